From an optimization exercise on the open Yosys and OpenROAD flow, aimed at a short achievable clock period and few clock cycles; shortcuts taken in it are not production practice.
In this exercise RTL edits were held to simulation tests only and were not proved equivalent to the original.
Order is by start time. A run may have started before the one above it ended, and the first run may already hold edits.
Not every run is shown, and edits may drop behaviour that the tests do not exercise.
Power and IR drop assume default switching activity.

===== flow/design.v =====
package core_pkg;
   typedef enum logic [2:0] {
      StIdle,
      StFetch,
      StDecode,
      StExec,
      StMem,
      StWb,
      StHalt
   } state_e;
   typedef enum logic [2:0] {
      AluAnd,
      AluSub,
      AluAdd,
      AluOrr,
      AluMov
   } alu_op_e;
   localparam logic [1:0] OpDp  = 2'b00;
   localparam logic [1:0] OpMem = 2'b01;
   localparam logic [1:0] OpBr  = 2'b10;
   localparam logic [3:0] CmdAnd = 4'b0000;
   localparam logic [3:0] CmdSub = 4'b0010;
   localparam logic [3:0] CmdAdd = 4'b0100;
   localparam logic [3:0] CmdCmp = 4'b1010;
   localparam logic [3:0] CmdOrr = 4'b1100;
   localparam logic [3:0] CmdMov = 4'b1101;
   localparam logic [3:0] CondEq = 4'b0000;
   localparam logic [3:0] CondNe = 4'b0001;
   localparam logic [3:0] CondCs = 4'b0010;
   localparam logic [3:0] CondCc = 4'b0011;
   localparam logic [3:0] CondMi = 4'b0100;
   localparam logic [3:0] CondPl = 4'b0101;
   localparam logic [3:0] CondVs = 4'b0110;
   localparam logic [3:0] CondVc = 4'b0111;
   localparam logic [3:0] CondHi = 4'b1000;
   localparam logic [3:0] CondLs = 4'b1001;
   localparam logic [3:0] CondGe = 4'b1010;
   localparam logic [3:0] CondLt = 4'b1011;
   localparam logic [3:0] CondGt = 4'b1100;
   localparam logic [3:0] CondLe = 4'b1101;
   localparam logic [3:0] CondAl = 4'b1110;
   localparam logic [3:0] CondNv = 4'b1111;
   localparam int FlagN = 3;
   localparam int FlagZ = 2;
   localparam int FlagC = 1;
   localparam int FlagV = 0;
   function automatic logic cond_pass(input logic [3:0] cond, input logic [3:0] nzcv);
      logic n, z, c, v, pass;
      n = nzcv[FlagN];
      z = nzcv[FlagZ];
      c = nzcv[FlagC];
      v = nzcv[FlagV];
      pass = 1'b0;
      case (cond)
         CondEq:  pass = z;
         CondNe:  pass = !z;
         CondCs:  pass = c;
         CondCc:  pass = !c;
         CondMi:  pass = n;
         CondPl:  pass = !n;
         CondVs:  pass = v;
         CondVc:  pass = !v;
         CondHi:  pass = c && !z;
         CondLs:  pass = !c || z;
         CondGe:  pass = (n == v);
         CondLt:  pass = (n != v);
         CondGt:  pass = !z && (n == v);
         CondLe:  pass = z || (n != v);
         CondAl:  pass = 1'b1;
         default: pass = 1'b0;
      endcase
      cond_pass = pass;
   endfunction
endpackage
module core_alu
#(
   parameter int DATA_W = 32
) (
   input  core_pkg::alu_op_e op_i,
   input  logic [DATA_W-1:0] a_i,
   input  logic [DATA_W-1:0] b_i,
   output logic [DATA_W-1:0] result_o,
   output logic [3:0]        nzcv_o
);
   logic [DATA_W:0] sum;
   logic            carry;
   logic            ovf;
   always_comb begin
      sum      = '0;
      result_o = '0;
      carry    = 1'b0;
      ovf      = 1'b0;
      case (op_i)
         core_pkg::AluAdd: begin
            sum      = {1'b0, a_i} + {1'b0, b_i};
            result_o = sum[DATA_W-1:0];
            carry    = sum[DATA_W];
            ovf      = (a_i[DATA_W-1] == b_i[DATA_W-1]) && (result_o[DATA_W-1] != a_i[DATA_W-1]);
         end
         core_pkg::AluSub: begin
            sum      = {1'b0, a_i} - {1'b0, b_i};
            result_o = sum[DATA_W-1:0];
            carry    = !sum[DATA_W];
            ovf      = (a_i[DATA_W-1] != b_i[DATA_W-1]) && (result_o[DATA_W-1] != a_i[DATA_W-1]);
         end
         core_pkg::AluAnd:  result_o = a_i & b_i;
         core_pkg::AluOrr:  result_o = a_i | b_i;
         core_pkg::AluMov:  result_o = b_i;
         default: result_o = '0;
      endcase
      nzcv_o = {result_o[DATA_W-1], (result_o == '0), carry, ovf};
   end
endmodule
module multicycle_core
#(
   parameter int DATA_W   = 32,
   parameter int ADDR_W   = 11,
   parameter int RESET_PC = 0
) (
   input  logic              clk_i,
   input  logic              rst_ni,
   input  logic              start_i,
   output logic [ADDR_W-1:0] imem_addr_o,
   input  logic [31:0]       imem_rdata_i,
   output logic              dmem_req_o,
   output logic              dmem_we_o,
   output logic [ADDR_W-1:0] dmem_addr_o,
   output logic [DATA_W-1:0] dmem_wdata_o,
   input  logic [DATA_W-1:0] dmem_rdata_i,
   input  logic              dmem_ack_i,
   output logic [3:0]        flags_o,
   output logic              halted_o,
   input  logic [3:0]        dbg_sel_i,
   output logic [DATA_W-1:0] dbg_data_o
);
   core_pkg::state_e            state_q, state_d;
   logic [DATA_W-1:0] pc_q, pc_d;
   logic [31:0]       ir_q, ir_d;
   logic [3:0]        flags_q, flags_d;
   logic [DATA_W-1:0] res_q, res_d;
   logic              wb_en_q, wb_en_d;
   logic              req_q, req_d;
   logic              we_q, we_d;
   logic [ADDR_W-1:0] maddr_q, maddr_d;
   logic [DATA_W-1:0] wdata_q, wdata_d;
   logic [DATA_W-1:0] rf_q [16];
   logic              rf_we;
   logic [3:0] cond, cmd, rn, rd, rm;
   logic [1:0] op;
   logic       imm_bit, s_bit, u_bit;
   assign cond    = ir_q[31:28];
   assign op      = ir_q[27:26];
   assign imm_bit = ir_q[25];
   assign cmd     = ir_q[24:21];
   assign u_bit   = ir_q[23];
   assign s_bit   = ir_q[20];
   assign rn      = ir_q[19:16];
   assign rd      = ir_q[15:12];
   assign rm      = ir_q[3:0];
   logic [DATA_W-1:0] pc_plus8, rn_val, rm_val, rd_val, op2, imm12, ea, br_off;
   assign pc_plus8 = pc_q + DATA_W'(4);
   assign rn_val   = (rn == 4'hF) ? pc_plus8 : rf_q[rn];
   assign rm_val   = (rm == 4'hF) ? pc_plus8 : rf_q[rm];
   assign rd_val   = (rd == 4'hF) ? pc_plus8 : rf_q[rd];
   assign op2      = imm_bit ? {{(DATA_W-8){1'b0}}, ir_q[7:0]} : rm_val;
   assign imm12    = {{(DATA_W-12){1'b0}}, ir_q[11:0]};
   assign ea       = u_bit ? (rn_val + imm12) : (rn_val - imm12);
   assign br_off   = {{(DATA_W-26){ir_q[23]}}, ir_q[23:0], 2'b00};
   logic unused_ea;
   assign unused_ea = ^{ea[DATA_W-1:ADDR_W+2], ea[1:0]};
   core_pkg::alu_op_e           alu_op;
   logic              dp_valid;
   logic [DATA_W-1:0] alu_res;
   logic [3:0]        alu_nzcv;
   always_comb begin
      alu_op   = core_pkg::AluAnd;
      dp_valid = 1'b1;
      case (cmd)
         core_pkg::CmdAnd:  alu_op = core_pkg::AluAnd;
         core_pkg::CmdSub:  alu_op = core_pkg::AluSub;
         core_pkg::CmdAdd:  alu_op = core_pkg::AluAdd;
         core_pkg::CmdOrr:  alu_op = core_pkg::AluOrr;
         core_pkg::CmdMov:  alu_op = core_pkg::AluMov;
         core_pkg::CmdCmp:  alu_op = core_pkg::AluSub;
         default: dp_valid = 1'b0;
      endcase
   end
   core_alu #(
      .DATA_W(DATA_W)
   ) u_alu (
      .op_i    (alu_op),
      .a_i     (rn_val),
      .b_i     (op2),
      .result_o(alu_res),
      .nzcv_o  (alu_nzcv)
   );
   always_comb begin
      state_d = state_q;
      pc_d    = pc_q;
      ir_d    = ir_q;
      flags_d = flags_q;
      res_d   = res_q;
      wb_en_d = wb_en_q;
      req_d   = req_q;
      we_d    = we_q;
      maddr_d = maddr_q;
      wdata_d = wdata_q;
      rf_we   = 1'b0;
      case (state_q)
         core_pkg::StIdle: begin
            if (start_i) state_d = core_pkg::StFetch;
         end
         core_pkg::StFetch: state_d = core_pkg::StDecode;
         core_pkg::StDecode: begin
            ir_d    = imem_rdata_i;
            pc_d    = pc_q + DATA_W'(4);
            state_d = core_pkg::StExec;
         end
         core_pkg::StExec: begin
            wb_en_d = 1'b0;
            if (cond == core_pkg::CondNv) begin
               state_d = core_pkg::StHalt;
            end else if (!core_pkg::cond_pass(cond, flags_q)) begin
               state_d = core_pkg::StFetch;
            end else begin
               case (op)
                  core_pkg::OpDp: begin
                     state_d = core_pkg::StWb;
                     if (dp_valid) begin
                        res_d   = alu_res;
                        wb_en_d = (cmd != core_pkg::CmdCmp);
                        if (s_bit || (cmd == core_pkg::CmdCmp)) flags_d = alu_nzcv;
                     end
                  end
                  core_pkg::OpMem: begin
                     req_d   = 1'b1;
                     we_d    = !s_bit;
                     maddr_d = ea[ADDR_W+1:2];
                     wdata_d = rd_val;
                     wb_en_d = s_bit;
                     state_d = core_pkg::StMem;
                  end
                  core_pkg::OpBr: begin
                     pc_d    = pc_plus8 + br_off;
                     state_d = core_pkg::StFetch;
                  end
                  default: state_d = core_pkg::StFetch;
               endcase
            end
         end
         core_pkg::StMem: begin
            if (dmem_ack_i) begin
               req_d = 1'b0;
               we_d  = 1'b0;
               if (we_q) begin
                  state_d = core_pkg::StFetch;
               end else begin
                  res_d   = dmem_rdata_i;
                  state_d = core_pkg::StWb;
               end
            end
         end
         core_pkg::StWb: begin
            rf_we   = wb_en_q;
            state_d = core_pkg::StFetch;
         end
         core_pkg::StHalt: state_d = core_pkg::StHalt;
         default: state_d = core_pkg::StIdle;
      endcase
   end
   always_ff @(posedge clk_i or negedge rst_ni) begin
      if (!rst_ni) begin
         state_q <= core_pkg::StIdle;
         pc_q    <= DATA_W'(RESET_PC);
         ir_q    <= '0;
         flags_q <= '0;
         res_q   <= '0;
         wb_en_q <= 1'b0;
         req_q   <= 1'b0;
         we_q    <= 1'b0;
         maddr_q <= '0;
         wdata_q <= '0;
         for (int i = 0; i < 16; i++) rf_q[i] <= '0;
      end else begin
         state_q <= state_d;
         pc_q    <= pc_d;
         ir_q    <= ir_d;
         flags_q <= flags_d;
         res_q   <= res_d;
         wb_en_q <= wb_en_d;
         req_q   <= req_d;
         we_q    <= we_d;
         maddr_q <= maddr_d;
         wdata_q <= wdata_d;
         if (rf_we && (rd != 4'hF)) rf_q[rd] <= res_q;
      end
   end
   assign imem_addr_o  = pc_q[ADDR_W+1:2];
   assign dmem_req_o   = req_q;
   assign dmem_we_o    = we_q;
   assign dmem_addr_o  = maddr_q;
   assign dmem_wdata_o = wdata_q;
   assign flags_o      = flags_q;
   assign halted_o     = (state_q == core_pkg::StHalt);
   assign dbg_data_o   = (dbg_sel_i == 4'hF) ? pc_q : rf_q[dbg_sel_i];
endmodule

===== flow/run.sh =====
#!/bin/bash
# synth_recipe.tcl (not shown) runs the flow's synth.tcl, then flattens the netlist and writes it again
# the make line also repeats each setting of config.mk as NAME=value (left out here)
make -C /OpenROAD-flow-scripts/flow DESIGN_CONFIG=/design/flow/config.mk WORK_HOME=/design/flow/orfs CLKGATE_MAP_FILE= SYNTH_SCRIPT=/design/flow/synth_recipe.tcl finish

===== flow/config.mk =====
export PLATFORM = sky130hd
export DESIGN_NAME = multicycle_core
export DESIGN_NICKNAME = multicycle_core
export VERILOG_FILES = /design/flow/design.v
export SDC_FILE = /design/flow/constraint.sdc
export NUM_CORES = 4
export LEC_CHECK = 0
export CAP_MARGIN = 20
export CORE_MARGIN = 2
export CORE_UTILIZATION = 40
export SLEW_MARGIN = 20

===== flow/constraint.sdc =====
create_clock -name core_clock -period 6.5 [get_ports {clk_i}]
set_input_delay 1.3000 -clock core_clock [delete_from_list [all_inputs] [get_ports {clk_i}]]
set_output_delay 1.3000 -clock core_clock [all_outputs]
set_load 0.01 [all_outputs]

==> impl_metrics.json, run 1 <==
{
  "status": "timing/DRC/antenna clean",
  "std_cell_rows": 124,
  "clock_path_buffers": 3,
  "dp.cells": 6597,
  "drc": 0,
  "cp_slowest_stage_delay_ps": 540,
  "crit_fanout": 9,
  "finalCritPeriodShare": 0.971,
  "synth_edf_count": 0,
  "cp.required_ps": 7040,
  "worst-slew-pin-transition_ps": 1170,
  "initial_core_util": 0.402,
  "avgSynthCellArea_um2": 9.14,
  "fin_crit_ps": 6310,
  "startpoint": "ir_q[1]",
  "cpMaxStageDelayCell": "a2111oi_0",
  "cts_tree": "done",
  "antenna_found_initial": 16,
  "reg2reg_slack_ps": 190,
  "synth_cell_type_count": 110,
  "ff2ff_path_depth": 21,
  "layoutNonFillerInstCount": 6739,
  "synth_area_leader_cell": "dfrtp_1",
  "first_pass_iters": 12,
  "slew_headroom": 0.220,
  "clock-sinks": 627,
  "arrival_ps": 6850,
  "synthFlopType": "dfrtp_1",
  "rr_endpoint": "flags_q[1]",
  "crit_path_end_kind": "flip-flop",
  "fmax_mhz": 159,
  "die_area_um2": 117000,
  "hold_viol_final": 0,
  "r2r_start": "ir_q[1]",
  "grt_pass1_vias": 47200,
  "drt_iter0_drc": 10600,
  "finalSetupTns_ps": 0,
  "ys_warn_count": 3,
  "cts-htree-levels": 3,
  "ys_top_cells_by_count": "dfrtp_1, mux2_2, a22oi_1",
  "synthArstFlopShare": 1.00,
  "placed_cell_area_um2": 51100,
  "numCtsBuffers": 74,
  "core_um2": 114000,
  "areaGrowthSynthToFinish_pct": 17.2,
  "hpwl_um": 180000,
  "overflow": 0,
  "yosysMostFrequentCell": "dfrtp_1",
  "synth_fp_nets": 5231,
  "design_area_um2": 53700,
  "rsz0062_at_grt": "false",
  "crit_end": "flags_q[1]",
  "max_cap_viol_count": 0,
  "worstSetupPathType": "flip-flop to flip-flop",
  "io_buffers": 164,
  "viasPerCell": 7.40,
  "drive_above_1_share": 0.224,
  "vias": 49900,
  "track_usage": 0.440,
  "wl_per_cell_um": 39.3,
  "final_antenna_net_count": 0,
  "cellPowerDensity_nw_per_um2": 484,
  "grt_pass1_wl_um": 369000,
  "synth_top_area_share": 0.342,
  "slew_viol_final": 0,
  "fp.dieH_um": 343,
  "path_clk_slew_ps": 60,
  "cts_root_buf": "clkbuf_16",
  "ys_seq_area_frac": 0.342,
  "min_path_type": "flip-flop to flip-flop",
  "leakagePower_uw": 0.0228,
  "fin_nets": 5377,
  "gp_congestion": 1.07,
  "ir_drop_mv": 0.257,
  "yosys-top-cells-area": "dfrtp_1, mux2_2, a22oi_1, ha_1, nand2_1",
  "setup_viol": 0,
  "cp_common_cell": "o21ai_0",
  "worstPathCellList": "inv_1 > ha_2 > nor2_1 > a32o_2 > and2_1 > o31ai_2 > o21ai_0 > ha_1 > fa_1 > a211oi_1 > o211ai_1 > a21oi_1 > a21oi_2 > a31oi_2 > o31ai_2 > a2111oi_1 > buf_4 > o21ai_0 > a2111oi_0 > o22a_1 > o21ai_0",
  "die_w_um": 343,
  "postSynthCellCount": 5016,
  "ios": 165,
  "crit_path_start_kind": "flip-flop",
  "drt-total-wl_um": 265000,
  "insertion_delay_ps": 690,
  "grt_max_degree": 148,
  "synth_area_um2": 45800,
  "fin_worst_skew_ps": 27.1,
  "ys_ff_latch": 627
}
[report_power, final]
group          internal (µW)  switching, µW  leakage [µW]
sequential              4320           1280       0.00859
combinational           5400          10500        0.0130
clock                   2590           1910       0.00125
[stage by stage]
step                      setup slack [ps]  hold WS (ps)   util  total power [µW]
after floorplan                        939           448      -             13500
after global placement                 275           459  0.448             20600
after detailed placement               215           467  0.448             20600
after CTS                              168           481  0.470             25100
after global routing                  20.4           502  0.471             26800
final                                  192           476  0.471             26000
[layout by cell type (no fill, tap or decap), types with 137 or more instances in the layout]
cell type / Yosys / routed
buf_4: 14 / 321
a21oi_1: 281 / 279
nand3_1: 144 / 142
mux2_2: 535 / 535
nand2_1: 383 / 382
ha_1: 141 / 137
nor2_1: 286 / 255
dfrtp_1: 627 / 624
clkdlybuf4s50_1: 0 / 163
o21ai_0: 226 / 224
a22oi_1: 450 / 450
[area by class of cell]
| class | instances | area (µm²) |
|---|---|---|
| flip-flops and latches | 627 | 15700 |
| fillers | 10900 | 60300 |
| inverters | 132 | 498 |
| repair buffers | 520 | 4760 |
| well taps | 1512 | 1890 |
| diodes | 8 | 20.0 |
| multi-input cells | 3807 | 28300 |
| clock inverters | 33 | 390 |
| clock buffers | 100 | 2160 |
[layer usage]
metal | vias up | global-route usage | share of wire | wire length [µm]
li1 | 19700 | - | - | -
met1 | 24400 | 0.561 | 0.38 | 99500
met2 | 4419 | 0.622 | 0.40 | 107000
met3 | 1335 | 0.155 | 0.13 | 34800
met4 | 20 | 0.301 | 0.088 | 23400
met5 | - | 0 | 0.00056 | 149
[worst max-delay path: cells and delay by family (launching register included)]
kind | cells | cell delay [ps]
AOI/OAI and AO/OA | 14 | 3820
adders and majority gates | 3 | 1160
buffers and inverters | 2 | 380
DFF | 1 | 500
and+or+nand+nor | 2 | 260
[how the worst min path moves through the flow]
| stage | from | endpoint | slack (ps) | depth (start not counted) |
|---|---|---|---|---|
| 3_3_place_gp | wb_en_q | wb_en_q | 460 | 2 |
| 4_1_cts | wb_en_q | wb_en_q | 480 | 2 |
| 5_1_grt | wdata_q[7] | wdata_q[7] | 500 | 2 |
| 3_5_place_dp | wb_en_q | wb_en_q | 470 | 2 |
| 6_report | wdata_q[5] | wdata_q[5] | 480 | 2 |
| 2_1_floorplan | wb_en_q | wb_en_q | 450 | 2 |
[flip-flops by register name (all words and copies together), names as in the netlist]
register,count
flags_q,4
ir_q,32
maddr_q,11
pc_q,30
req_q,1
res_q,32
rf_q,480
state_q,3
wb_en_q,1
wdata_q,32
we_q,1
[kinds of logic after synthesis]
logic type      count (synthesis)  synth area share
compound gates               1734             0.273
xor+xnor                       82            0.0161
fa+ha+maj                     144            0.0396
buf+inv                       582            0.0515
flops                         627             0.342
mux                           589             0.144
simple gates                 1258             0.133
[timing repair]
| item | 4_1_cts | 5_1_grt |
|---|---|---|
| hold buffers | 0 | 0 |
| gates resized for setup | 0 | 17 |
| setup buffers | 0 | 1 |
| setup endpoints to repair | 0 | 12 |
Testbench counts, summed over its fixed seeds: cycles 141,223.
==> run 2: changes to the inputs <==
==> flow/design.v (replaced) <==
package core_pkg;
   localparam logic [1:0] OpDp  = 2'b00;
   localparam logic [1:0] OpMem = 2'b01;
   localparam logic [1:0] OpBr  = 2'b10;
   localparam logic [3:0] CmdAnd = 4'b0000;
   localparam logic [3:0] CmdSub = 4'b0010;
   localparam logic [3:0] CmdAdd = 4'b0100;
   localparam logic [3:0] CmdCmp = 4'b1010;
   localparam logic [3:0] CmdOrr = 4'b1100;
   localparam logic [3:0] CmdMov = 4'b1101;
   localparam logic [3:0] CondNv = 4'b1111;
   localparam int FlagN = 3;
   localparam int FlagZ = 2;
   localparam int FlagC = 1;
   localparam int FlagV = 0;
   function automatic logic cond_pass(input logic [3:0] cond, input logic [3:0] nzcv);
      logic n, z, c, v, base;
      n = nzcv[FlagN];
      z = nzcv[FlagZ];
      c = nzcv[FlagC];
      v = nzcv[FlagV];
      case (cond[3:1])
         3'b000:  base = z;
         3'b001:  base = c;
         3'b010:  base = n;
         3'b011:  base = v;
         3'b100:  base = c & !z;
         3'b101:  base = (n == v);
         3'b110:  base = !z & (n == v);
         default: base = 1'b1;
      endcase
      cond_pass = (cond[3:1] == 3'b111) ? !cond[0] : (base ^ cond[0]);
   endfunction
endpackage
module core_alu
#(
   parameter int DATA_W = 32
) (
   input  logic              sel_and_i,
   input  logic              sel_orr_i,
   input  logic              sel_mov_i,
   input  logic              sel_sum_i,
   input  logic              sub_i,
   input  logic [DATA_W-1:0] a_i,
   input  logic [DATA_W-1:0] b_i,
   output logic [DATA_W-1:0] result_o,
   output logic [3:0]        nzcv_o
);
   logic [DATA_W:0]   sum;
   logic [DATA_W-1:0] zc, lres;
   logic              carry, ovf, zero;
   core_add #(
      .W(DATA_W)
   ) u_add (
      .a_i   (a_i),
      .b_i   (b_i),
      .cin_i (sub_i),
      .sum_o (sum[DATA_W-1:0]),
      .cout_o(sum[DATA_W])
   );
   assign lres     = ({DATA_W{sel_and_i}} & (a_i & b_i))
                   | ({DATA_W{sel_orr_i}} & (a_i | b_i))
                   | ({DATA_W{sel_mov_i}} & b_i);
   assign result_o = sel_sum_i ? sum[DATA_W-1:0] : lres;
   assign zc       = {a_i[DATA_W-2:0] | b_i[DATA_W-2:0], sub_i};
   assign zero     = sel_sum_i ? (&(~(a_i ^ b_i ^ zc))) : ~|lres;
   assign carry    = sel_sum_i & sum[DATA_W];
   assign ovf      = sel_sum_i & (a_i[DATA_W-1] == b_i[DATA_W-1]) & (sum[DATA_W-1] != a_i[DATA_W-1]);
   assign nzcv_o   = {result_o[DATA_W-1], zero, carry, ovf};
endmodule
module core_add
#(
   parameter int W = 32
) (
   input  logic [W-1:0] a_i,
   input  logic [W-1:0] b_i,
   input  logic         cin_i,
   output logic [W-1:0] sum_o,
   output logic         cout_o
);
   localparam int L = (W >= 32) ? 6 : (W >= 16) ? 5 : (W >= 8) ? 4 : (W >= 4) ? 3 : (W >= 2) ? 2 : 1;
   logic [W:0] g [L+1];
   logic [W:0] p [L+1];
   assign g[0] = {a_i & b_i, cin_i};
   assign p[0] = {a_i ^ b_i, 1'b0};
   for (genvar l = 0; l < L; l++) begin : g_lvl
      for (genvar i = 0; i <= W; i++) begin : g_bit
         if (i >= (1 << l)) begin : g_op
            assign g[l+1][i] = g[l][i] | (p[l][i] & g[l][i-(1<<l)]);
            assign p[l+1][i] = p[l][i] & p[l][i-(1<<l)];
         end else begin : g_pass
            assign g[l+1][i] = g[l][i];
            assign p[l+1][i] = p[l][i];
         end
      end
   end
   assign sum_o  = p[0][W:1] ^ g[L][W-1:0];
   assign cout_o = g[L][W];
endmodule
module multicycle_core
#(
   parameter int DATA_W   = 32,
   parameter int ADDR_W   = 11,
   parameter int RESET_PC = 0
) (
   input  logic              clk_i,
   input  logic              rst_ni,
   input  logic              start_i,
   output logic [ADDR_W-1:0] imem_addr_o,
   input  logic [31:0]       imem_rdata_i,
   output logic              dmem_req_o,
   output logic              dmem_we_o,
   output logic [ADDR_W-1:0] dmem_addr_o,
   output logic [DATA_W-1:0] dmem_wdata_o,
   input  logic [DATA_W-1:0] dmem_rdata_i,
   input  logic              dmem_ack_i,
   output logic [3:0]        flags_o,
   output logic              halted_o,
   input  logic [3:0]        dbg_sel_i,
   output logic [DATA_W-1:0] dbg_data_o
);
   logic              run_q, halted_q;
   logic [DATA_W-1:0] f_pc_q;                  
   logic              d_valid_q, d_use_hold_q;
   logic [31:0]       d_hold_q;
   logic [DATA_W-1:0] d_pc8_q;                 
   logic [3:0]        flags_q;
   logic [DATA_W-1:0] rf_q [15];               
   logic [DATA_W-1:0] r15_q;                   
   logic [15:0]       tkf_q, tkb_q;            
   logic              unk_q;                   
   logic              ex_valid_q, ex_ok_q, ex_mis_q;
   logic              ex_mem_q, ex_halt_q;
   logic              ex_wr_q, ex_setf_q, ex_load_q;
   logic              ex_and_q, ex_orr_q, ex_mov_q, ex_sum_q, ex_sub_q;
   logic [3:0]        ex_rd_q;
   logic [DATA_W-1:0] ex_a_q, ex_b_q, ex_sd_q;
   logic [12:0]       ex_simm_q;
   logic [DATA_W-1:0] ex_alt_q, ex_alt4_q, ex_alt8_q, ex_pc4_q;
   logic              pend_q, mwe_q, ld_wv_q;
   logic [ADDR_W-1:0] maddr_q;
   logic [DATA_W-1:0] mwdata_q;
   logic [3:0]        ld_rd_q;
   logic              q_v_q, q_we_q, q_wv_q;
   logic [ADDR_W-1:0] q_addr_q;
   logic [DATA_W-1:0] q_wdata_q;
   logic [3:0]        q_rd_q;
   logic              ex_v;
   logic [DATA_W-1:0] alu_res;
   logic [3:0]        alu_nzcv;
   logic              ex_wr_now, ex_setf_now, ex_fire, ex_mis, halt_now;
   logic [12:0]       ea;
   assign ex_v = ex_valid_q & !halted_q;
   core_alu #(
      .DATA_W(DATA_W)
   ) u_alu (
      .sel_and_i(ex_and_q),
      .sel_orr_i(ex_orr_q),
      .sel_mov_i(ex_mov_q),
      .sel_sum_i(ex_sum_q),
      .sub_i    (ex_sub_q),
      .a_i      (ex_a_q),
      .b_i      (ex_b_q),
      .result_o (alu_res),
      .nzcv_o   (alu_nzcv)
   );
   assign ex_wr_now   = ex_v & ex_wr_q & ex_ok_q;
   assign ex_setf_now = ex_v & ex_setf_q & ex_ok_q;
   assign ex_fire     = ex_v & ex_mem_q & ex_ok_q;
   assign ex_mis      = ex_v & ex_mis_q;
   assign halt_now    = ex_v & ex_halt_q;
   core_add #(.W(13)) u_ea (
      .a_i   (ex_a_q[12:0]),
      .b_i   (ex_simm_q),
      .cin_i (1'b0),
      .sum_o (ea),
      .cout_o()
   );
   logic [3:0] flags_d;
   assign flags_d = ex_setf_now ? alu_nzcv : flags_q;
   logic ld_ack, ld_we_now, f_wv_eff, q_wv_eff, q_next_v;
   assign ld_ack    = pend_q & dmem_ack_i;
   assign f_wv_eff  = ld_wv_q & !(ex_wr_now & (ex_rd_q == ld_rd_q));
   assign q_wv_eff  = q_wv_q & !(ex_wr_now & (ex_rd_q == q_rd_q));
   assign ld_we_now = ld_ack & f_wv_eff;
   assign q_next_v  = pend_q & ((!dmem_ack_i & (q_v_q | ex_fire)) | (dmem_ack_i & q_v_q & ex_fire));
   logic              dv;
   logic [31:0]       d_ir;
   logic [3:0]        d_cond, d_cmd, d_rn, d_rd, d_rm;
   logic              d_halt, d_dp, d_mem, d_br, d_imm, d_s, d_load, d_cmd_ok, d_sub, d_setf;
   logic [DATA_W-1:0] d_pc4, d_pc8, d_pc12, d_pc16;
   assign dv     = d_valid_q & !halted_q;
   assign d_ir   = d_use_hold_q ? d_hold_q : imem_rdata_i;
   assign d_cond = d_ir[31:28];
   assign d_cmd  = d_ir[24:21];
   assign d_rn   = d_ir[19:16];
   assign d_rd   = d_ir[15:12];
   assign d_rm   = d_ir[3:0];
   assign d_imm  = d_ir[25];
   assign d_s    = d_ir[20];
   assign d_halt = (d_cond == core_pkg::CondNv);
   assign d_dp   = !d_halt & (d_ir[27:26] == core_pkg::OpDp);
   assign d_mem  = !d_halt & (d_ir[27:26] == core_pkg::OpMem);
   assign d_br   = !d_use_hold_q & (imem_rdata_i[31:28] != core_pkg::CondNv) &
                   (imem_rdata_i[27:26] == core_pkg::OpBr);
   assign d_load = d_s;
   assign d_cmd_ok = (d_cmd == core_pkg::CmdAnd) | (d_cmd == core_pkg::CmdSub) |
                     (d_cmd == core_pkg::CmdAdd) | (d_cmd == core_pkg::CmdOrr) |
                     (d_cmd == core_pkg::CmdMov) | (d_cmd == core_pkg::CmdCmp);
   assign d_sub  = (d_cmd == core_pkg::CmdSub) | (d_cmd == core_pkg::CmdCmp);
   assign d_setf = d_dp & d_cmd_ok & (d_s | (d_cmd == core_pkg::CmdCmp));
   assign d_pc8  = d_pc8_q;
   assign d_pc4  = d_pc8_q - DATA_W'(4);
   logic use_rn, use_rm, use_rd;
   assign use_rn = (d_dp & d_cmd_ok & (d_cmd != core_pkg::CmdMov)) | d_mem;
   assign use_rm = d_dp & d_cmd_ok & !d_imm;
   assign use_rd = d_mem & !d_load;
   function automatic logic [DATA_W-1:0] rd_fwd(
      input logic [3:0] r, input logic [DATA_W-1:0] pc8, input logic exw, input logic [3:0] exr,
      input logic [DATA_W-1:0] exv, input logic ldw, input logic [3:0] ldr,
      input logic [DATA_W-1:0] ldv, input logic [DATA_W-1:0] rfv);
      if (r == 4'hF) rd_fwd = pc8;
      else if (exw && (exr == r)) rd_fwd = exv;
      else if (ldw && (ldr == r)) rd_fwd = ldv;
      else rd_fwd = rfv;
   endfunction
   logic [DATA_W-1:0] rn_rf, rm_rf, rd_rf;
   assign rn_rf = (d_rn == 4'hF) ? '0 : rf_q[d_rn];
   assign rm_rf = (d_rm == 4'hF) ? '0 : rf_q[d_rm];
   assign rd_rf = (d_rd == 4'hF) ? '0 : rf_q[d_rd];
   logic [DATA_W-1:0] rn_val, rm_val, rd_val, op2;
   assign rn_val = rd_fwd(d_rn, d_pc8, ex_wr_now, ex_rd_q, alu_res, ld_we_now, ld_rd_q, dmem_rdata_i, rn_rf);
   assign rm_val = rd_fwd(d_rm, d_pc8, ex_wr_now, ex_rd_q, alu_res, ld_we_now, ld_rd_q, dmem_rdata_i, rm_rf);
   assign rd_val = rd_fwd(d_rd, d_pc8, ex_wr_now, ex_rd_q, alu_res, ld_we_now, ld_rd_q, dmem_rdata_i, rd_rf);
   assign op2    = d_imm ? {{(DATA_W-8){1'b0}}, d_ir[7:0]} : rm_val;
   logic ld_busy, q_ld, ld_fire_now, haz_ld, haz_port, stall;
   assign ld_busy     = pend_q & ld_wv_q & !dmem_ack_i;
   assign q_ld        = q_v_q & q_wv_q;
   assign ld_fire_now = ex_fire & ex_load_q & (ex_rd_q != 4'hF);
   assign haz_ld = (ld_busy & ((use_rn & (d_rn == ld_rd_q)) | (use_rm & (d_rm == ld_rd_q)) |
                               (use_rd & (d_rd == ld_rd_q)))) |
                   (q_ld & ((use_rn & (d_rn == q_rd_q)) | (use_rm & (d_rm == q_rd_q)) |
                            (use_rd & (d_rd == q_rd_q)))) |
                   (ld_fire_now & ((use_rn & (d_rn == ex_rd_q)) | (use_rm & (d_rm == ex_rd_q)) |
                                   (use_rd & (d_rd == ex_rd_q))));
   assign haz_port = (d_mem & q_next_v) |
                     (d_halt & (ex_fire | (pend_q & (!dmem_ack_i | q_v_q))));
   assign stall    = dv & !ex_mis & (haz_ld | haz_port);
   logic go_ex;
   assign go_ex = dv & !stall & !ex_mis & !halt_now;
   logic d_ok;
   assign d_ok = core_pkg::cond_pass(d_cond, flags_d);
   logic              d_take, d_redir, d_chk;
   logic [DATA_W-1:0] br_off, d_tgt, d_tgt4, d_tgt8;
   logic [ADDR_W-1:0] d_tgt_w;
   assign d_take  = imem_rdata_i[23] ? tkb_q[imem_rdata_i[31:28]] : tkf_q[imem_rdata_i[31:28]];
   assign d_redir = dv & d_br & d_take;
   assign d_chk   = d_br & unk_q & (d_cond != 4'hE);
   assign br_off  = {{(DATA_W-26){imem_rdata_i[23]}}, imem_rdata_i[23:0], 2'b00};
   assign d_pc12  = d_pc8_q + DATA_W'(4);
   assign d_pc16  = d_pc8_q + DATA_W'(8);
   core_add #(.W(DATA_W)) u_tgt  (.a_i(d_pc8),  .b_i(br_off), .cin_i(1'b0), .sum_o(d_tgt),  .cout_o());
   core_add #(.W(DATA_W)) u_tgt4 (.a_i(d_pc12), .b_i(br_off), .cin_i(1'b0), .sum_o(d_tgt4), .cout_o());
   core_add #(.W(DATA_W)) u_tgt8 (.a_i(d_pc16), .b_i(br_off), .cin_i(1'b0), .sum_o(d_tgt8), .cout_o());
   core_add #(.W(ADDR_W)) u_tgtw (.a_i(d_pc8[ADDR_W+1:2]), .b_i(imem_rdata_i[ADDR_W-1:0]), .cin_i(1'b0),
                                  .sum_o(d_tgt_w), .cout_o());
   logic        nx_unk;
   logic [15:0] tkf_d, tkb_d;
   assign nx_unk = go_ex & d_setf & d_ok;
   always_comb begin
      for (int c = 0; c < 16; c++) begin
         tkf_d[c] = core_pkg::cond_pass(4'(c), flags_d) & (!nx_unk | (c == 14));
         tkb_d[c] = core_pkg::cond_pass(4'(c), flags_d) | nx_unk;
      end
   end
   logic [DATA_W-1:0] fetch_pc8, f_pc_d;
   logic [ADDR_W-1:0] base_addr;
   assign base_addr   = ex_mis ? ex_alt_q[ADDR_W+1:2] : f_pc_q[ADDR_W+1:2];
   assign imem_addr_o = (d_redir & !ex_mis) ? d_tgt_w : base_addr;
   always_comb begin
      if (ex_mis) begin
         fetch_pc8 = ex_alt8_q;
         f_pc_d    = ex_alt4_q;
      end else if (d_redir) begin
         fetch_pc8 = d_tgt8;
         f_pc_d    = d_tgt4;
      end else begin
         fetch_pc8 = f_pc_q + DATA_W'(8);
         f_pc_d    = f_pc_q + DATA_W'(4);
      end
   end
   logic advance;
   assign advance = (run_q | start_i) & !halted_q & !halt_now & !stall;
   always_ff @(posedge clk_i or negedge rst_ni) begin
      if (!rst_ni) begin
         run_q        <= 1'b0;
         halted_q     <= 1'b0;
         f_pc_q       <= DATA_W'(RESET_PC);
         d_valid_q    <= 1'b0;
         d_use_hold_q <= 1'b0;
         d_hold_q     <= '0;
         d_pc8_q      <= '0;
         flags_q      <= '0;
         r15_q        <= '0;
         tkf_q        <= '0;
         tkb_q        <= '0;
         unk_q        <= 1'b0;
         ex_valid_q   <= 1'b0;
         ex_ok_q      <= 1'b0;
         ex_mis_q     <= 1'b0;
         ex_mem_q     <= 1'b0;
         ex_halt_q    <= 1'b0;
         ex_wr_q      <= 1'b0;
         ex_setf_q    <= 1'b0;
         ex_load_q    <= 1'b0;
         ex_and_q     <= 1'b0;
         ex_orr_q     <= 1'b0;
         ex_mov_q     <= 1'b0;
         ex_sum_q     <= 1'b0;
         ex_sub_q     <= 1'b0;
         ex_rd_q      <= '0;
         ex_a_q       <= '0;
         ex_b_q       <= '0;
         ex_sd_q      <= '0;
         ex_simm_q    <= '0;
         ex_alt_q     <= '0;
         ex_alt4_q    <= '0;
         ex_alt8_q    <= '0;
         ex_pc4_q     <= '0;
         pend_q       <= 1'b0;
         mwe_q        <= 1'b0;
         ld_wv_q      <= 1'b0;
         maddr_q      <= '0;
         mwdata_q     <= '0;
         ld_rd_q      <= '0;
         q_v_q        <= 1'b0;
         q_we_q       <= 1'b0;
         q_wv_q       <= 1'b0;
         q_addr_q     <= '0;
         q_wdata_q    <= '0;
         q_rd_q       <= '0;
         for (int i = 0; i < 15; i++) rf_q[i] <= '0;
      end else begin
         if (start_i) run_q <= 1'b1;
         if (halt_now) begin
            halted_q <= 1'b1;
            r15_q    <= ex_pc4_q;
         end
         if (advance) begin
            f_pc_q  <= f_pc_d;
            d_pc8_q <= fetch_pc8;
         end
         d_valid_q    <= (run_q | start_i) & !halted_q & !halt_now;
         d_use_hold_q <= stall;
         d_hold_q     <= d_ir;
         tkf_q        <= tkf_d;
         tkb_q        <= tkb_d;
         unk_q        <= nx_unk;
         ex_valid_q <= go_ex;
         ex_ok_q    <= d_ok;
         ex_mis_q   <= go_ex & d_chk & (d_ok != d_ir[23]);
         ex_mem_q   <= d_mem;
         ex_halt_q  <= d_halt;
         ex_wr_q    <= d_dp & d_cmd_ok & (d_cmd != core_pkg::CmdCmp) & (d_rd != 4'hF);
         ex_setf_q  <= d_setf;
         ex_load_q  <= d_load;
         ex_and_q   <= (d_cmd == core_pkg::CmdAnd);
         ex_orr_q   <= (d_cmd == core_pkg::CmdOrr);
         ex_mov_q   <= (d_cmd == core_pkg::CmdMov);
         ex_sum_q   <= (d_cmd == core_pkg::CmdAdd) | d_sub;
         ex_sub_q   <= d_sub;
         ex_rd_q    <= d_rd;
         ex_a_q     <= rn_val;
         ex_b_q     <= d_sub ? ~op2 : op2;
         ex_sd_q    <= rd_val;
         ex_simm_q  <= d_ir[23] ? {1'b0, d_ir[11:0]} : (13'd0 - {1'b0, d_ir[11:0]});
         ex_alt_q   <= d_ir[23] ? d_pc4 : d_tgt;
         ex_alt4_q  <= d_ir[23] ? d_pc8 : d_tgt4;
         ex_alt8_q  <= d_ir[23] ? d_pc12 : d_tgt8;
         ex_pc4_q   <= d_pc4;
         flags_q <= flags_d;
         for (int i = 0; i < 15; i++) begin
            if (ex_wr_now && (ex_rd_q == 4'(i))) rf_q[i] <= alu_res;
            else if (ld_we_now && (ld_rd_q == 4'(i))) rf_q[i] <= dmem_rdata_i;
         end
         q_wv_q <= q_wv_eff;
         if (!pend_q || ld_ack) begin
            if (q_v_q) begin
               mwe_q    <= q_we_q;
               maddr_q  <= q_addr_q;
               mwdata_q <= q_wdata_q;
               ld_rd_q  <= q_rd_q;
               ld_wv_q  <= q_wv_eff;
            end else begin
               mwe_q    <= !ex_load_q;
               maddr_q  <= ea[ADDR_W+1:2];
               mwdata_q <= ex_sd_q;
               ld_rd_q  <= ex_rd_q;
               ld_wv_q  <= ex_fire & ex_load_q & (ex_rd_q != 4'hF);
            end
            pend_q <= q_v_q | ex_fire;
            q_v_q  <= q_v_q & ex_fire;
         end else begin
            ld_wv_q <= f_wv_eff;
            q_v_q   <= q_v_q | ex_fire;
         end
         if (q_v_q ? (ld_ack & ex_fire) : (pend_q & !ld_ack & ex_fire)) begin
            q_we_q    <= !ex_load_q;
            q_addr_q  <= ea[ADDR_W+1:2];
            q_wdata_q <= ex_sd_q;
            q_rd_q    <= ex_rd_q;
            q_wv_q    <= ex_load_q & (ex_rd_q != 4'hF);
         end
      end
   end
   assign dmem_req_o   = pend_q | ex_fire;
   assign dmem_we_o    = pend_q ? mwe_q : !ex_load_q;
   assign dmem_addr_o  = pend_q ? maddr_q : ea[ADDR_W+1:2];
   assign dmem_wdata_o = pend_q ? mwdata_q : ex_sd_q;
   assign flags_o      = flags_q;
   assign halted_o     = halted_q | halt_now;
   logic [DATA_W-1:0] r15_dbg;
   assign r15_dbg    = halt_now ? ex_pc4_q : r15_q;
   assign dbg_data_o = (dbg_sel_i == 4'hF) ? r15_dbg : rf_q[dbg_sel_i];
endmodule
--- a/flow/config.mk
+++ b/flow/config.mk
@@ -8,4 +8,5 @@
 export CAP_MARGIN = 20
 export CORE_MARGIN = 2
 export CORE_UTILIZATION = 40
+export SETUP_SLACK_MARGIN = 2.5
 export SLEW_MARGIN = 20
==> run 2 against run 1 <==
  * Routed wire length is 66% higher
  * Synthesized area grew 38%
  * Synthesized cell count increased by 47%
  * Largest cell class unchanged
  * Via count rose by 49%
  * Power increased by 3.4%
  * Setup slack better by 1500 ps
  * Clock power up 57%
  * Die area up 37%
==> impl_metrics.json, run 2 <==
{
  "status": "timing/DRC/antenna clean",
  "worst-slew-pin-transition_ps": 1230,
  "final_antenna_net_count": 0,
  "clock_path_buffers": 3,
  "ff2ff_path_depth": 25,
  "cts_tree": "done",
  "drc": 0,
  "die_area_um2": 161000,
  "mostFrequentLayoutCells": "dfrtp_1, a22oi_1, buf_4",
  "drive_above_1_share": 0.237,
  "antenna_found_initial": 38,
  "crit_fanout": 3,
  "synth_cell_type_count": 83,
  "first_pass_iters": 22,
  "finalCritPeriodShare": 0.747,
  "synth_top_area_share": 0.383,
  "gp_congestion": 1.09,
  "dr_wl_met2_um": 172000,
  "worstSetupPathType": "flip-flop to output pin",
  "leakagePower_uw": 0.0337,
  "ios": 165,
  "slew_headroom": 0.177,
  "synthArstFlopShare": 1.00,
  "cts-htree-levels": 3,
  "startpoint": "ex_a_q[1]",
  "crit_path_end_kind": "output pin",
  "viasPerCell": 7.35,
  "initial_core_util": 0.404,
  "ys_ff_latch": 968,
  "fin_crit_ps": 4860,
  "vias": 74400,
  "die_w_um": 401,
  "regArea_um2": 24300,
  "drt-total-wl_um": 439000,
  "ir_drop_mv": 0.236,
  "hold_buffers": 0,
  "areaGrowthSynthToFinish_pct": 29.3,
  "holdCritStartpoint": "run_q",
  "path_clk_slew_ps": 60,
  "largest_register_ff_count": 480,
  "min_path_type": "flip-flop to flip-flop",
  "largest-register": "rf_q",
  "placed_cell_area_um2": 70600,
  "ys_warn_count": 11,
  "design_area_um2": 81700,
  "clock-sinks": 968,
  "multi_input_area_um2": 39100,
  "slew_viol_final": 0,
  "yosysMostFrequentCell": "dfrtp_1",
  "std_cell_rows": 145,
  "numCtsBuffers": 114,
  "yosys-top-cells-area": "dfrtp_1, a22oi_1, o21ai_0, a21oi_1, nand2_1",
  "drt_iter0_drc": 14100,
  "cts_root_buf": "clkbuf_16",
  "crit_path_start_kind": "flip-flop",
  "grt_pass1_wl_um": 585000,
  "hpwl_um": 294000,
  "synth_area_um2": 63200,
  "ys_seq_area_frac": 0.383,
  "overflow": 0,
  "cellPowerDensity_nw_per_um2": 329,
  "grt_max_degree": 162,
  "arrival_ps": 3560,
  "grt_pass1_vias": 68900,
  "power_uw": 26900,
  "synth_fp_nets": 7615,
  "track_usage": 0.520,
  "wl_met3_um": 64000,
  "final_common_cell": "dfrtp_1",
  "fmax_mhz": 206,
  "avgSynthCellArea_um2": 8.55,
  "timing.hold.ws_ps": 456,
  "cp.required_ps": 5200,
  "finalSetupTns_ps": 0,
  "synth_area_leader_cell": "dfrtp_1",
  "synthFlopType": "dfrtp_1",
  "post-place-ws_ps": 484,
  "rsz0062_at_grt": "true",
  "highest_layer": "met5",
  "fin_worst_skew_ps": 40.1,
  "fin_nets": 8163,
  "r2r_start": "d_pc8_q[3]",
  "fp.dieH_um": 401,
  "setup_slack_ps": 1640,
  "holdPathStages": 2,
  "setup_viol": 0,
  "wl_met1_um": 157000,
  "synth_edf_count": 0,
  "hold_viol_final": 0,
  "max_cap_viol_count": 0,
  "wl_per_cell_um": 43.4,
  "io_buffers": 164,
  "insertion_delay_ps": 800,
  "n_fill_cell": 14500,
  "core_um2": 157000,
  "ys_top_cells_by_count": "dfrtp_1, a22oi_1, nand2_1",
  "postSynthCellCount": 7386
}
run 2: final timing paths:
kind / endpoint / slack (ps)
worst min register to register: run_q / 460
worst max register to register: d_pc8_q[31] / 2050
min in group asynchronous: rf_q[14][20] / 510
worst min-delay path: run_q / 460
max in group asynchronous: ex_a_q[7] / 4450
worst max-delay path: dmem_addr_o[10] / 1640
run 2: cells by family (layout without fill, tap and decap cells):
family | count (synthesis) | after routing | synth area share
multiplexers | 263 | 264 | 0.0456
other | 1 | 40 | 0.0000594
AO/OA/AOI/OAI | 2890 | 2890 | 0.302
XOR/XNOR | 348 | 348 | 0.0482
buffers and inverters | 876 | 1512 | 0.0530
flip-flops | 968 | 968 | 0.383
adder cells (fa/ha/maj) | 157 | 157 | 0.0316
AND/OR/NAND/NOR | 1883 | 1887 | 0.136
run 2: critical path: stages (launching register included):
cell and delay, ps:
dfrtp_2 440, ha_4 230, a31o_4 230, a21oi_4 190, o21bai_4 80, a21oi_2 150, buf_6 140, nor2b_4 50
o41ai_4 250, nor2_2 100, a2111oi_4 230, buf_4 180, o21bai_4 70, xnor2_4 140, mux2i_1 130, buf_2 150
run 2: metal layers:
layer | vias up | track usage
met2 | 6720 | 0.710
met3 | 2270 | 0.247
met4 | 28 | 0.412
li1 | 28900 | -
met1 | 36500 | 0.619
met5 | - | 0.0229
run 2: layout make-up:
cell class                 count  area share
clock buffer                 160      0.0409
sequential                   968       0.297
multi-input combinational   5547       0.479
inverter                     196     0.00920
antenna                       39     0.00119
clock inverter                49     0.00818
timing repair buffer        1107       0.133
tap                         2058      0.0315
run 2: report_power, final:
group / switching, µW / internal, µW
combinational: 6850 / 4430
clock: 2990 / 4060
sequential: 1440 / 7140
run 2: stage by stage:
stage           util  cells
6_report       0.522  10100
5_1_grt        0.521  10100
4_1_cts        0.501   9924
3_5_place_dp   0.451   9477
3_3_place_gp   0.450   9476
2_1_floorplan      -   7386
run 2: repair_timing:
| action | in CTS | in global routing |
|---|---|---|
| setup endpoints to repair | 480 | 378 |
| setup buffers | 230 | 150 |
| resized for setup | 624 | 418 |
| hold endpoints to repair | 0 | 0 |
| pin swaps | 143 | 217 |
| gates cloned | 8 | 9 |
Testbench counts for the RTL of run 2, summed over its fixed seeds: cycles 36,715.
==> run 3: changes to the inputs <==
--- a/flow/design.v
+++ b/flow/design.v
@@ -126,16 +126,17 @@
    logic [DATA_W-1:0] d_pc8_q;                 
    logic [3:0]        flags_q;
    logic [DATA_W-1:0] rf_q [15];               
-   logic [DATA_W-1:0] r15_q;                   
-   logic [15:0]       tkf_q, tkb_q;            
-   logic              unk_q;                   
+   logic [15:0]       tkf_q;                   
+   logic [15:0]       unk_q;                   
    logic              ex_valid_q, ex_ok_q, ex_mis_q;
    logic              ex_mem_q, ex_halt_q;
    logic              ex_wr_q, ex_setf_q, ex_load_q;
    logic              ex_and_q, ex_orr_q, ex_mov_q, ex_sum_q, ex_sub_q;
    logic [3:0]        ex_rd_q;
    logic [DATA_W-1:0] ex_a_q, ex_b_q, ex_sd_q;
-   logic [12:0]       ex_simm_q;
+   logic [3:0]        ex_ealo_q;
+   logic              ex_eac_q;
+   logic [6:0]        ex_eabh_q, ex_eash_q;
    logic [DATA_W-1:0] ex_alt_q, ex_alt4_q, ex_alt8_q, ex_pc4_q;
    logic              pend_q, mwe_q, ld_wv_q;
    logic [ADDR_W-1:0] maddr_q;
@@ -169,13 +170,9 @@
    assign ex_fire     = ex_v & ex_mem_q & ex_ok_q;
    assign ex_mis      = ex_v & ex_mis_q;
    assign halt_now    = ex_v & ex_halt_q;
-   core_add #(.W(13)) u_ea (
-      .a_i   (ex_a_q[12:0]),
-      .b_i   (ex_simm_q),
-      .cin_i (1'b0),
-      .sum_o (ea),
-      .cout_o()
-   );
+   logic [6:0] ea_hi;
+   core_add #(.W(7)) u_eahi (.a_i(ex_eabh_q), .b_i(ex_eash_q), .cin_i(ex_eac_q), .sum_o(ea_hi), .cout_o());
+   assign ea          = {ea_hi, ex_ealo_q, 2'b00};
    logic [3:0] flags_d;
    assign flags_d = ex_setf_now ? alu_nzcv : flags_q;
    logic ld_ack, ld_we_now, f_wv_eff, q_wv_eff, q_next_v;
@@ -188,7 +185,7 @@
    logic [31:0]       d_ir;
    logic [3:0]        d_cond, d_cmd, d_rn, d_rd, d_rm;
    logic              d_halt, d_dp, d_mem, d_br, d_imm, d_s, d_load, d_cmd_ok, d_sub, d_setf;
-   logic [DATA_W-1:0] d_pc4, d_pc8, d_pc12, d_pc16;
+   logic [DATA_W-1:0] d_pc4, d_pc8;
    assign dv     = d_valid_q & !halted_q;
    assign d_ir   = d_use_hold_q ? d_hold_q : imem_rdata_i;
    assign d_cond = d_ir[31:28];
@@ -201,8 +198,7 @@
    assign d_halt = (d_cond == core_pkg::CondNv);
    assign d_dp   = !d_halt & (d_ir[27:26] == core_pkg::OpDp);
    assign d_mem  = !d_halt & (d_ir[27:26] == core_pkg::OpMem);
-   assign d_br   = !d_use_hold_q & (imem_rdata_i[31:28] != core_pkg::CondNv) &
-                   (imem_rdata_i[27:26] == core_pkg::OpBr);
+   assign d_br   = !d_use_hold_q & (imem_rdata_i[27:26] == core_pkg::OpBr);
    assign d_load = d_s;
    assign d_cmd_ok = (d_cmd == core_pkg::CmdAnd) | (d_cmd == core_pkg::CmdSub) |
                      (d_cmd == core_pkg::CmdAdd) | (d_cmd == core_pkg::CmdOrr) |
@@ -210,7 +206,9 @@
    assign d_sub  = (d_cmd == core_pkg::CmdSub) | (d_cmd == core_pkg::CmdCmp);
    assign d_setf = d_dp & d_cmd_ok & (d_s | (d_cmd == core_pkg::CmdCmp));
    assign d_pc8  = d_pc8_q;
-   assign d_pc4  = d_pc8_q - DATA_W'(4);
+   core_add #(.W(DATA_W-2)) u_pc4 (.a_i(d_pc8_q[DATA_W-1:2]), .b_i({(DATA_W-2){1'b1}}), .cin_i(1'b0),
+                                   .sum_o(d_pc4[DATA_W-1:2]), .cout_o());
+   assign d_pc4[1:0]  = d_pc8_q[1:0];
    logic use_rn, use_rm, use_rd;
    assign use_rn = (d_dp & d_cmd_ok & (d_cmd != core_pkg::CmdMov)) | d_mem;
    assign use_rm = d_dp & d_cmd_ok & !d_imm;
@@ -243,40 +241,98 @@
                             (use_rd & (d_rd == q_rd_q)))) |
                    (ld_fire_now & ((use_rn & (d_rn == ex_rd_q)) | (use_rm & (d_rm == ex_rd_q)) |
                                    (use_rd & (d_rd == ex_rd_q))));
+   logic haz_base;
+   assign haz_base = d_mem & (d_rn != 4'hF) & ex_wr_now & (ex_rd_q == d_rn);
    assign haz_port = (d_mem & q_next_v) |
                      (d_halt & (ex_fire | (pend_q & (!dmem_ack_i | q_v_q))));
-   assign stall    = dv & !ex_mis & (haz_ld | haz_port);
+   assign stall    = dv & !ex_mis & (haz_ld | haz_port | haz_base);
+   logic [DATA_W-1:0] d_base;
+   logic [12:0]       d_simm;
+   logic [5:0]        d_ealo;
+   logic              d_eac;
+   assign d_base = (d_rn == 4'hF) ? d_pc8 :
+                   (ld_we_now && (ld_rd_q == d_rn)) ? dmem_rdata_i : rn_rf;
+   assign d_simm = d_ir[23] ? {1'b0, d_ir[11:0]} : ~{1'b0, d_ir[11:0]};
+   core_add #(.W(6)) u_ealo (.a_i(d_base[5:0]), .b_i(d_simm[5:0]), .cin_i(!d_ir[23]),
+                             .sum_o(d_ealo), .cout_o(d_eac));
    logic go_ex;
    assign go_ex = dv & !stall & !ex_mis & !halt_now;
    logic d_ok;
    assign d_ok = core_pkg::cond_pass(d_cond, flags_d);
    logic              d_take, d_redir, d_chk;
+   logic       d_short, lo_c;
+   logic [4:0] lo_s;
+   logic [5:0] hi_pc, hi_p1, hi_m1, hi_sel;
    logic [DATA_W-1:0] br_off, d_tgt, d_tgt4, d_tgt8;
    logic [ADDR_W-1:0] d_tgt_w;
-   assign d_take  = imem_rdata_i[23] ? tkb_q[imem_rdata_i[31:28]] : tkf_q[imem_rdata_i[31:28]];
-   assign d_redir = dv & d_br & d_take;
-   assign d_chk   = d_br & unk_q & (d_cond != 4'hE);
+   function automatic logic sel16(input logic [15:0] t, input logic [3:0] c);
+      logic [3:0] m;
+      for (int g = 0; g < 4; g++) m[g] = t[4*g + c[1:0]];
+      sel16 = m[c[3:2]];
+   endfunction
+   assign d_take  = sel16(tkf_q, imem_rdata_i[31:28]);
+   assign d_redir = (imem_rdata_i[27:26] == core_pkg::OpBr) & d_take & d_short;
+   assign d_chk   = d_br & !d_halt & (unk_q[d_cond] | !d_short);
    assign br_off  = {{(DATA_W-26){imem_rdata_i[23]}}, imem_rdata_i[23:0], 2'b00};
-   assign d_pc12  = d_pc8_q + DATA_W'(4);
-   assign d_pc16  = d_pc8_q + DATA_W'(8);
-   core_add #(.W(DATA_W)) u_tgt  (.a_i(d_pc8),  .b_i(br_off), .cin_i(1'b0), .sum_o(d_tgt),  .cout_o());
-   core_add #(.W(DATA_W)) u_tgt4 (.a_i(d_pc12), .b_i(br_off), .cin_i(1'b0), .sum_o(d_tgt4), .cout_o());
-   core_add #(.W(DATA_W)) u_tgt8 (.a_i(d_pc16), .b_i(br_off), .cin_i(1'b0), .sum_o(d_tgt8), .cout_o());
-   core_add #(.W(ADDR_W)) u_tgtw (.a_i(d_pc8[ADDR_W+1:2]), .b_i(imem_rdata_i[ADDR_W-1:0]), .cin_i(1'b0),
-                                  .sum_o(d_tgt_w), .cout_o());
-   logic        nx_unk;
-   logic [15:0] tkf_d, tkb_d;
-   assign nx_unk = go_ex & d_setf & d_ok;
+   core_add #(.W(DATA_W-2)) u_tgt  (.a_i(d_pc8[DATA_W-1:2]), .b_i(br_off[DATA_W-1:2]), .cin_i(1'b0),
+                                    .sum_o(d_tgt[DATA_W-1:2]), .cout_o());
+   core_add #(.W(DATA_W-2)) u_tgt4 (.a_i(d_pc8[DATA_W-1:2]), .b_i(br_off[DATA_W-1:2]), .cin_i(1'b1),
+                                    .sum_o(d_tgt4[DATA_W-1:2]), .cout_o());
+   logic [DATA_W-3:0] t8s, t8c;
+   assign t8s = d_pc8[DATA_W-1:2] ^ br_off[DATA_W-1:2] ^ (DATA_W-2)'(2);
+   assign t8c = {(d_pc8[DATA_W-2:2] & br_off[DATA_W-2:2]) |
+                 ({{(DATA_W-4){1'b0}}, 2'b10} & (d_pc8[DATA_W-2:2] | br_off[DATA_W-2:2])), 1'b0};
+   core_add #(.W(DATA_W-2)) u_tgt8 (.a_i(t8s), .b_i(t8c), .cin_i(1'b0),
+                                    .sum_o(d_tgt8[DATA_W-1:2]), .cout_o());
+   assign d_tgt[1:0]  = d_pc8_q[1:0];
+   assign d_tgt4[1:0] = d_pc8_q[1:0];
+   assign d_tgt8[1:0] = d_pc8_q[1:0];
+   assign d_short = (imem_rdata_i[10:4] == {7{imem_rdata_i[4]}});
+   assign {lo_c, lo_s} = {1'b0, d_pc8[6:2]} + {1'b0, imem_rdata_i[4:0]};
+   assign hi_pc  = d_pc8[12:7];
+   assign hi_p1  = hi_pc + 6'd1;
+   assign hi_m1  = hi_pc - 6'd1;
+   assign hi_sel = lo_c ? (imem_rdata_i[4] ? hi_pc : hi_p1) : (imem_rdata_i[4] ? hi_m1 : hi_pc);
+   assign d_tgt_w = {hi_sel, lo_s};
+   logic              rn_fwd, fz_ok, fz, fn, d_logic;
+   logic [DATA_W-1:0] za, zk;
+   logic [7:0]        imm8;
+   assign imm8    = d_ir[7:0];
+   assign rn_fwd  = (d_rn != 4'hF) & ((ex_wr_now & (ex_rd_q == d_rn)) | (ld_we_now & (ld_rd_q == d_rn)));
+   assign fz_ok   = d_imm & !rn_fwd;
+   assign za      = (d_rn == 4'hF) ? d_pc8 : rn_rf;
+   assign zk      = d_sub ? {{(DATA_W-8){1'b0}}, imm8} : (DATA_W'(0) - {{(DATA_W-8){1'b0}}, imm8});
+   assign d_logic = (d_cmd == core_pkg::CmdAnd) | (d_cmd == core_pkg::CmdOrr) | (d_cmd == core_pkg::CmdMov);
+   always_comb begin
+      case (d_cmd)
+         core_pkg::CmdAnd: begin fz = ~|(za[7:0] & imm8);     fn = 1'b0; end
+         core_pkg::CmdOrr: begin fz = ~|za & ~|imm8;          fn = za[DATA_W-1]; end
+         core_pkg::CmdMov: begin fz = ~|imm8;                 fn = 1'b0; end
+         default:          begin fz = (za == zk);             fn = 1'b0; end
+      endcase
+   end
+   logic        nx_set;
+   logic [3:0]  f_new;
+   logic [15:0] tkf_d, unk_d;
+   assign nx_set = go_ex & d_setf & d_ok;
+   assign f_new  = {fn, fz, 2'b00};
    always_comb begin
       for (int c = 0; c < 16; c++) begin
-         tkf_d[c] = core_pkg::cond_pass(4'(c), flags_d) & (!nx_unk | (c == 14));
-         tkb_d[c] = core_pkg::cond_pass(4'(c), flags_d) | nx_unk;
+         unk_d[c] = nx_set & (c < 14) & !(fz_ok & (d_logic | (c < 2)));
+         tkf_d[c] = nx_set ? (!unk_d[c] & core_pkg::cond_pass(4'(c), f_new))
+                           : core_pkg::cond_pass(4'(c), flags_d);
       end
    end
-   logic [DATA_W-1:0] fetch_pc8, f_pc_d;
+   logic [DATA_W-1:0] fetch_pc8, f_pc_d, f_pc4, f_pc8;
+   core_add #(.W(DATA_W-2)) u_fpc4 (.a_i(f_pc_q[DATA_W-1:2]), .b_i('0), .cin_i(1'b1),
+                                    .sum_o(f_pc4[DATA_W-1:2]), .cout_o());
+   core_add #(.W(DATA_W-2)) u_fpc8 (.a_i(f_pc_q[DATA_W-1:2]), .b_i((DATA_W-2)'(1)), .cin_i(1'b1),
+                                    .sum_o(f_pc8[DATA_W-1:2]), .cout_o());
+   assign f_pc4[1:0] = f_pc_q[1:0];
+   assign f_pc8[1:0] = f_pc_q[1:0];
    logic [ADDR_W-1:0] base_addr;
    assign base_addr   = ex_mis ? ex_alt_q[ADDR_W+1:2] : f_pc_q[ADDR_W+1:2];
-   assign imem_addr_o = (d_redir & !ex_mis) ? d_tgt_w : base_addr;
+   assign imem_addr_o = d_redir ? d_tgt_w : base_addr;
    always_comb begin
       if (ex_mis) begin
          fetch_pc8 = ex_alt8_q;
@@ -285,10 +341,13 @@
          fetch_pc8 = d_tgt8;
          f_pc_d    = d_tgt4;
       end else begin
-         fetch_pc8 = f_pc_q + DATA_W'(8);
-         f_pc_d    = f_pc_q + DATA_W'(4);
+         fetch_pc8 = f_pc8;
+         f_pc_d    = f_pc4;
       end
    end
+   logic d_redir_ok;
+   assign d_redir_ok = (run_q | start_i) & !halted_q & !halt_now & !stall &
+                       !(go_ex & d_chk & d_ok);
    logic advance;
    assign advance = (run_q | start_i) & !halted_q & !halt_now & !stall;
    always_ff @(posedge clk_i or negedge rst_ni) begin
@@ -301,10 +360,8 @@
          d_hold_q     <= '0;
          d_pc8_q      <= '0;
          flags_q      <= '0;
-         r15_q        <= '0;
          tkf_q        <= '0;
-         tkb_q        <= '0;
-         unk_q        <= 1'b0;
+         unk_q        <= '0;
          ex_valid_q   <= 1'b0;
          ex_ok_q      <= 1'b0;
          ex_mis_q     <= 1'b0;
@@ -322,7 +379,10 @@
          ex_a_q       <= '0;
          ex_b_q       <= '0;
          ex_sd_q      <= '0;
-         ex_simm_q    <= '0;
+         ex_ealo_q    <= '0;
+         ex_eac_q     <= 1'b0;
+         ex_eabh_q    <= '0;
+         ex_eash_q    <= '0;
          ex_alt_q     <= '0;
          ex_alt4_q    <= '0;
          ex_alt8_q    <= '0;
@@ -344,7 +404,6 @@
          if (start_i) run_q <= 1'b1;
          if (halt_now) begin
             halted_q <= 1'b1;
-            r15_q    <= ex_pc4_q;
          end
          if (advance) begin
             f_pc_q  <= f_pc_d;
@@ -353,12 +412,11 @@
          d_valid_q    <= (run_q | start_i) & !halted_q & !halt_now;
          d_use_hold_q <= stall;
          d_hold_q     <= d_ir;
-         tkf_q        <= tkf_d;
-         tkb_q        <= tkb_d;
-         unk_q        <= nx_unk;
+         tkf_q        <= tkf_d & {16{d_redir_ok}};
+         unk_q        <= unk_d;
          ex_valid_q <= go_ex;
          ex_ok_q    <= d_ok;
-         ex_mis_q   <= go_ex & d_chk & (d_ok != d_ir[23]);
+         ex_mis_q   <= go_ex & d_chk & d_ok;
          ex_mem_q   <= d_mem;
          ex_halt_q  <= d_halt;
          ex_wr_q    <= d_dp & d_cmd_ok & (d_cmd != core_pkg::CmdCmp) & (d_rd != 4'hF);
@@ -373,11 +431,14 @@
          ex_a_q     <= rn_val;
          ex_b_q     <= d_sub ? ~op2 : op2;
          ex_sd_q    <= rd_val;
-         ex_simm_q  <= d_ir[23] ? {1'b0, d_ir[11:0]} : (13'd0 - {1'b0, d_ir[11:0]});
-         ex_alt_q   <= d_ir[23] ? d_pc4 : d_tgt;
-         ex_alt4_q  <= d_ir[23] ? d_pc8 : d_tgt4;
-         ex_alt8_q  <= d_ir[23] ? d_pc12 : d_tgt8;
-         ex_pc4_q   <= d_pc4;
+         ex_ealo_q  <= d_ealo[5:2];
+         ex_eac_q   <= d_eac;
+         ex_eabh_q  <= d_base[12:6];
+         ex_eash_q  <= d_simm[12:6];
+         ex_alt_q   <= d_tgt;
+         ex_alt4_q  <= d_tgt4;
+         ex_alt8_q  <= d_tgt8;
+         if (!halted_q && !halt_now) ex_pc4_q <= d_pc4;
          flags_q <= flags_d;
          for (int i = 0; i < 15; i++) begin
             if (ex_wr_now && (ex_rd_q == 4'(i))) rf_q[i] <= alu_res;
@@ -420,6 +481,16 @@
    assign flags_o      = flags_q;
    assign halted_o     = halted_q | halt_now;
    logic [DATA_W-1:0] r15_dbg;
-   assign r15_dbg    = halt_now ? ex_pc4_q : r15_q;
-   assign dbg_data_o = (dbg_sel_i == 4'hF) ? r15_dbg : rf_q[dbg_sel_i];
+   logic [DATA_W-1:0] dbg_grp [4];
+   assign r15_dbg = ex_pc4_q;
+   always_comb begin
+      for (int g = 0; g < 3; g++) dbg_grp[g] = rf_q[4*g + dbg_sel_i[1:0]];
+      case (dbg_sel_i[1:0])
+         2'd0:    dbg_grp[3] = rf_q[12];
+         2'd1:    dbg_grp[3] = rf_q[13];
+         2'd2:    dbg_grp[3] = rf_q[14];
+         default: dbg_grp[3] = r15_dbg;
+      endcase
+      dbg_data_o = dbg_grp[dbg_sel_i[3:2]];
+   end
 endmodule
==> run 3 against run 2 <==
  * Sequential power decreased by 2%
  * Cell area rose by 0.81%
  * Clock power fell by 2%
  * Critical endpoint is now imem_addr_o[9]
  * Critical path depth shrank 6
  * Combinational power fell by 9.7%
==> impl_metrics.json, run 3 <==
{
  "drt_iter0_drc": 15900,
  "largest_register_ff_count": 480,
  "io_buffers": 164,
  "crit_fanout": 6,
  "cts_tree": "done",
  "synthFlopType": "dfrtp_1",
  "layoutNonFillerInstCount": 10100,
  "crit_family": "multiplexers",
  "hold_end": "d_pc8_q[23]",
  "rsz0062_at_grt": "true",
  "synthArstFlopShare": 1.00,
  "synth_cell_type_count": 100,
  "worstSetupPathType": "primary input to output pin",
  "cellPowerDensity_nw_per_um2": 310,
  "finalCritPeriodShare": 0.709,
  "fp.dieH_um": 407,
  "final_common_cell": "dfrtp_1",
  "crit_path_start_kind": "primary input",
  "insertion_delay_ps": 840,
  "mostFrequentLayoutCells": "dfrtp_1, nand2_1, buf_4",
  "yosys-top-cells-area": "dfrtp_1, mux4_2, a22oi_1, nand2_1, mux2i_1",
  "drt-total-wl_um": 414000,
  "slew_headroom": 0.0971,
  "r2r_start": "d_use_hold_q",
  "die_w_um": 407,
  "crit_path_end_kind": "output pin",
  "cts_root_buf": "clkbuf_16",
  "wl_per_cell_um": 41.1,
  "ir_drop_mv": 0.305,
  "leakagePower_uw": 0.0322,
  "ys_warn_count": 17,
  "core_um2": 161000,
  "hpwl_um": 276000,
  "yosysMostFrequentCell": "dfrtp_1",
  "grt_pass1_vias": 68100,
  "grt_pass1_wl_um": 558000,
  "drc": 0,
  "final_antenna_net_count": 0,
  "first_pass_iters": 15,
  "cts-htree-levels": 3,
  "vias": 75100,
  "path_clk_slew_ps": 60,
  "fmax_mhz": 217,
  "cp.required_ps": 5200,
  "ys_ff_latch": 932,
  "fin_worst_skew_ps": 66.0,
  "worstPathCellList": "buf_12 > mux4_2 > mux4_2 > nand4b_1 > buf_6 > buf_12 > nor3_4 > a31oi_2 > buf_2",
  "synth_top_area_share": 0.359,
  "avgSynthCellArea_um2": 8.87,
  "slew_viol_final": 0,
  "hold_viol_final": 0,
  "clock_path_buffers": 3,
  "max_cap_viol_count": 0,
  "fin_crit_ps": 4610,
  "ios": 165,
  "power_uw": 25500,
  "cpMaxStageDelayCell": "mux4_2",
  "synth_fp_nets": 7569,
  "synth_edf_count": 0,
  "initial_core_util": 0.404,
  "holdPathStages": 2,
  "setup_viol": 0,
  "antenna_found_initial": 57,
  "status": "timing/DRC/antenna clean",
  "finalSetupTns_ps": 0,
  "areaGrowthSynthToFinish_pct": 26.8,
  "synth_area_leader_cell": "dfrtp_1",
  "n_fill_cell": 14700,
  "dp.cells": 9431,
  "ys_top_cells_by_count": "dfrtp_1, nand2_1, o21ai_0",
  "fin_nets": 7993,
  "std_cell_rows": 147,
  "holdCritStartpoint": "ex_alt8_q[23]",
  "cp_slowest_stage_delay_ps": 500,
  "crit_buf_inv": 4,
  "ys_seq_area_frac": 0.359,
  "gp_congestion": 1.16,
  "synth_area_um2": 65000,
  "arrival_ps": 3310,
  "min_path_type": "flip-flop to flip-flop",
  "worst-slew-pin-transition_ps": 1350,
  "grt_max_degree": 164,
  "reg2reg_slack_ps": 2080,
  "ff2ff_path_depth": 17,
  "largest-register": "rf_q",
  "viasPerCell": 7.46,
  "numCtsBuffers": 112,
  "overflow": 0,
  "rr_endpoint": "ex_b_q[23]",
  "post-place-ws_ps": 95.3,
  "die_area_um2": 166000,
  "postSynthCellCount": 7322,
  "clock-sinks": 932,
  "track_usage": 0.483,
  "setup_slack_ps": 1890,
  "drive_above_1_share": 0.240,
  "hold_buffers": 0
}
[run 3: cell types whose count changed in the layout (fill, tap and decap cells not counted), sizes merged, moves of 60 or more]
cell   before  now
mux2i     135  318
a22oi     793  489
mux4        7  165
nand2     612  865
nand3     185  125
nor2      559  497
buf       994  864
a21oi     536  473
[run 3: cell families after synthesis]
| group | synth area share |
|---|---|
| DFF | 0.359 |
| buffers and inverters | 0.0497 |
| AOI/OAI and AO/OA | 0.252 |
| adders and majority gates | 0.0372 |
| and+or+nand+nor | 0.133 |
| xor gates and xnor gates | 0.0425 |
| muxes | 0.126 |
[run 3: metrics by stage]
stage	util	hold slack [ps]	cell area, µm²
after floorplan	-	352	65700
final	0.512	455	82400
after CTS	0.493	456	79400
after global placement	0.445	455	71600
after global routing	0.511	468	82300
after detailed placement	0.445	469	71700
[run 3: cell type report]
type	instances	area, µm²	area share
Timing Repair inverter	1	7.51	0.0000911
Antenna cell	55	138	0.00167
Clock inverter	59	801	0.00972
Inverter	159	639	0.00776
Timing Repair Buffer	984	10100	0.122
Multi-Input combinational cell	5556	41500	0.503
Tap cell	2160	2700	0.0328
Sequential cell	932	23400	0.283
Clock buffer	154	3190	0.0387
[run 3: where the power goes]
group | leakage [µW] | total [µW] | switching, µW | internal, µW
logic | 0.0204 | 10200 | 6060 | 4100
registers | 0.00983 | 8410 | 1600 | 6810
clock network | 0.00193 | 6940 | 2990 | 3950
[run 3: worst reg2reg max path: stages, from the launching register on]
cell,delay (ps)
dfrtp_4,520
buf_6,140
buf_12,140
mux2i_2,180
buf_6,170
clkinvlp_4,210
ha_4,260
and3_4,220
buf_4,290
a221oi_1,450
nand4_1,650
o211ai_1,390
a21oi_1,110
a21oi_1,130
nor2_1,70
a21oi_2,140
nor2_1,80
xnor2_1,150
[run 3: worst max path at each step]
stage,from,end,slack [ps],depth (start not counted)
after floorplan,imem_rdata_i[1],d_pc8_q[31],1800,19
after global placement,imem_rdata_i[19],tkf_q[1],130,16
after detailed placement,imem_rdata_i[19],tkf_q[1],100,16
after CTS,imem_rdata_i[28],imem_addr_o[9],1920,9
after global routing,imem_rdata_i[1],imem_addr_o[8],1850,15
final,imem_rdata_i[28],imem_addr_o[9],1890,9
[run 3: repair_timing]
item / in CTS / in global routing
setup buffers: 175 / 148
endpoints found under the setup margin: 357 / 224
gates resized for setup: 627 / 338
cloned: 26 / 11
pin swaps: 116 / 170
[run 3: layer usage]
metal,up-vias,routed length (µm),GRT usage
met4,53,46500,0.386
met1,36500,142000,0.568
li1,28300,-,-
met5,-,1100,0.0401
met2,7608,158000,0.640
met3,2698,66600,0.262
Testbench counts for the RTL of run 3, summed over its fixed seeds: cycles 35,861.
==> run 4: changes to the inputs <==
--- a/flow/design.v
+++ b/flow/design.v
@@ -126,6 +126,7 @@
    logic [DATA_W-1:0] d_pc8_q;                 
    logic [3:0]        flags_q;
    logic [DATA_W-1:0] rf_q [15];               
+   logic [14:0]       rf_hz_q, rf_ho_q;        
    logic [15:0]       tkf_q;                   
    logic [15:0]       unk_q;                   
    logic              ex_valid_q, ex_ok_q, ex_mis_q;
@@ -294,21 +295,24 @@
    assign hi_m1  = hi_pc - 6'd1;
    assign hi_sel = lo_c ? (imem_rdata_i[4] ? hi_pc : hi_p1) : (imem_rdata_i[4] ? hi_m1 : hi_pc);
    assign d_tgt_w = {hi_sel, lo_s};
-   logic              rn_fwd, fz_ok, fz, fn, d_logic;
-   logic [DATA_W-1:0] za, zk;
-   logic [7:0]        imm8;
+   logic              rn_fwd, fz_ok, fz, fn, d_logic, za_hz, za_ho, hi_ok;
+   logic [DATA_W-1:0] za;
+   logic [7:0]        imm8, lowk;
    assign imm8    = d_ir[7:0];
    assign rn_fwd  = (d_rn != 4'hF) & ((ex_wr_now & (ex_rd_q == d_rn)) | (ld_we_now & (ld_rd_q == d_rn)));
    assign fz_ok   = d_imm & !rn_fwd;
    assign za      = (d_rn == 4'hF) ? d_pc8 : rn_rf;
-   assign zk      = d_sub ? {{(DATA_W-8){1'b0}}, imm8} : (DATA_W'(0) - {{(DATA_W-8){1'b0}}, imm8});
+   assign za_hz   = (d_rn == 4'hF) ? ~|d_pc8[DATA_W-1:8] : rf_hz_q[d_rn];
+   assign za_ho   = (d_rn == 4'hF) ? &d_pc8[DATA_W-1:8] : rf_ho_q[d_rn];
+   assign lowk    = d_sub ? imm8 : (8'd0 - imm8);
+   assign hi_ok   = (d_sub || (imm8 == 8'd0)) ? za_hz : za_ho;
    assign d_logic = (d_cmd == core_pkg::CmdAnd) | (d_cmd == core_pkg::CmdOrr) | (d_cmd == core_pkg::CmdMov);
    always_comb begin
       case (d_cmd)
-         core_pkg::CmdAnd: begin fz = ~|(za[7:0] & imm8);     fn = 1'b0; end
-         core_pkg::CmdOrr: begin fz = ~|za & ~|imm8;          fn = za[DATA_W-1]; end
-         core_pkg::CmdMov: begin fz = ~|imm8;                 fn = 1'b0; end
-         default:          begin fz = (za == zk);             fn = 1'b0; end
+         core_pkg::CmdAnd: begin fz = ~|(za[7:0] & imm8);             fn = 1'b0; end
+         core_pkg::CmdOrr: begin fz = za_hz & ~|za[7:0] & ~|imm8;     fn = za[DATA_W-1]; end
+         core_pkg::CmdMov: begin fz = ~|imm8;                         fn = 1'b0; end
+         default:          begin fz = hi_ok & (za[7:0] == lowk);      fn = 1'b0; end
       endcase
    end
    logic        nx_set;
@@ -400,6 +404,8 @@
          q_wdata_q    <= '0;
          q_rd_q       <= '0;
          for (int i = 0; i < 15; i++) rf_q[i] <= '0;
+         rf_hz_q      <= '1;
+         rf_ho_q      <= '0;
       end else begin
          if (start_i) run_q <= 1'b1;
          if (halt_now) begin
@@ -441,8 +447,15 @@
          if (!halted_q && !halt_now) ex_pc4_q <= d_pc4;
          flags_q <= flags_d;
          for (int i = 0; i < 15; i++) begin
-            if (ex_wr_now && (ex_rd_q == 4'(i))) rf_q[i] <= alu_res;
-            else if (ld_we_now && (ld_rd_q == 4'(i))) rf_q[i] <= dmem_rdata_i;
+            if (ex_wr_now && (ex_rd_q == 4'(i))) begin
+               rf_q[i]    <= alu_res;
+               rf_hz_q[i] <= ~|alu_res[DATA_W-1:8];
+               rf_ho_q[i] <= &alu_res[DATA_W-1:8];
+            end else if (ld_we_now && (ld_rd_q == 4'(i))) begin
+               rf_q[i]    <= dmem_rdata_i;
+               rf_hz_q[i] <= ~|dmem_rdata_i[DATA_W-1:8];
+               rf_ho_q[i] <= &dmem_rdata_i[DATA_W-1:8];
+            end
          end
          q_wv_q <= q_wv_eff;
          if (!pend_q || ld_ack) begin
--- a/flow/config.mk
+++ b/flow/config.mk
@@ -5,8 +5,8 @@
 export SDC_FILE = /design/flow/constraint.sdc
 export NUM_CORES = 4
 export LEC_CHECK = 0
-export CAP_MARGIN = 20
+export CAP_MARGIN = 40
 export CORE_MARGIN = 2
 export CORE_UTILIZATION = 40
 export SETUP_SLACK_MARGIN = 2.5
-export SLEW_MARGIN = 20
+export SLEW_MARGIN = 40
==> run 4 against run 3 <==
  * Sequential power hardly changed
  * Still clean on timing, DRC and antenna
  * Global-route usage is 0.77 points lower
  * Combinational power hardly changed
  * Clock skew is 53 ps higher
==> impl_metrics.json, run 4 <==
{
  "clock_path_buffers": 3,
  "ys_warn_count": 17,
  "core_um2": 163000,
  "first_pass_iters": 20,
  "die_area_um2": 167000,
  "comb_power_share": 0.405,
  "areaGrowthSynthToFinish_pct": 25.8,
  "largest-register": "rf_q",
  "die_w_um": 408,
  "synthArstFlopShare": 1.00,
  "reg2reg_slack_ps": 2240,
  "crit_path_start_kind": "primary input",
  "max_cap_viol_count": 0,
  "ff2ff_path_depth": 17,
  "synthFlopType": "dfrtp_1",
  "io_buffers": 164,
  "fin_worst_skew_ps": 119,
  "ys_seq_area_frac": 0.368,
  "hold_viol_final": 0,
  "internal_power_uw": 15100,
  "netSwitchingFraction": 0.418,
  "timing.hold.ws_ps": 327,
  "worst-slew-pin-transition_ps": 1020,
  "final_common_cell": "dfrtp_1",
  "setup_slack_ps": 1990,
  "finalSetupTns_ps": 0,
  "power_frac_seq": 0.323,
  "arrival_ps": 3210,
  "grt_pass1_wl_um": 558000,
  "worstPathCellList": "buf_12 > clkinvlp_4 > ha_4 > a21oi_4 > nor2_4 > nor2_4 > o21bai_4 > buf_6 > buf_8 > nand4_1 > o41ai_4 > xor2_1 > nor2_1 > a31oi_2 > buf_2",
  "drive_above_1_share": 0.243,
  "hold_buffers": 0,
  "yosysMostFrequentCell": "dfrtp_1",
  "min_path_type": "primary input to async pin",
  "ys_ff_latch": 962,
  "drt-total-wl_um": 411000,
  "viasPerCell": 7.46,
  "slew_headroom": 0.316,
  "cp_common_cell": "nor2_4",
  "crit_path_end_kind": "output pin",
  "overflow": 0,
  "vias": 73700,
  "finalCritPeriodShare": 0.694,
  "yosys-top-cells-area": "dfrtp_1, a22oi_1, mux4_2, o21ai_0, a21oi_1",
  "mostFrequentLayoutCells": "dfrtp_1, nand2_1, a22oi_1",
  "ir_drop_mv": 0.262,
  "fin_nets": 7814,
  "antenna_found_initial": 50,
  "cpMaxStageDelayCell": "ha_4",
  "status": "timing/DRC/antenna clean",
  "p_sw_uw": 10900,
  "avgSynthCellArea_um2": 9.00,
  "worstSetupPathType": "primary input to output pin",
  "grt_max_degree": 133,
  "pwr-share-clk": 0.271,
  "fp.dieH_um": 408,
  "largest_register_ff_count": 480,
  "cp.required_ps": 5200,
  "cp_slowest_stage_delay_ps": 290,
  "fin_crit_ps": 4510,
  "rr_endpoint": "rf_hz_q[14]",
  "crit_fanout": 6,
  "hpwl_um": 261000,
  "r2r_start": "ex_b_q[0]",
  "synth_cell_type_count": 106,
  "leakagePower_uw": 0.0321,
  "synth_area_leader_cell": "dfrtp_1",
  "ys_top_cells_by_count": "dfrtp_1, nand2_1, a22oi_1",
  "numCtsBuffers": 114,
  "drt_iter0_drc": 15400,
  "gp_congestion": 1.09,
  "final_antenna_net_count": 0,
  "cts_tree": "done",
  "drc": 0,
  "n_fill_cell": 14800,
  "insertion_delay_ps": 890,
  "slew_viol_final": 0,
  "path_clk_slew_ps": 60,
  "synth_top_area_share": 0.362,
  "clock-sinks": 962,
  "std_cell_rows": 148,
  "cellPowerDensity_nw_per_um2": 316,
  "fmax_mhz": 222,
  "initial_core_util": 0.403,
  "postSynthCellCount": 7270,
  "synth_area_um2": 65400,
  "cts-htree-levels": 3,
  "post-place-ws_ps": 476,
  "synth_fp_nets": 7517,
  "wl_per_cell_um": 41.6,
  "fin_util": 0.506,
  "grt_pass1_vias": 67900,
  "track_usage": 0.475,
  "synth_edf_count": 0,
  "setup_viol": 0,
  "cts_root_buf": "clkbuf_16",
  "rsz0062_at_grt": "true",
  "ios": 165
}
==> run 4: changes by cell type after synthesis, sizes merged, moves of 40 or more <==
cell / delta
a21oi: +76
mux2i: -127
o21ai: -40
clkbuf: +46
a22oi: +135
nand2: -215
nor2: +66
==> run 4: logic make-up after synthesis <==
family	count (synthesis)	synth area share
AO/OA/AOI/OAI	2653	0.265
XOR/XNOR	317	0.0424
multiplexers	500	0.113
AND/OR/NAND/NOR	1798	0.124
buffers and inverters	864	0.0511
flip-flops	962	0.368
adder cells (fa/ha/maj)	176	0.0371
==> run 4: cell type report <==
cell class | count | area [µm²] | area share
well taps | 2175 | 2720 | 0.0331
clock inverters | 54 | 726 | 0.00882
repair buffers | 876 | 9370 | 0.114
clock buffers | 156 | 3220 | 0.0391
diodes | 48 | 120 | 0.00146
multi-input cells | 5456 | 41400 | 0.503
flip-flops and latches | 962 | 24100 | 0.293
inverters | 157 | 621 | 0.00754
==> run 4: worst max-delay path by stage <==
stage                                 from             end  slack [ps]  cells past startpoint
after floorplan           imem_rdata_i[28]  imem_addr_o[9]        2050                     11
after global placement     imem_rdata_i[1]  imem_addr_o[9]         270                     15
after detailed placement   imem_rdata_i[1]  imem_addr_o[9]         480                     15
after CTS                  imem_rdata_i[1]  imem_addr_o[8]        1950                     14
after global routing       imem_rdata_i[1]  imem_addr_o[8]        1900                     15
final                      imem_rdata_i[1]  imem_addr_o[8]        1990                     15
==> run 4: through the flow <==
| stage | cell area, µm² | instances | total power (µW) |
|---|---|---|---|
| floorplan | 66000 | 7270 | 13200 |
| global placement | 71000 | 9262 | 16900 |
| detailed placement | 71400 | 9282 | 17000 |
| CTS | 79600 | 9724 | 24700 |
| global route | 82200 | 9850 | 26600 |
| finish | 82300 | 9884 | 26000 |
==> run 4: critical path: cells and delay by family <==
kind                       cells  cell delay [ps]
xor gates and xnor gates       1              180
AOI/OAI and AO/OA              4              460
and+or+nand+nor                4              420
adders and majority gates      1              290
buffers and inverters          5              560
==> run 4: power groups by stage <==
stage | Sequential, µW | Combinational, µW | Clock [µW]
final | 8400 | 10500 | 7050
after global routing | 8440 | 11000 | 7240
after CTS | 8290 | 9460 | 7000
after detailed placement | 8370 | 8670 | 0
after global placement | 8370 | 8550 | 0
after floorplan | 7660 | 5540 | 0
==> run 4: layer usage <==
metal,vias up,wire length (µm),global-route usage
li1,28000,-,-
met2,7367,157000,0.623
met3,2532,68800,0.274
met5,-,770,0.0319
met1,35800,140000,0.560
met4,29,44100,0.369
==> run 4: timing repair <==
action / 4_1_cts / 5_1_grt
endpoints found under the setup margin: 374 / 277
setup buffers: 196 / 96
gates cloned: 36 / 6
resized for setup: 671 / 289
pin swaps: 118 / 119
Testbench counts for the RTL of run 4, summed over its fixed seeds: cycles 35,861.
==> run 5: changes to the inputs <==
--- a/flow/design.v
+++ b/flow/design.v
@@ -124,6 +124,7 @@
    logic              d_valid_q, d_use_hold_q;
    logic [31:0]       d_hold_q;
    logic [DATA_W-1:0] d_pc8_q;                 
+   logic [5:0]        d_hip_q, d_him_q;        
    logic [3:0]        flags_q;
    logic [DATA_W-1:0] rf_q [15];               
    logic [14:0]       rf_hz_q, rf_ho_q;        
@@ -291,8 +292,8 @@
    assign d_short = (imem_rdata_i[10:4] == {7{imem_rdata_i[4]}});
    assign {lo_c, lo_s} = {1'b0, d_pc8[6:2]} + {1'b0, imem_rdata_i[4:0]};
    assign hi_pc  = d_pc8[12:7];
-   assign hi_p1  = hi_pc + 6'd1;
-   assign hi_m1  = hi_pc - 6'd1;
+   assign hi_p1  = d_hip_q;
+   assign hi_m1  = d_him_q;
    assign hi_sel = lo_c ? (imem_rdata_i[4] ? hi_pc : hi_p1) : (imem_rdata_i[4] ? hi_m1 : hi_pc);
    assign d_tgt_w = {hi_sel, lo_s};
    logic              rn_fwd, fz_ok, fz, fn, d_logic, za_hz, za_ho, hi_ok;
@@ -363,6 +364,8 @@
          d_use_hold_q <= 1'b0;
          d_hold_q     <= '0;
          d_pc8_q      <= '0;
+         d_hip_q      <= 6'd1;
+         d_him_q      <= 6'h3F;
          flags_q      <= '0;
          tkf_q        <= '0;
          unk_q        <= '0;
@@ -414,6 +417,8 @@
          if (advance) begin
             f_pc_q  <= f_pc_d;
             d_pc8_q <= fetch_pc8;
+            d_hip_q <= fetch_pc8[12:7] + 6'd1;
+            d_him_q <= fetch_pc8[12:7] - 6'd1;
          end
          d_valid_q    <= (run_q | start_i) & !halted_q & !halt_now;
          d_use_hold_q <= stall;
==> run 5 against run 4 <==
  * Cell count is 1.6% higher
  * Clock-buffer cell count unchanged
  * Maximum frequency is 0.85% higher
  * Highest routed layer unchanged
  * Combinational power decreased by 5%
  * Largest cell class unchanged
  * Largest power group unchanged
  * Clock power grew 4.7%
  * Worst hold slack better by 120 ps
  * Via count is 2.7% higher
  * Setup slack better by 38 ps
  * First-iteration DRC count is 4.5% higher
  * Sequential power up 2%
  * Critical path type unchanged
  * Clock skew decreased by 52 ps
==> impl_metrics.json, run 5 <==
{
  "timing.hold.ws_ps": 443,
  "synthArstFlopShare": 1.00,
  "synth_top_area_share": 0.361,
  "slew_headroom": 0.323,
  "dp.cells": 9446,
  "drt-total-wl_um": 422000,
  "synth_area_um2": 65900,
  "overflow": 0,
  "synth_fp_nets": 7656,
  "gp_congestion": 1.10,
  "crit_path_start_kind": "primary input",
  "cpMaxStageDelayCell": "fa_2",
  "largest-register": "rf_q",
  "cp.required_ps": 5200,
  "first_pass_iters": 22,
  "synth_edf_count": 0,
  "die_area_um2": 168000,
  "leakagePower_uw": 0.0326,
  "core_um2": 163000,
  "cts-htree-levels": 3,
  "fin_crit_ps": 4470,
  "worstSetupPathType": "primary input to output pin",
  "ir_drop_mv": 0.244,
  "fmax_mhz": 224,
  "crit_buf_inv": 4,
  "arrival_ps": 3170,
  "die_w_um": 410,
  "worst-slew-pin-transition_ps": 1020,
  "status": "timing/DRC/antenna clean",
  "crit_family": "buffers and inverters",
  "wl_per_cell_um": 42.1,
  "fin_worst_skew_ps": 66.9,
  "ys_seq_area_frac": 0.370,
  "viasPerCell": 7.54,
  "largest_register_ff_count": 480,
  "cts_root_buf": "clkbuf_16",
  "post-place-ws_ps": 687,
  "slew_viol_final": 0,
  "clock-sinks": 973,
  "cellPowerDensity_nw_per_um2": 313,
  "grt_pass1_wl_um": 567000,
  "yosysMostFrequentCell": "dfrtp_1",
  "worstPathCellList": "buf_2 > ha_4 > fa_2 > nor2_2 > buf_6 > buf_4 > mux2i_1 > a21oi_2 > nor2_2 > a31oi_2 > buf_2",
  "avgSynthCellArea_um2": 8.90,
  "track_usage": 0.482,
  "crit_fanout": 7,
  "regArea_um2": 24400,
  "rsz0062_at_grt": "true",
  "n_fill_cell": 14900,
  "initial_core_util": 0.404,
  "multi_input_area_um2": 41400,
  "ys_ff_latch": 973,
  "hold_buffers": 0,
  "std_cell_rows": 148,
  "mostFrequentLayoutCells": "dfrtp_1, nand2_1, o21ai_0",
  "min_path_type": "flip-flop to flip-flop",
  "ys_top_cells_by_count": "dfrtp_1, nand2_1, o21ai_0",
  "crit_path_end_kind": "output pin",
  "areaGrowthSynthToFinish_pct": 26.0,
  "clock_path_buffers": 3,
  "fin_nets": 7963,
  "synth_area_leader_cell": "dfrtp_1",
  "hpwl_um": 264000,
  "antenna_found_initial": 52,
  "ys_warn_count": 17,
  "grt_max_degree": 143,
  "synth_cell_type_count": 98,
  "synthFlopType": "dfrtp_1",
  "insertion_delay_ps": 860,
  "layoutNonFillerInstCount": 10000,
  "setup_viol": 0,
  "drive_above_1_share": 0.234,
  "postSynthCellCount": 7408,
  "path_clk_slew_ps": 60,
  "setup_slack_ps": 2030,
  "max_cap_viol_count": 0,
  "final_antenna_net_count": 0,
  "numCtsBuffers": 116,
  "final_common_cell": "dfrtp_1",
  "drc": 0,
  "ios": 165,
  "cp_slowest_stage_delay_ps": 420,
  "vias": 75700,
  "finalCritPeriodShare": 0.688,
  "hold_viol_final": 0,
  "cts_tree": "done",
  "io_buffers": 164,
  "yosys-top-cells-area": "dfrtp_1, a22oi_1, mux4_2, o21ai_0, a21oi_1",
  "drt_iter0_drc": 16100,
  "grt_pass1_vias": 69500,
  "fp.dieH_um": 410,
  "finalSetupTns_ps": 0
}
==> run 5: per-layer routing <==
layer  global-route usage  routed length, µm
met5               0.0434               1560
met4                0.356              44600
met3                0.282              70900
met2                0.636             161000
met1                0.567             144000
==> run 5: layout make-up <==
type,count,area share
multi-input combinational,5545,0.498
sequential,973,0.294
timing repair buffer,888,0.114
clock buffer,156,0.0400
tap,2175,0.0328
clock inverter,60,0.0105
inverter,191,0.00901
antenna,51,0.00154
==> run 5: timing repair <==
action                     CTS  global route
pin swaps                  104           129
setup buffers              153           123
setup endpoints to repair  366           254
resized for setup          628           343
gates cloned                28            11
==> run 5: tightest hold or removal path, stage by stage (launching register included) <==
cell and delay, ps:
dfrtp_1 320, nor2_1 50, inv_1 40
==> run 5: cell families after synthesis <==
group,Yosys count,synth area share
buffers and inverters,897,0.0524
AOI/OAI and AO/OA,2760,0.273
DFF,973,0.370
muxes,401,0.0952
xor gates and xnor gates,315,0.0419
adders and majority gates,177,0.0370
and+or+nand+nor,1885,0.130
==> run 5: final timing paths <==
kind,from,to,slack [ps],cells after the start
max,imem_rdata_i[3],imem_addr_o[10],2030,11
min,run_q,run_q,440,2
max reg2reg,ex_b_q[30],tkf_q[1],2110,16
min reg2reg,run_q,run_q,440,2
max in group asynchronous,rst_ni,d_hold_q[16],4520,3
min in group asynchronous,rst_ni,ex_sd_q[24],490,1
==> run 5: through the flow <==
step           area [µm²]   util  total power (µW)
6_report            83100  0.509             26000
5_1_grt             83000  0.509             26600
4_1_cts             80000  0.490             24800
3_5_place_dp        72300  0.443             16800
3_3_place_gp        71900  0.441             16700
2_1_floorplan       66700      -             12900
==> run 5: where the power goes <==
group	total, µW	switching [µW]	leakage [µW]	internal [µW]
clock network	7380	3110	0.00207	4270
registers	8550	1430	0.0108	7120
logic	10000	6140	0.0198	3890
total	26000	10700	0.0326	15300
Testbench counts for the RTL of run 5, summed over its fixed seeds: cycles 35,861.

port drivers added, routing unchanged:
In the flow no input, the clock included, has a driving cell. The finished layouts below were timed again as built, in two steps.
Step 1 sets driving cells, clkbuf_16 on the clock port and buf_2 on the other inputs (assumed; they add their load-dependent delay and slew).
Step 2 times the ports against the registers' clock, not the clock port: input delays grow and output delays shrink by t, the midpoint of the rising clock arrivals with the driver on.
Three values: ideal, step 1, step 2; two values: the first two.
run | shift t [ns] | setup slack, ns | worst setup path at the end
run 1 | 0.754 | 0.192 / 0.192 / 0.192 | register to register
run 2 | 0.873 | 1.644 / 1.551 / 1.574 | input to register
run 3 | 0.896 | 1.889 / 1.372 / 1.134 | input to register
run 4 | 0.917 | 1.991 / 1.723 / 1.291 | input to register
run 5 | 0.919 | 2.029 / 1.344 / 1.344 | input to output
After both steps every run listed still meets setup and hold. For run 3, which loses most, drivers alone change the setup slack by -0.517 ns; drivers and shift together by -0.755 ns.
